From an optimization exercise on the open Yosys and OpenROAD flow, aimed at small area and few clock cycles; shortcuts taken in it are not production practice. In this exercise RTL edits were held to simulation tests only and were not proved equivalent to the original. Order is by start time. A run may have started before the one above it ended, and the first run may already hold edits. Not every run is shown, and edits may drop behaviour that the tests do not exercise. No activity file was given, so power comes from the tool's default toggle rates.

<file path="flow/run.sh">
#!/bin/bash
# synth_recipe.tcl (not shown) runs the flow's synth.tcl, then flattens the netlist and writes it again
# the make line also repeats each setting of config.mk as NAME=value (left out here)
make -C /OpenROAD-flow-scripts/flow DESIGN_CONFIG=/design/flow/config.mk WORK_HOME=/design/flow/orfs CLKGATE_MAP_FILE= SYNTH_SCRIPT=/design/flow/synth_recipe.tcl finish
</file>
<file path="flow/config.mk">
export PLATFORM = sky130hd
export DESIGN_NAME = rv_core
export DESIGN_NICKNAME = rv_core
export VERILOG_FILES = /design/flow/design.v
export SDC_FILE = /design/flow/constraint.sdc
export NUM_CORES = 4
export LEC_CHECK = 0
export CAP_MARGIN = 20
export CORE_MARGIN = 2
export CORE_UTILIZATION = 30
export PLACE_DENSITY = 0.45
export SLEW_MARGIN = 20
</file>
<file path="flow/constraint.sdc">
create_clock -name core_clock -period 7.0 [get_ports {i_clk}]
set_input_delay 1.4000 -clock core_clock [delete_from_list [all_inputs] [get_ports {i_clk}]]
set_output_delay 1.4000 -clock core_clock [all_outputs]
set_load 0.01 [all_outputs]
</file>
<file path="flow/design.v">
`timescale 1ns/10ps
module fetch_unit #(
    parameter logic [31:0]     BOOT_ADDRESS = '0
) (
    input  logic            i_clk,
    input  logic            i_rst,
    input  logic [31:0]     i_instr,
    input  logic            i_load_stall,
    input  logic            i_freeze,
    output logic [31:0]     o_pc,
    output logic            o_instr_rd,
    output logic [31:0]     o_id_instr
);
    localparam int XLEN = 32;
    typedef logic [4:0] reg_idx_t;
    typedef enum logic [6:0] {
        OP_REG    = 7'b0110011,
        OP_IMM    = 7'b0010011,
        OP_LUI    = 7'b0110111,
        OP_LOAD   = 7'b0000011,
        OP_STORE  = 7'b0100011,
        OP_SYSTEM = 7'b1110011
    } opcode_e;
    typedef enum logic [3:0] {
        ALU_ADD,
        ALU_SUB,
        ALU_SLL,
        ALU_SLT,
        ALU_SLTU,
        ALU_XOR,
        ALU_SRL,
        ALU_SRA,
        ALU_OR,
        ALU_AND,
        ALU_PASS_B         
    } alu_op_e;
    typedef enum logic [1:0] {
        FWD_RF,
        FWD_EX,
        FWD_MEM,
        FWD_WB
    } fwd_sel_e;
    localparam logic [XLEN-1:0] NOP_INSTR = 32'h0000_0013;
    logic hold;
    assign hold = i_load_stall || i_freeze;
    assign o_instr_rd = !i_rst;      
    always_ff @(posedge i_clk or posedge i_rst)
    begin
        if (i_rst)
        begin
            o_pc       <= BOOT_ADDRESS;
            o_id_instr <= NOP_INSTR;
        end
        else
        begin
            if (!hold)
            begin
                o_pc       <= o_pc + 32'd4;
                o_id_instr <= i_instr;       
            end
        end
    end
endmodule
`timescale 1ns/10ps
module decode_stage (
    input  logic            i_clk,
    input  logic            i_rst,
    input  logic [31:0]     i_instr,
    input  logic [31:0]     i_rs1_data,
    input  logic [31:0]     i_rs2_data,
    input  logic [31:0]     i_ex_result,
    input  logic [31:0]     i_mem_result,
    input  logic [31:0]     i_wb_data,
    input  logic            i_load_stall,
    input  logic            i_freeze,
    output logic [4:0]      o_hz_rs1,
    output logic [4:0]      o_hz_rs2,
    output logic            o_hz_use_rs1,       
    output logic            o_hz_use_rs2,
    input  logic [1:0]      i_hz_fwd_rs1,
    input  logic [1:0]      i_hz_fwd_rs2,
    output logic [4:0]      o_rs1_addr,
    output logic [4:0]      o_rs2_addr,
    output logic [3:0]      o_alu_op,
    output logic [31:0]     o_op_a,
    output logic [31:0]     o_op_b,
    output logic [31:0]     o_store_data,
    output logic [4:0]      o_rd,
    output logic            o_wr_en,
    output logic            o_is_load,
    output logic            o_is_store,
    output logic            o_ecall
);
    localparam int XLEN = 32;
    typedef logic [4:0] reg_idx_t;
    typedef enum logic [6:0] {
        OP_REG    = 7'b0110011,
        OP_IMM    = 7'b0010011,
        OP_LUI    = 7'b0110111,
        OP_LOAD   = 7'b0000011,
        OP_STORE  = 7'b0100011,
        OP_SYSTEM = 7'b1110011
    } opcode_e;
    typedef enum logic [3:0] {
        ALU_ADD,
        ALU_SUB,
        ALU_SLL,
        ALU_SLT,
        ALU_SLTU,
        ALU_XOR,
        ALU_SRL,
        ALU_SRA,
        ALU_OR,
        ALU_AND,
        ALU_PASS_B         
    } alu_op_e;
    typedef enum logic [1:0] {
        FWD_RF,
        FWD_EX,
        FWD_MEM,
        FWD_WB
    } fwd_sel_e;
    localparam logic [XLEN-1:0] NOP_INSTR = 32'h0000_0013;
    opcode_e         src_op;
    opcode_e         ctl_op;
    logic [XLEN-1:0] dec_instr;
    logic [XLEN-1:0] imm;
    logic [XLEN-1:0] rs1_val;
    logic [XLEN-1:0] rs2_val;
    alu_op_e         alu_op;
    logic            wr_en;
    logic            is_load;
    logic            is_store;
    logic            ecall;
    function automatic alu_op_e funct_to_alu(input logic [2:0] f3, input logic alt,
                                             input logic is_reg);
        case (f3)
            3'b000:  funct_to_alu = (alt && is_reg) ? ALU_SUB : ALU_ADD;
            3'b001:  funct_to_alu = ALU_SLL;
            3'b010:  funct_to_alu = ALU_SLT;
            3'b011:  funct_to_alu = ALU_SLTU;
            3'b100:  funct_to_alu = ALU_XOR;
            3'b101:  funct_to_alu = alt ? ALU_SRA : ALU_SRL;
            3'b110:  funct_to_alu = ALU_OR;
            default: funct_to_alu = ALU_AND;
        endcase
    endfunction
    function automatic logic [XLEN-1:0] fwd_pick(input logic [1:0] sel,
                                                 input logic [XLEN-1:0] rf_val);
        case (sel)
            FWD_EX:  fwd_pick = i_ex_result;
            FWD_MEM: fwd_pick = i_mem_result;
            FWD_WB:  fwd_pick = i_wb_data;
            default: fwd_pick = rf_val;
        endcase
    endfunction
    assign src_op     = opcode_e'(i_instr[6:0]);
    assign o_rs1_addr = i_instr[19:15];
    assign o_rs2_addr = i_instr[24:20];
    assign o_hz_rs1     = i_instr[19:15];
    assign o_hz_rs2     = i_instr[24:20];
    assign o_hz_use_rs1 = (src_op == OP_REG) || (src_op == OP_IMM) ||
                        (src_op == OP_LOAD) || (src_op == OP_STORE);
    assign o_hz_use_rs2 = (src_op == OP_REG) || (src_op == OP_STORE);
    assign rs1_val = fwd_pick(i_hz_fwd_rs1, i_rs1_data);
    assign rs2_val = fwd_pick(i_hz_fwd_rs2, i_rs2_data);
    assign dec_instr = i_load_stall ? NOP_INSTR : i_instr;
    assign ctl_op    = opcode_e'(dec_instr[6:0]);
    always_comb
    begin
        alu_op   = ALU_ADD;
        imm      = {{20{dec_instr[31]}}, dec_instr[31:20]};       
        wr_en    = 1'b0;
        is_load  = 1'b0;
        is_store = 1'b0;
        ecall    = 1'b0;
        case (ctl_op)
            OP_REG:
            begin
                alu_op = funct_to_alu(dec_instr[14:12], dec_instr[30], 1'b1);
                wr_en  = 1'b1;
            end
            OP_IMM:
            begin
                alu_op = funct_to_alu(dec_instr[14:12], dec_instr[30], 1'b0);
                wr_en  = 1'b1;
            end
            OP_LUI:
            begin
                alu_op = ALU_PASS_B;
                imm    = {dec_instr[31:12], 12'b0};
                wr_en  = 1'b1;
            end
            OP_LOAD:
            begin
                is_load = 1'b1;
                wr_en   = 1'b1;
            end
            OP_STORE:
            begin
                imm      = {{20{dec_instr[31]}}, dec_instr[31:25], dec_instr[11:7]};
                is_store = 1'b1;
            end
            OP_SYSTEM: ecall = (dec_instr[31:7] == '0);
            default: ;       
        endcase
    end
    always_ff @(posedge i_clk or posedge i_rst)
    begin
        if (i_rst)
        begin
            o_wr_en    <= 1'b0;
            o_is_load  <= 1'b0;
            o_is_store <= 1'b0;
            o_ecall    <= 1'b0;
        end
        else if (!i_freeze)
        begin
            o_wr_en    <= wr_en;
            o_is_load  <= is_load;
            o_is_store <= is_store;
            o_ecall    <= ecall;
        end
    end
    always_ff @(posedge i_clk)
    begin
        if (!i_freeze)
        begin
            o_alu_op     <= alu_op;
            o_op_a       <= rs1_val;
            o_op_b       <= (ctl_op == OP_REG) ? rs2_val : imm;
            o_store_data <= rs2_val;
            o_rd         <= dec_instr[11:7];
        end
    end
endmodule
`timescale 1ns/10ps
module register_file (
    input  logic            i_clk,
    input  logic            i_rst,
    input  logic [4:0]      i_rs1_addr,
    input  logic [4:0]      i_rs2_addr,
    input  logic [4:0]      i_rd_addr,
    input  logic            i_wr_en,
    input  logic [31:0]     i_rd_data,
    output logic [31:0]     o_rs1_data,
    output logic [31:0]     o_rs2_data
);
    localparam int XLEN = 32;
    typedef logic [4:0] reg_idx_t;
    typedef enum logic [6:0] {
        OP_REG    = 7'b0110011,
        OP_IMM    = 7'b0010011,
        OP_LUI    = 7'b0110111,
        OP_LOAD   = 7'b0000011,
        OP_STORE  = 7'b0100011,
        OP_SYSTEM = 7'b1110011
    } opcode_e;
    typedef enum logic [3:0] {
        ALU_ADD,
        ALU_SUB,
        ALU_SLL,
        ALU_SLT,
        ALU_SLTU,
        ALU_XOR,
        ALU_SRL,
        ALU_SRA,
        ALU_OR,
        ALU_AND,
        ALU_PASS_B         
    } alu_op_e;
    typedef enum logic [1:0] {
        FWD_RF,
        FWD_EX,
        FWD_MEM,
        FWD_WB
    } fwd_sel_e;
    localparam logic [XLEN-1:0] NOP_INSTR = 32'h0000_0013;
    logic [XLEN-1:0] regs [1:31];        
    always_ff @(posedge i_clk or posedge i_rst)
    begin
        if (i_rst)
        begin
            for (int i = 1; i < 32; i++)
                regs[i] <= '0;
        end
        else if (i_wr_en && (i_rd_addr != '0))
            regs[i_rd_addr] <= i_rd_data;
    end
    assign o_rs1_data = (i_rs1_addr == '0) ? '0 : regs[i_rs1_addr];
    assign o_rs2_data = (i_rs2_addr == '0) ? '0 : regs[i_rs2_addr];
endmodule
`timescale 1ns/10ps
module execute_stage (
    input  logic            i_clk,
    input  logic            i_rst,
    input  logic            i_freeze,
    input  logic [3:0]      i_alu_op,
    input  logic [31:0]     i_op_a,
    input  logic [31:0]     i_op_b,
    input  logic [31:0]     i_store_data,
    input  logic [4:0]      i_rd,
    input  logic            i_wr_en,
    input  logic            i_is_load,
    input  logic            i_is_store,
    input  logic            i_ecall,
    output logic [31:0]     o_ex_result,
    output logic [4:0]      o_ex_rd,
    output logic            o_ex_wr_en,
    output logic            o_ex_is_load,
    output logic [31:0]     o_mem_addr,
    output logic [31:0]     o_mem_wdata,
    output logic [4:0]      o_mem_rd,
    output logic            o_mem_wr_en,
    output logic            o_mem_load,
    output logic            o_mem_store,
    output logic            o_mem_ecall
);
    localparam int XLEN = 32;
    typedef logic [4:0] reg_idx_t;
    typedef enum logic [6:0] {
        OP_REG    = 7'b0110011,
        OP_IMM    = 7'b0010011,
        OP_LUI    = 7'b0110111,
        OP_LOAD   = 7'b0000011,
        OP_STORE  = 7'b0100011,
        OP_SYSTEM = 7'b1110011
    } opcode_e;
    typedef enum logic [3:0] {
        ALU_ADD,
        ALU_SUB,
        ALU_SLL,
        ALU_SLT,
        ALU_SLTU,
        ALU_XOR,
        ALU_SRL,
        ALU_SRA,
        ALU_OR,
        ALU_AND,
        ALU_PASS_B         
    } alu_op_e;
    typedef enum logic [1:0] {
        FWD_RF,
        FWD_EX,
        FWD_MEM,
        FWD_WB
    } fwd_sel_e;
    localparam logic [XLEN-1:0] NOP_INSTR = 32'h0000_0013;
    logic [4:0] shamt;
    assign shamt = i_op_b[4:0];
    always_comb
    begin
        case (i_alu_op)
            ALU_SUB:    o_ex_result = i_op_a - i_op_b;
            ALU_SLL:    o_ex_result = i_op_a << shamt;
            ALU_SLT:    o_ex_result = {31'b0, $signed(i_op_a) < $signed(i_op_b)};
            ALU_SLTU:   o_ex_result = {31'b0, i_op_a < i_op_b};
            ALU_XOR:    o_ex_result = i_op_a ^ i_op_b;
            ALU_SRL:    o_ex_result = i_op_a >> shamt;
            ALU_SRA:    o_ex_result = $signed(i_op_a) >>> shamt;
            ALU_OR:     o_ex_result = i_op_a | i_op_b;
            ALU_AND:    o_ex_result = i_op_a & i_op_b;
            ALU_PASS_B: o_ex_result = i_op_b;
            default:    o_ex_result = i_op_a + i_op_b;       
        endcase
    end
    assign o_ex_rd      = i_rd;
    assign o_ex_wr_en   = i_wr_en;
    assign o_ex_is_load = i_is_load;
    always_ff @(posedge i_clk or posedge i_rst)
    begin
        if (i_rst)
        begin
            o_mem_wr_en <= 1'b0;
            o_mem_load  <= 1'b0;
            o_mem_store <= 1'b0;
            o_mem_ecall <= 1'b0;
        end
        else if (!i_freeze)
        begin
            o_mem_wr_en <= i_wr_en;
            o_mem_load  <= i_is_load;
            o_mem_store <= i_is_store;
            o_mem_ecall <= i_ecall;
        end
    end
    always_ff @(posedge i_clk)
    begin
        if (!i_freeze)
        begin
            o_mem_addr  <= o_ex_result;
            o_mem_wdata <= i_store_data;
            o_mem_rd    <= i_rd;
        end
    end
endmodule
`timescale 1ns/10ps
module memory_stage (
    input  logic            i_clk,
    input  logic            i_rst,
    input  logic [31:0]     i_addr,
    input  logic [31:0]     i_wdata,
    input  logic [4:0]      i_rd,
    input  logic            i_wr_en,
    input  logic            i_load,
    input  logic            i_store,
    input  logic            i_ecall,
    input  logic [31:0]     i_data_mem_out,
    input  logic            i_dcache_done,
    output logic [31:0]     o_data_mem_addr,
    output logic            o_data_mem_en,
    output logic            o_data_mem_rd_wr,
    output logic [31:0]     o_data_mem_in,
    output logic            o_mem_busy,
    output logic [31:0]     o_mem_result,
    output logic [4:0]      o_mem_rd,
    output logic            o_mem_wr_en,
    output logic [4:0]      o_wb_rd,
    output logic            o_wb_wr_en,
    output logic [31:0]     o_wb_data,
    output logic            o_ecall
);
    localparam int XLEN = 32;
    typedef logic [4:0] reg_idx_t;
    typedef enum logic [6:0] {
        OP_REG    = 7'b0110011,
        OP_IMM    = 7'b0010011,
        OP_LUI    = 7'b0110111,
        OP_LOAD   = 7'b0000011,
        OP_STORE  = 7'b0100011,
        OP_SYSTEM = 7'b1110011
    } opcode_e;
    typedef enum logic [3:0] {
        ALU_ADD,
        ALU_SUB,
        ALU_SLL,
        ALU_SLT,
        ALU_SLTU,
        ALU_XOR,
        ALU_SRL,
        ALU_SRA,
        ALU_OR,
        ALU_AND,
        ALU_PASS_B         
    } alu_op_e;
    typedef enum logic [1:0] {
        FWD_RF,
        FWD_EX,
        FWD_MEM,
        FWD_WB
    } fwd_sel_e;
    localparam logic [XLEN-1:0] NOP_INSTR = 32'h0000_0013;
    logic access;
    assign access = i_load || i_store;
    assign o_data_mem_en    = access;
    assign o_data_mem_rd_wr = i_store;      
    assign o_data_mem_addr  = i_addr;
    assign o_data_mem_in    = i_wdata;
    assign o_mem_busy   = access && !i_dcache_done;
    assign o_mem_result = (i_load && i_dcache_done) ? i_data_mem_out : i_addr;
    assign o_mem_rd     = i_rd;
    assign o_mem_wr_en  = i_wr_en;
    always_ff @(posedge i_clk or posedge i_rst)
    begin
        if (i_rst)
        begin
            o_wb_wr_en <= 1'b0;
            o_ecall    <= 1'b0;
        end
        else
        begin
            o_wb_wr_en <= i_wr_en && !o_mem_busy;
            o_ecall    <= i_ecall && !o_mem_busy;
        end
    end
    always_ff @(posedge i_clk)
    begin
        o_wb_rd   <= i_rd;
        o_wb_data <= o_mem_result;
    end
endmodule
`timescale 1ns/10ps
module hazard_unit (
    input  logic [4:0] i_hz_rs1,
    input  logic [4:0] i_hz_rs2,
    input  logic     i_hz_use_rs1,
    input  logic     i_hz_use_rs2,
    output logic [1:0] o_hz_fwd_rs1,
    output logic [1:0] o_hz_fwd_rs2,
    input  logic [4:0] i_ex_rd,
    input  logic     i_ex_wr_en,
    input  logic     i_ex_is_load,
    input  logic [4:0] i_mem_rd,
    input  logic     i_mem_wr_en,
    input  logic     i_mem_busy,
    input  logic [4:0] i_wb_rd,
    input  logic     i_wb_wr_en,
    output logic     o_load_stall,
    output logic     o_freeze
);
    localparam int XLEN = 32;
    typedef logic [4:0] reg_idx_t;
    typedef enum logic [6:0] {
        OP_REG    = 7'b0110011,
        OP_IMM    = 7'b0010011,
        OP_LUI    = 7'b0110111,
        OP_LOAD   = 7'b0000011,
        OP_STORE  = 7'b0100011,
        OP_SYSTEM = 7'b1110011
    } opcode_e;
    typedef enum logic [3:0] {
        ALU_ADD,
        ALU_SUB,
        ALU_SLL,
        ALU_SLT,
        ALU_SLTU,
        ALU_XOR,
        ALU_SRL,
        ALU_SRA,
        ALU_OR,
        ALU_AND,
        ALU_PASS_B         
    } alu_op_e;
    typedef enum logic [1:0] {
        FWD_RF,
        FWD_EX,
        FWD_MEM,
        FWD_WB
    } fwd_sel_e;
    localparam logic [XLEN-1:0] NOP_INSTR = 32'h0000_0013;
    logic ex_load_hit;
    function automatic fwd_sel_e pick_source(input reg_idx_t rs, input logic used);
        if (!used || (rs == '0))
            pick_source = FWD_RF;
        else if (i_ex_wr_en && !i_ex_is_load && (i_ex_rd == rs))
            pick_source = FWD_EX;
        else if (i_mem_wr_en && !i_mem_busy && (i_mem_rd == rs))
            pick_source = FWD_MEM;
        else if (i_wb_wr_en && (i_wb_rd == rs))
            pick_source = FWD_WB;
        else
            pick_source = FWD_RF;
    endfunction
    assign o_hz_fwd_rs1 = pick_source(i_hz_rs1, i_hz_use_rs1);
    assign o_hz_fwd_rs2 = pick_source(i_hz_rs2, i_hz_use_rs2);
    assign ex_load_hit = i_ex_is_load && i_ex_wr_en && (i_ex_rd != '0);
    assign o_load_stall = ex_load_hit &&
                          ((i_hz_use_rs1 && (i_hz_rs1 == i_ex_rd)) ||
                           (i_hz_use_rs2 && (i_hz_rs2 == i_ex_rd)));
    assign o_freeze = i_mem_busy;
endmodule
`timescale 1ns/10ps
module rv_core #(
    parameter logic [31:0]     BOOT_ADDRESS = '0
) (
    input  logic            i_clk,
    input  logic            i_rst,
    input  logic [31:0]     i_instr,
    output logic            o_instr_mem_rd,
    output logic [31:0]     o_instr_mem_addr,
    input  logic [31:0]     i_data_mem_out,
    input  logic            i_dcache_done,
    output logic [31:0]     o_data_mem_addr,
    output logic            o_data_mem_en,
    output logic            o_data_mem_rd_wr,
    output logic [31:0]     o_data_mem_in,
    output logic            o_ecall
);
    localparam int XLEN = 32;
    typedef logic [4:0] reg_idx_t;
    typedef enum logic [6:0] {
        OP_REG    = 7'b0110011,
        OP_IMM    = 7'b0010011,
        OP_LUI    = 7'b0110111,
        OP_LOAD   = 7'b0000011,
        OP_STORE  = 7'b0100011,
        OP_SYSTEM = 7'b1110011
    } opcode_e;
    typedef enum logic [3:0] {
        ALU_ADD,
        ALU_SUB,
        ALU_SLL,
        ALU_SLT,
        ALU_SLTU,
        ALU_XOR,
        ALU_SRL,
        ALU_SRA,
        ALU_OR,
        ALU_AND,
        ALU_PASS_B         
    } alu_op_e;
    typedef enum logic [1:0] {
        FWD_RF,
        FWD_EX,
        FWD_MEM,
        FWD_WB
    } fwd_sel_e;
    localparam logic [XLEN-1:0] NOP_INSTR = 32'h0000_0013;
    logic [XLEN-1:0] id_instr;
    reg_idx_t        rs1_addr;
    reg_idx_t        rs2_addr;
    logic [XLEN-1:0] rs1_data;
    logic [XLEN-1:0] rs2_data;
    alu_op_e         de_alu_op;
    logic [XLEN-1:0] de_op_a;
    logic [XLEN-1:0] de_op_b;
    logic [XLEN-1:0] de_store_data;
    reg_idx_t        de_rd;
    logic            de_wr_en;
    logic            de_is_load;
    logic            de_is_store;
    logic            de_ecall;
    logic [XLEN-1:0] ex_result;
    reg_idx_t        ex_rd;
    logic            ex_wr_en;
    logic            ex_is_load;
    logic [XLEN-1:0] em_addr;
    logic [XLEN-1:0] em_wdata;
    reg_idx_t        em_rd;
    logic            em_wr_en;
    logic            em_load;
    logic            em_store;
    logic            em_ecall;
    logic            mem_busy;
    logic [XLEN-1:0] mem_result;
    reg_idx_t        mem_rd;
    logic            mem_wr_en;
    reg_idx_t        wb_rd;
    logic            wb_wr_en;
    logic [XLEN-1:0] wb_data;
    logic            load_stall;
    logic            freeze;
    reg_idx_t        hz_rs1;
    reg_idx_t        hz_rs2;
    logic            hz_use_rs1;
    logic            hz_use_rs2;
    fwd_sel_e        hz_fwd_rs1;
    fwd_sel_e        hz_fwd_rs2;
    fetch_unit #(
        .BOOT_ADDRESS (BOOT_ADDRESS)
    ) u_fetch (
        .i_clk        (i_clk),
        .i_rst        (i_rst),
        .i_instr      (i_instr),
        .i_load_stall (load_stall),
        .i_freeze     (freeze),
        .o_pc         (o_instr_mem_addr),
        .o_instr_rd   (o_instr_mem_rd),
        .o_id_instr   (id_instr)
    );
    decode_stage u_decode (
        .i_clk        (i_clk),
        .i_rst        (i_rst),
        .i_instr      (id_instr),
        .i_rs1_data   (rs1_data),
        .i_rs2_data   (rs2_data),
        .i_ex_result  (ex_result),
        .i_mem_result (mem_result),
        .i_wb_data    (wb_data),
        .i_load_stall (load_stall),
        .i_freeze     (freeze),
        .o_hz_rs1     (hz_rs1),
        .o_hz_rs2     (hz_rs2),
        .o_hz_use_rs1 (hz_use_rs1),
        .o_hz_use_rs2 (hz_use_rs2),
        .i_hz_fwd_rs1 (hz_fwd_rs1),
        .i_hz_fwd_rs2 (hz_fwd_rs2),
        .o_rs1_addr   (rs1_addr),
        .o_rs2_addr   (rs2_addr),
        .o_alu_op     (de_alu_op),
        .o_op_a       (de_op_a),
        .o_op_b       (de_op_b),
        .o_store_data (de_store_data),
        .o_rd         (de_rd),
        .o_wr_en      (de_wr_en),
        .o_is_load    (de_is_load),
        .o_is_store   (de_is_store),
        .o_ecall      (de_ecall)
    );
    register_file u_regfile (
        .i_clk      (i_clk),
        .i_rst      (i_rst),
        .i_rs1_addr (rs1_addr),
        .i_rs2_addr (rs2_addr),
        .i_rd_addr  (wb_rd),
        .i_wr_en    (wb_wr_en),
        .i_rd_data  (wb_data),
        .o_rs1_data (rs1_data),
        .o_rs2_data (rs2_data)
    );
    execute_stage u_execute (
        .i_clk        (i_clk),
        .i_rst        (i_rst),
        .i_freeze     (freeze),
        .i_alu_op     (de_alu_op),
        .i_op_a       (de_op_a),
        .i_op_b       (de_op_b),
        .i_store_data (de_store_data),
        .i_rd         (de_rd),
        .i_wr_en      (de_wr_en),
        .i_is_load    (de_is_load),
        .i_is_store   (de_is_store),
        .i_ecall      (de_ecall),
        .o_ex_result  (ex_result),
        .o_ex_rd      (ex_rd),
        .o_ex_wr_en   (ex_wr_en),
        .o_ex_is_load (ex_is_load),
        .o_mem_addr   (em_addr),
        .o_mem_wdata  (em_wdata),
        .o_mem_rd     (em_rd),
        .o_mem_wr_en  (em_wr_en),
        .o_mem_load   (em_load),
        .o_mem_store  (em_store),
        .o_mem_ecall  (em_ecall)
    );
    memory_stage u_memory (
        .i_clk            (i_clk),
        .i_rst            (i_rst),
        .i_addr           (em_addr),
        .i_wdata          (em_wdata),
        .i_rd             (em_rd),
        .i_wr_en          (em_wr_en),
        .i_load           (em_load),
        .i_store          (em_store),
        .i_ecall          (em_ecall),
        .i_data_mem_out   (i_data_mem_out),
        .i_dcache_done    (i_dcache_done),
        .o_data_mem_addr  (o_data_mem_addr),
        .o_data_mem_en    (o_data_mem_en),
        .o_data_mem_rd_wr (o_data_mem_rd_wr),
        .o_data_mem_in    (o_data_mem_in),
        .o_mem_busy       (mem_busy),
        .o_mem_result     (mem_result),
        .o_mem_rd         (mem_rd),
        .o_mem_wr_en      (mem_wr_en),
        .o_wb_rd          (wb_rd),
        .o_wb_wr_en       (wb_wr_en),
        .o_wb_data        (wb_data),
        .o_ecall          (o_ecall)
    );
    hazard_unit u_hazard (
        .i_hz_rs1     (hz_rs1),
        .i_hz_rs2     (hz_rs2),
        .i_hz_use_rs1 (hz_use_rs1),
        .i_hz_use_rs2 (hz_use_rs2),
        .o_hz_fwd_rs1 (hz_fwd_rs1),
        .o_hz_fwd_rs2 (hz_fwd_rs2),
        .i_ex_rd      (ex_rd),
        .i_ex_wr_en   (ex_wr_en),
        .i_ex_is_load (ex_is_load),
        .i_mem_rd     (mem_rd),
        .i_mem_wr_en  (mem_wr_en),
        .i_mem_busy   (mem_busy),
        .i_wb_rd      (wb_rd),
        .i_wb_wr_en   (wb_wr_en),
        .o_load_stall (load_stall),
        .o_freeze     (freeze)
    );
endmodule
</file>
==> results of run 1 <==
==> cell usage in the layout (no fill, tap or decap), drive strengths merged, types with 21 or more instances in the layout <==
cell and instances:
xor2 29, mux2i 62, nor2 288, nand2b 25
mux4 59, o21ai 136, a221oi 43, a22o 39
a21oi 273, o31ai 27, o211ai 41, a222oi 67
mux2 1062, dfrtp 1061, ha 98, a31oi 30
a211oi 33, nor3 111, inv 139, dfxtp 37
nand3 150, or3 28, edfxtp 174, clkinv 32
and3 44, nand2 418, xnor2 38, nor4 58
o22ai 21, nand4 119, a22oi 827, nor2b 37
a21o 30, o21a 25, clkdlybuf4s50 164, buf 267
clkbuf 217
==> final timing paths <==
path,startpoint,endpoint,slack [ns]
min in group asynchronous,i_rst,u_regfile.regs[21][22]$_DFFE_PP0P_,1.03
worst max-delay path,u_decode.o_op_a[0]$_DFFE_PN_,u_decode.o_op_b[0]$_DFFE_PN_,1.71
worst max register to register,u_decode.o_op_a[0]$_DFFE_PN_,u_decode.o_op_b[0]$_DFFE_PN_,1.71
worst min register to register,u_decode.o_store_data[2]$_DFFE_PN_,u_execute.o_mem_wdata[2]$_DFFE_PN_,0.41
worst min-delay path,u_decode.o_store_data[2]$_DFFE_PN_,u_execute.o_mem_wdata[2]$_DFFE_PN_,0.41
max in group asynchronous,i_rst,u_regfile.regs[5][12]$_DFFE_PP0P_,3.18
==> layout make-up <==
class / instances / area share (%)
antenna: 8 / 0.02426
inverter: 133 / 0.6186
clock inverter: 52 / 0.9582
timing repair buffer: 431 / 4.737
multi-input combinational: 4511 / 43.99
clock buffer: 217 / 5.381
sequential: 1275 / 39.52
tap: 3150 / 4.776
==> per-layer routing <==
layer / global-route usage (%) / vias up / share of wire (%)
met1: 41.16 / 33110 / 39
met3: 8.975 / 1446 / 10
met2: 49.06 / 4720 / 43
li1: - / 24960 / -
met4: 20.31 / 29 / 7.7
met5: 0.1587 / - / 0.076
==> stage by stage <==
stage / util [%] / instance area [um2]
detailed placement: 32.85 / 77250
global route: 35.08 / 82500
floorplan: - / 71010
global placement: 32.81 / 77180
finish: 35.09 / 82520
CTS: 35.07 / 82480
==> report_power, final <==
group	total [uW]	internal (uW)	switching, uW
logic	2330	751	1580
registers	8450	7880	565
clock network	8400	4860	3540
total	19200	13500	5680
==> cell families after synthesis <==
group                      share of synthesized area, %
adders and majority gates                         1.783
DFF                                               45.91
other                                          0.005282
xor gates and xnor gates                         0.8265
buffers and inverters                             4.139
AOI/OAI and AO/OA                                 18.06
and+or+nand+nor                                   9.611
muxes                                             19.67
==> impl_metrics.csv, run 1 <==
group,metric,value,unit
synthesis,syn-instance-count,6510,
synthesis,synth.lib_cells_used.distinct,110,
run_status,run_status,"no timing/DRC/antenna violations",
layout,design.final.nets,6669,
clock_network,largest_buffer_count_on_any_clock_path,3,
clock_network,tritoncts,"built",
routing,wl_per_cell,41.46,um
worst_setup_path,number_of_logic_stages_on_the_critical_path_including_buffering,13,
die,design.die.area,240600,um2
layout,max_reg_flops,992,
die,boundaryPins,167,
routing,drt-initial-drc-count,10150,
clock_network,cts-root-buf,"sky130_fd_sc_hd__clkbuf_16",
worst_setup_path,kind_of_cell_adding_the_most_delay_to_the_critical_path,"compound AO/OA/AOI/OAI gates",
synthesis,fraction_of_synthesis_flops_using_an_asynchronous_set_or_reset_pin,83.45,%
routing,ant_nets,0,
routing,pre_antenna_drt_iters,10,
power_and_ir_drop,worst_ir_drop_vdd,0.0002697,V
power_and_ir_drop,power_dens_cells,232.4,nW/um2
routing,detail_route.wirelength,405.3,mm
power_and_ir_drop,totalPowerFinal,19180,uW
clock_network,postCtsSetupRepairBufs,0,
clock_network,htree_levels,4,
worst_setup_path,cp_cell_sequence,"inv_1 > ha_1 > inv_1 > fa_1 > nor3b_1 > o31ai_1 > a2111oi_1 > nor4_1 > o211ai_1 > a221oi_1 > nor2_1 > o211ai_1 > o21a_1",
layout,final_layout_size_suffix_gt1_share,27.48,%
worst_hold_path,instance_count_along_the_most_critical_hold_path,0,
timing,finalClockSkew,0.08122,ns
die,die-height,490.5,um
synthesis,post_synthesis_cell_area,71000,um2
timing,final_setup_margin,1.709,ns
placement,placer_congestion_estimate,0.9965,
routing,vias_per_cell,6.573,
die,dieWidth,490.5,um
layout,multi_input_area,36300,um2
worst_setup_path,worst_path_largest_cell_delay,0.82,ns
worst_setup_path,timing.setup.critical_path_class,"flip-flop to flip-flop",
synthesis,synth.most_common_cell,"sky130_fd_sc_hd__mux2_2",
clock_network,clkSinkCount,1275,
clock_network,cts_hold_repair.buffers,0,
timing,fin_crit_sh,75.58,%
synthesis,synth_area_leaders,"sky130_fd_sc_hd__dfrtp_1 (37%), sky130_fd_sc_hd__mux2_2 (17%), sky130_fd_sc_hd__a22oi_1 (8.7%)",
worst_setup_path,worst-endpoint-arrival,5.95,ns
synthesis,synthFlopType,"sky130_fd_sc_hd__dfrtp_1",
worst_setup_path,worst-endpoint-required,7.66,ns
placement,hpwlAfterDp,262.4,mm
worst_setup_path,cp_slowest_cell,"sky130_fd_sc_hd__a221oi_1",
layout,post_layout_nonfiller_instances,9777,
worst_hold_path,worst_hold_path_type,"flip-flop to flip-flop",
placement,dp_slack,1.555,ns
timing,setup_viol_count_final,0,
synthesis,netlist_top_cells_count,"sky130_fd_sc_hd__mux2_2 (1062), sky130_fd_sc_hd__dfrtp_1 (1061), sky130_fd_sc_hd__a22oi_1 (827)",
grt,grt_antenna_before_repair,30,
timing,grt_setup_unrepaired,"false",
timing,timing_worst_slew_pin_value,1.380,ns
synthesis,post-synth-top-area-cell,"sky130_fd_sc_hd__dfrtp_1",
synthesis,avgSynthCellArea,10.91,um2
layout,fillerInstances,23590,
job,timing.max_cap.violations,0,
die,core_area,235200,um2
synthesis,yosys_register_bits,1275,
layout,largest-register,"u_regfile.regs",
die,start_util,30.19,%
timing,final-hold-violation-count,0,
grt,globalRouteOverflowTotal,0,
synthesis,synth_top_area_share,37.39,%
die,placement_rows,178,
layout,layout-area-overhead-vs-synth,16.23,%
worst_setup_path,r2r.worst_path.cells,13,
power_and_ir_drop,power.leakage,0.03634,uW
grt,grt_start_max_net_pins,153,
timing,fin_crit,5.291,ns
timing,fin_tns_setup,0,ns
clock_network,worst_skew_pair_latency,0.87,ns
grt,grt_pass1_vias,62110,
synthesis,synth.yosys.warnings,7,
worst_setup_path,critPathBufInv,2,
worst_setup_path,critPathCaptureType,"flip-flop",
routing,num_vias,64270,
worst_setup_path,critical_path.startpoint_type,"flip-flop",
synthesis,number_of_enable_flip_flop_cells_after_synthesis,174,
clock_network,cts.repair.resized,0,
timing,clock.fmax,189.0,MHz
grt,global_route.usage.total,32.55,%
worst_setup_path,crit_path_max_fanout,7,
grt,grt_first_pass_wirelength,548.1,mm
placement,dpl.cell_count,9500,
placement,placement.io_buffers,164,
timing,slew_viol_final,0,
layout,seq_area,32610,um2
synthesis,synth_seq_area_share,45.91,%
clock_network,clock_transition_at_the_register_clock_pins_on_the_worst_setup_and_hold_paths_after_cts,0.07,ns
timing,slew_headroom,7.149,%
timing,hold_ws,0.4120,ns
routing,detail_route.drc_violations,0,
clock_network,cts_buffers,150,
Testbench counts, summed over its fixed seeds: cycles 11,690.
==> run 2: changes to the inputs <==
==> flow/design.v (replaced) <==
`timescale 1ns/10ps
module fetch_unit (
    input  logic            i_clk,
    input  logic            i_rst,
    input  logic            i_stall,
    output logic [31:0]     o_pc,
    output logic            o_instr_rd
);
    logic [31:2] pc;
    always_ff @(posedge i_clk or posedge i_rst)
    begin
        if (i_rst)
            pc <= '0;
        else if (!i_stall)
            pc <= pc + 30'd1;
    end
    assign o_pc       = {pc, 2'b00};
    assign o_instr_rd = !i_rst;
endmodule
`timescale 1ns/10ps
module decode_stage (
    input  logic            i_clk,
    input  logic            i_rst,
    input  logic            i_stall,
    input  logic [31:0]     i_instr,
    output logic [4:0]      o_rf_rs1,
    output logic [4:0]      o_rf_rs2,
    input  logic [31:0]     i_rf_rs1,
    input  logic [31:0]     i_rf_rs2,
    input  logic            i_rf_we,
    input  logic [4:0]      i_rf_waddr,
    input  logic [31:0]     i_rf_wdata,
    output logic            o_wr,            
    output logic            o_load,
    output logic            o_store,
    output logic            o_ecall,
    output logic            o_is_reg,
    output logic            o_is_imm,
    output logic            o_is_lui,
    output logic            o_use_rs1,
    output logic            o_use_rs2,
    output logic [31:7]     o_ir,
    output logic [31:0]     o_rs1_val,
    output logic [31:0]     o_rs2_val
);
    localparam logic [6:0] OP_REG    = 7'b0110011;
    localparam logic [6:0] OP_IMM    = 7'b0010011;
    localparam logic [6:0] OP_LUI    = 7'b0110111;
    localparam logic [6:0] OP_LOAD   = 7'b0000011;
    localparam logic [6:0] OP_STORE  = 7'b0100011;
    logic [6:0] op;
    logic       is_reg;
    logic       is_imm;
    logic       is_lui;
    logic       is_load;
    logic       is_store;
    logic       is_ecall;
    logic       wr;
    assign op       = i_instr[6:0];
    assign is_reg   = (op == OP_REG);
    assign is_imm   = (op == OP_IMM);
    assign is_lui   = (op == OP_LUI);
    assign is_load  = (op == OP_LOAD);
    assign is_store = (op == OP_STORE);
    assign is_ecall = (i_instr == 32'h0000_0073);
    assign wr       = (is_reg || is_imm || is_lui || is_load) && (i_instr[11:7] != 5'd0);
    assign o_rf_rs1 = i_instr[19:15];
    assign o_rf_rs2 = i_instr[24:20];
    always_ff @(posedge i_clk or posedge i_rst)
    begin
        if (i_rst)
        begin
            o_wr    <= 1'b0;
            o_load  <= 1'b0;
            o_store <= 1'b0;
            o_ecall <= 1'b0;
        end
        else if (!i_stall)
        begin
            o_wr    <= wr;
            o_load  <= is_load;
            o_store <= is_store;
            o_ecall <= is_ecall;
        end
    end
    always_ff @(posedge i_clk)
    begin
        if (!i_stall)
        begin
            o_is_reg  <= is_reg;
            o_is_imm  <= is_imm;
            o_is_lui  <= is_lui;
            o_use_rs1 <= is_reg || is_imm || is_load || is_store;
            o_use_rs2 <= is_reg || is_store;
            o_ir      <= i_instr[31:7];
            o_rs1_val <= (i_rf_we && (i_rf_waddr == i_instr[19:15])) ? i_rf_wdata : i_rf_rs1;
            o_rs2_val <= (i_rf_we && (i_rf_waddr == i_instr[24:20])) ? i_rf_wdata : i_rf_rs2;
        end
    end
endmodule
`timescale 1ns/10ps
module register_file (
    input  logic            i_clk,
    input  logic            i_rst,
    input  logic [4:0]      i_rs1_addr,
    input  logic [4:0]      i_rs2_addr,
    input  logic            i_wr_en,
    input  logic [4:0]      i_rd_addr,
    input  logic [31:0]     i_rd_data,
    output logic [31:0]     o_rs1_data,
    output logic [31:0]     o_rs2_data
);
    logic [31:0] regs [1:31];
    logic [31:1] valid;
    always_ff @(posedge i_clk or posedge i_rst)
    begin
        if (i_rst)
            valid <= '0;
        else if (i_wr_en && (i_rd_addr != 5'd0))
            valid[i_rd_addr] <= 1'b1;
    end
    always_ff @(posedge i_clk)
    begin
        if (i_wr_en && (i_rd_addr != 5'd0))
            regs[i_rd_addr] <= i_rd_data;
    end
    always_comb
    begin
        o_rs1_data = '0;
        o_rs2_data = '0;
        for (int i = 1; i < 32; i++)
        begin
            if ((i_rs1_addr == 5'(i)) && valid[i])
                o_rs1_data = o_rs1_data | regs[i];
            if ((i_rs2_addr == 5'(i)) && valid[i])
                o_rs2_data = o_rs2_data | regs[i];
        end
    end
endmodule
`timescale 1ns/10ps
module execute_stage (
    input  logic [31:0]     i_a,
    input  logic [31:0]     i_b,
    input  logic [2:0]      i_f3,
    input  logic            i_alt,
    output logic [31:0]     o_result
);
    logic        sub;
    logic [31:0] bx;
    logic [32:0] sum;
    logic        lt_u;
    logic        lt_s;
    logic        left;
    logic [31:0] sh_in;
    logic [31:0] sh_out;
    logic [31:0] sh_rev;
    function automatic logic [31:0] rev32(input logic [31:0] x);
        for (int i = 0; i < 32; i++)
            rev32[i] = x[31 - i];
    endfunction
    assign sub  = (i_f3 == 3'b010) || (i_f3 == 3'b011) || ((i_f3 == 3'b000) && i_alt);
    assign bx   = i_b ^ {32{sub}};
    assign sum  = {1'b0, i_a} + {1'b0, bx} + {32'd0, sub};
    assign lt_u = !sum[32];
    assign lt_s = (i_a[31] ^ i_b[31]) ? i_a[31] : sum[31];
    assign left   = !i_f3[2];
    assign sh_in  = left ? rev32(i_a) : i_a;
    assign sh_out = 32'($signed({i_alt && !left && i_a[31], sh_in}) >>> i_b[4:0]);
    assign sh_rev = rev32(sh_out);
    always_comb
    begin
        case (i_f3)
            3'b000:  o_result = sum[31:0];
            3'b001:  o_result = sh_rev;
            3'b010:  o_result = {31'b0, lt_s};
            3'b011:  o_result = {31'b0, lt_u};
            3'b100:  o_result = i_a ^ i_b;
            3'b101:  o_result = sh_out;
            3'b110:  o_result = i_a | i_b;
            default: o_result = i_a & i_b;
        endcase
    end
endmodule
`timescale 1ns/10ps
module memory_stage (
    input  logic            i_clk,
    input  logic            i_rst,
    input  logic            i_advance,       
    input  logic            i_kill_wr,       
    input  logic [31:0]     i_val,
    input  logic [31:0]     i_wdata,
    input  logic [4:0]      i_rd,
    input  logic            i_wr,
    input  logic            i_load,
    input  logic            i_store,
    input  logic            i_ecall,
    input  logic [31:0]     i_data_mem_out,
    input  logic            i_dcache_done,
    output logic [31:0]     o_data_mem_addr,
    output logic            o_data_mem_en,
    output logic            o_data_mem_rd_wr,
    output logic [31:0]     o_data_mem_in,
    output logic            o_busy,
    output logic            o_load,
    output logic            o_wr,
    output logic [4:0]      o_rd,
    output logic [31:0]     o_result,
    output logic            o_ecall
);
    logic [31:0] val;
    logic [31:0] wdata;
    logic        load;
    logic        store;
    always_ff @(posedge i_clk or posedge i_rst)
    begin
        if (i_rst)
        begin
            o_wr    <= 1'b0;
            load    <= 1'b0;
            store   <= 1'b0;
            o_ecall <= 1'b0;
        end
        else if (i_advance)
        begin
            o_wr    <= i_wr;
            load    <= i_load;
            store   <= i_store;
            o_ecall <= i_ecall;
        end
        else if (i_kill_wr)
            o_wr    <= 1'b0;
    end
    always_ff @(posedge i_clk)
    begin
        if (i_advance)
        begin
            val   <= i_val;
            wdata <= i_wdata;
            o_rd  <= i_rd;
        end
    end
    assign o_data_mem_en    = load || store;
    assign o_data_mem_rd_wr = store;
    assign o_data_mem_addr  = val;
    assign o_data_mem_in    = wdata;
    assign o_busy   = (load || store) && !i_dcache_done;
    assign o_load   = load;
    assign o_result = load ? i_data_mem_out : val;
endmodule
`timescale 1ns/10ps
module hazard_unit (
    input  logic            i_m_busy,
    input  logic            i_m_load,
    input  logic            i_m_wr,
    input  logic [4:0]      i_m_rd,
    input  logic            i_load,
    input  logic            i_store,
    input  logic            i_ecall,
    input  logic            i_use_rs1,
    input  logic            i_use_rs2,
    input  logic [4:0]      i_rs1,
    input  logic [4:0]      i_rs2,
    output logic            o_stall,
    output logic            o_fwd_rs1,
    output logic            o_fwd_rs2
);
    logic raw;
    assign o_fwd_rs1 = i_m_wr && (i_m_rd == i_rs1);
    assign o_fwd_rs2 = i_m_wr && (i_m_rd == i_rs2);
    assign raw = i_m_load && ((i_use_rs1 && o_fwd_rs1) || (i_use_rs2 && o_fwd_rs2));
    assign o_stall = i_m_busy && (i_load || i_store || i_ecall || raw);
endmodule
`timescale 1ns/10ps
module rv_core (
    input  logic            i_clk,
    input  logic            i_rst,
    input  logic [31:0]     i_instr,
    output logic            o_instr_mem_rd,
    output logic [31:0]     o_instr_mem_addr,
    input  logic [31:0]     i_data_mem_out,
    input  logic            i_dcache_done,
    output logic [31:0]     o_data_mem_addr,
    output logic            o_data_mem_en,
    output logic            o_data_mem_rd_wr,
    output logic [31:0]     o_data_mem_in,
    output logic            o_ecall
);
    logic [4:0]  f_rs1;
    logic [4:0]  f_rs2;
    logic [31:0] rf_rs1;
    logic [31:0] rf_rs2;
    logic        wr;
    logic        load;
    logic        store;
    logic        ecall;
    logic        is_reg;
    logic        is_imm;
    logic        is_lui;
    logic        use_rs1;
    logic        use_rs2;
    logic [31:7] ir;
    logic [31:0] a_rs1_val;
    logic [31:0] a_rs2_val;
    logic [4:0]  rd;
    logic [2:0]  f3;
    logic        alt;
    logic [31:0] imm;
    logic [31:0] rs1_val;
    logic [31:0] rs2_val;
    logic [31:0] op_a;
    logic [31:0] op_b;
    logic [31:0] result;
    logic        stall;
    logic        fwd_rs1;
    logic        fwd_rs2;
    logic        m_busy;
    logic        m_load;
    logic        m_wr;
    logic [4:0]  m_rd;
    logic [31:0] m_result;
    logic        direct;
    logic        rf_we;
    logic [4:0]  rf_waddr;
    logic [31:0] rf_wdata;
    fetch_unit u_fetch (
        .i_clk      (i_clk),
        .i_rst      (i_rst),
        .i_stall    (stall),
        .o_pc       (o_instr_mem_addr),
        .o_instr_rd (o_instr_mem_rd)
    );
    register_file u_regfile (
        .i_clk      (i_clk),
        .i_rst      (i_rst),
        .i_rs1_addr (f_rs1),
        .i_rs2_addr (f_rs2),
        .i_wr_en    (rf_we),
        .i_rd_addr  (rf_waddr),
        .i_rd_data  (rf_wdata),
        .o_rs1_data (rf_rs1),
        .o_rs2_data (rf_rs2)
    );
    decode_stage u_decode (
        .i_clk      (i_clk),
        .i_rst      (i_rst),
        .i_stall    (stall),
        .i_instr    (i_instr),
        .o_rf_rs1   (f_rs1),
        .o_rf_rs2   (f_rs2),
        .i_rf_rs1   (rf_rs1),
        .i_rf_rs2   (rf_rs2),
        .i_rf_we    (rf_we),
        .i_rf_waddr (rf_waddr),
        .i_rf_wdata (rf_wdata),
        .o_wr       (wr),
        .o_load     (load),
        .o_store    (store),
        .o_ecall    (ecall),
        .o_is_reg   (is_reg),
        .o_is_imm   (is_imm),
        .o_is_lui   (is_lui),
        .o_use_rs1  (use_rs1),
        .o_use_rs2  (use_rs2),
        .o_ir       (ir),
        .o_rs1_val  (a_rs1_val),
        .o_rs2_val  (a_rs2_val)
    );
    assign rd  = ir[11:7];
    assign f3  = (is_reg || is_imm) ? ir[14:12] : 3'b000;
    assign alt = ir[30] && (is_reg || (is_imm && (ir[14:12] == 3'b101)));
    always_comb
    begin
        if (is_lui)
            imm = {ir[31:12], 12'b0};
        else if (store)
            imm = {{20{ir[31]}}, ir[31:25], ir[11:7]};
        else
            imm = {{20{ir[31]}}, ir[31:20]};
    end
    hazard_unit u_hazard (
        .i_m_busy  (m_busy),
        .i_m_load  (m_load),
        .i_m_wr    (m_wr),
        .i_m_rd    (m_rd),
        .i_load    (load),
        .i_store   (store),
        .i_ecall   (ecall),
        .i_use_rs1 (use_rs1),
        .i_use_rs2 (use_rs2),
        .i_rs1     (ir[19:15]),
        .i_rs2     (ir[24:20]),
        .o_stall   (stall),
        .o_fwd_rs1 (fwd_rs1),
        .o_fwd_rs2 (fwd_rs2)
    );
    assign rs1_val = fwd_rs1 ? m_result : a_rs1_val;
    assign rs2_val = fwd_rs2 ? m_result : a_rs2_val;
    assign op_a    = is_lui ? 32'd0 : rs1_val;
    assign op_b    = is_reg ? rs2_val : imm;
    execute_stage u_execute (
        .i_a      (op_a),
        .i_b      (op_b),
        .i_f3     (f3),
        .i_alt    (alt),
        .o_result (result)
    );
    assign direct   = m_busy && !stall && wr;
    assign rf_we    = m_busy ? direct : m_wr;
    assign rf_waddr = m_busy ? rd : m_rd;
    assign rf_wdata = m_busy ? result : m_result;
    memory_stage u_memory (
        .i_clk            (i_clk),
        .i_rst            (i_rst),
        .i_advance        (!m_busy),
        .i_kill_wr        (direct && (rd == m_rd)),
        .i_val            (result),
        .i_wdata          (rs2_val),
        .i_rd             (rd),
        .i_wr             (wr),
        .i_load           (load),
        .i_store          (store),
        .i_ecall          (ecall),
        .i_data_mem_out   (i_data_mem_out),
        .i_dcache_done    (i_dcache_done),
        .o_data_mem_addr  (o_data_mem_addr),
        .o_data_mem_en    (o_data_mem_en),
        .o_data_mem_rd_wr (o_data_mem_rd_wr),
        .o_data_mem_in    (o_data_mem_in),
        .o_busy           (m_busy),
        .o_load           (m_load),
        .o_wr             (m_wr),
        .o_rd             (m_rd),
        .o_result         (m_result),
        .o_ecall          (o_ecall)
    );
endmodule
==> impl_metrics.csv, run 2 <==
group,metric,value,unit
synthesis,syn-instance-count,4849,
timing,fin_crit,6.509,ns
worst_setup_path,r2r.worst_path.cells,26,
grt,globalRouteOverflowTotal,0,
layout,final_layout_size_suffix_gt1_share,16.20,%
die,core_area,202100,um2
die,boundaryPins,167,
worst_setup_path,worst_r2r_endpoint,"u_regfile.regs[27][20]$_DFFE_PP_",
worst_hold_path,worst_hold_path_type,"flip-flop to flip-flop",
placement,placer_congestion_estimate,1.063,
clock_network,clkSinkCount,1224,
run_status,run_status,"no timing/DRC/antenna violations",
worst_setup_path,critPathBufInv,8,
placement,dp_slack,0.08809,ns
clock_network,clock_transition_at_the_register_clock_pins_on_the_worst_setup_and_hold_paths_after_cts,0.06,ns
power_and_ir_drop,power.leakage,0.02567,uW
die,die-height,455.0,um
clock_network,tritoncts,"built",
synthesis,yosys_register_bits,1224,
worst_hold_path,instance_count_along_the_most_critical_hold_path,2,
job,timing.max_cap.violations,0,
clock_network,worst_skew_pair_latency,0.86,ns
timing,grt_setup_unrepaired,"false",
timing,fin_crit_sh,92.99,%
synthesis,avgSynthCellArea,12.58,um2
timing,final-hold-violation-count,0,
synthesis,fraction_of_synthesis_flops_using_an_asynchronous_set_or_reset_pin,5.637,%
worst_setup_path,critical-path-top-cell-by-count,"sky130_fd_sc_hd__buf_4",
worst_setup_path,critical_path.startpoint_type,"flip-flop",
routing,ant_nets,0,
layout,layout.cells.most_common_list,"sky130_fd_sc_hd__edfxtp_1 (1155), sky130_fd_sc_hd__a221oi_1 (327), sky130_fd_sc_hd__buf_4 (322)",
synthesis,synth_area_leaders,"sky130_fd_sc_hd__edfxtp_1 (57%), sky130_fd_sc_hd__a221oi_1 (4.7%), sky130_fd_sc_hd__a22o_1 (4.4%)",
worst_setup_path,critical_path.reg2reg.startpoint,"u_memory.o_rd[2]$_DFFE_PN_",
synthesis,synth.yosys.warnings,6,
timing,slew_headroom,17.99,%
routing,num_vias,54000,
placement,hpwlAfterDp,223.9,mm
grt,grt_first_pass_wirelength,459.6,mm
placement,placement.io_buffers,164,
routing,wl_per_cell,44.03,um
synthesis,post-synth-top-area-cell,"sky130_fd_sc_hd__edfxtp_1",
layout,design.final.nets,5297,
worst_setup_path,worst-endpoint-required,7.55,ns
die,start_util,30.18,%
layout,layout-area-overhead-vs-synth,20.01,%
power_and_ir_drop,totalPowerFinal,17360,uW
layout,max_reg_flops,992,
worst_hold_path,hold_path_startpoint,"u_memory.o_ecall$_DFFE_PP0N_",
layout,fillerInstances,19400,
routing,drt-initial-drc-count,9885,
grt,grt_start_max_net_pins,70,
grt,grt_pass1_vias,50740,
layout,layout_commonest_cell,"sky130_fd_sc_hd__edfxtp_1",
synthesis,synthFlopType,"sky130_fd_sc_hd__edfxtp_1",
clock_network,htree_levels,4,
timing,slew_viol_final,0,
synthesis,netlist_top_cells_count,"sky130_fd_sc_hd__edfxtp_1 (1155), sky130_fd_sc_hd__a221oi_1 (327), sky130_fd_sc_hd__a22o_1 (308)",
worst_setup_path,kind_of_cell_adding_the_most_delay_to_the_critical_path,"compound AO/OA/AOI/OAI gates",
power_and_ir_drop,power_dens_cells,237.1,nW/um2
clock_network,postCtsSetupRepairBufs,0,
synthesis,post_synthesis_cell_area,61010,um2
synthesis,synth.most_common_cell,"sky130_fd_sc_hd__edfxtp_1",
worst_setup_path,critPathLaunch,"u_memory.o_rd[2]$_DFFE_PN_",
clock_network,cts_hold_repair.buffers,0,
worst_setup_path,worst-endpoint-arrival,7.06,ns
worst_setup_path,setup_slack_of_the_most_critical_reg_to_reg_path,0.49,ns
layout,utilization_after_layout,36.23,%
worst_setup_path,cp_slowest_cell,"sky130_fd_sc_hd__a31oi_1",
worst_setup_path,crit_path_max_fanout,42,
die,design.die.area,207000,um2
grt,grt_antenna_before_repair,18,
routing,detail_route.drc_violations,0,
worst_setup_path,critPathCaptureType,"flip-flop",
routing,detail_route.wirelength,348.6,mm
synthesis,synth_top_area_share,56.85,%
synthesis,synth.lib_cells_used.distinct,108,
worst_hold_path,endpoint_of_the_worst_hold_path,"u_memory.o_ecall$_DFFE_PP0N_",
clock_network,cts_buffers,139,
die,placement_rows,165,
worst_setup_path,worst_path_largest_cell_delay,0.57,ns
routing,pre_antenna_drt_iters,8,
timing,fin_tns_setup,0,ns
timing,finalClockSkew,0.06371,ns
synthesis,synth_seq_area_share,59.68,%
timing,final_setup_margin,0.4910,ns
clock_network,largest_buffer_count_on_any_clock_path,3,
power_and_ir_drop,worst_ir_drop_vdd,0.0001585,V
layout,largest-register,"u_regfile.regs",
clock_network,cts.repair.resized,0,
clock_network,cts-root-buf,"sky130_fd_sc_hd__clkbuf_16",
synthesis,number_of_enable_flip_flop_cells_after_synthesis,1155,
worst_setup_path,timing.setup.critical_path_class,"flip-flop to flip-flop",
routing,vias_per_cell,6.821,
die,dieWidth,455.0,um
timing,clock.fmax,153.6,MHz
timing,timing_worst_slew_pin_value,1.230,ns
grt,global_route.usage.total,32.67,%
timing,setup_viol_count_final,0,
## run 2: layout make-up
type	instances	area, um2	area share, %
Multi-Input combinational cell	3111	23110	31.57
Clock inverter	80	942.2	1.287
Inverter	96	370.4	0.5058
Tap cell	2672	3343	4.566
Sequential cell	1224	36410	49.73
Timing Repair Buffer	548	5285	7.219
Clock buffer	175	3727	5.091
Antenna cell	10	25.02	0.03418
## run 2: logic make-up after synthesis
logic type / synth area share (%)
compound gates: 21.76
flops: 59.68
simple gates: 8.556
buf+inv: 3.413
mux: 2.666
xor+xnor: 1.649
fa+ha+maj: 2.268
other cells: 0.006147
## run 2: how the worst max path moves through the flow
stage	end	slack [ns]	depth (start not counted)
6_report	u_regfile.regs[27][20]$_DFFE_PP_	0.49	26
5_1_grt	u_regfile.regs[8][20]$_DFFE_PP_	0.22	26
4_1_cts	u_regfile.regs[27][20]$_DFFE_PP_	0.73	22
3_5_place_dp	u_regfile.regs[20][28]$_DFFE_PP_	0.09	21
3_3_place_gp	u_regfile.regs[11][28]$_DFFE_PP_	-0.01	21
2_1_floorplan	u_regfile.regs[10][24]$_DFFE_PP_	0.40	19
## run 2: power by group
group | total (uW) | internal (uW) | leakage, uW | switching (uW)
clock network | 7650 | 4380 | 0.00228 | 3280
registers | 8300 | 8200 | 0.0118 | 103
logic | 1410 | 471 | 0.0116 | 935
total | 17400 | 13000 | 0.0257 | 4320
## run 2: metrics by stage
step / cells / area, um2 / hold WS [ns]
floorplan: 4850 / 61010 / 0.4332
global placement: 7650 / 68450 / 0.4584
detailed placement: 7651 / 68470 / 0.4641
CTS: 7906 / 73140 / 0.4785
global route: 7909 / 73200 / 0.5035
finish: 7916 / 73220 / 0.4740
## run 2: worst register-to-register path, delay by kind of cell, from the launching register on
kind	cells	cell delay [ns]
AO/OA/AOI/OAI	10	2.57
buffers and inverters	8	1.53
flip-flops	1	0.52
adder cells (fa/ha/maj)	1	0.35
AND/OR/NAND/NOR	4	0.74
XOR/XNOR	3	0.46
## run 2: routing by layer
layer  up-vias  wire [um]  track usage (%)
met1     26920     121500            38.49
met3      1591      42890            10.29
met5         -        255           0.1838
met2      5008     151600            50.11
met4        28      32290            23.99
li1      20450          -                -
Testbench counts for the RTL of run 2, summed over its fixed seeds: cycles 10,576.
==> run 3: changes to the inputs <==
--- a/flow/design.v
+++ b/flow/design.v
@@ -11,8 +11,8 @@
     begin
         if (i_rst)
             pc <= '0;
-        else if (!i_stall)
-            pc <= pc + 30'd1;
+        else
+            pc <= pc + {29'd0, !i_stall};
     end
     assign o_pc       = {pc, 2'b00};
     assign o_instr_rd = !i_rst;
@@ -27,21 +27,24 @@
     output logic [4:0]      o_rf_rs2,
     input  logic [31:0]     i_rf_rs1,
     input  logic [31:0]     i_rf_rs2,
-    input  logic            i_rf_we,
-    input  logic [4:0]      i_rf_waddr,
-    input  logic [31:0]     i_rf_wdata,
+    input  logic            i_m_wr_next,     
+    input  logic [4:0]      i_m_rd_next,     
     output logic            o_wr,            
     output logic            o_load,
     output logic            o_store,
     output logic            o_ecall,
     output logic            o_is_reg,
-    output logic            o_is_imm,
+    output logic [2:0]      o_f3,            
+    output logic            o_alt,           
+    output logic            o_sub,           
     output logic            o_is_lui,
     output logic            o_use_rs1,
     output logic            o_use_rs2,
     output logic [31:7]     o_ir,
     output logic [31:0]     o_rs1_val,
-    output logic [31:0]     o_rs2_val
+    output logic [31:0]     o_rs2_val,
+    output logic            o_fwd_rs1,       
+    output logic            o_fwd_rs2
 );
     localparam logic [6:0] OP_REG    = 7'b0110011;
     localparam logic [6:0] OP_IMM    = 7'b0010011;
@@ -56,6 +59,8 @@
     logic       is_store;
     logic       is_ecall;
     logic       wr;
+    logic [2:0] f3;
+    logic       alt;
     assign op       = i_instr[6:0];
     assign is_reg   = (op == OP_REG);
     assign is_imm   = (op == OP_IMM);
@@ -64,7 +69,9 @@
     assign is_store = (op == OP_STORE);
     assign is_ecall = (i_instr == 32'h0000_0073);
     assign wr       = (is_reg || is_imm || is_lui || is_load) && (i_instr[11:7] != 5'd0);
-    assign o_rf_rs1 = i_instr[19:15];
+    assign f3  = (is_reg || is_imm) ? i_instr[14:12] : 3'b000;
+    assign alt = i_instr[30] && (is_reg || (is_imm && (i_instr[14:12] == 3'b101)));
+    assign o_rf_rs1 = is_lui ? 5'd0 : i_instr[19:15];
     assign o_rf_rs2 = i_instr[24:20];
     always_ff @(posedge i_clk or posedge i_rst)
     begin
@@ -83,18 +90,40 @@
             o_ecall <= is_ecall;
         end
     end
+    logic        go;
+    logic        go_n;
+    logic [88:0] cur;
+    logic [88:0] nxt;
+    logic [88:0] upd;
+    assign go   = !i_stall;
+    assign go_n = i_stall;
+    assign cur  = {o_ir, o_rs1_val, o_rs2_val};
+    assign upd  = {i_instr[31:7], i_rf_rs1, i_rf_rs2};
+    for (genvar b = 0; b < 89; b++)
+    begin : g_hold
+        rf_hold u_hold (
+            .i_we   (go),
+            .i_we_n (go_n),
+            .i_d    (upd[b]),
+            .i_q    (cur[b]),
+            .o_next (nxt[b])
+        );
+    end
+    always_ff @(posedge i_clk)
+        {o_ir, o_rs1_val, o_rs2_val} <= nxt;
     always_ff @(posedge i_clk)
     begin
         if (!i_stall)
         begin
             o_is_reg  <= is_reg;
-            o_is_imm  <= is_imm;
+            o_f3      <= f3;
+            o_alt     <= alt;
+            o_sub     <= (f3 == 3'b010) || (f3 == 3'b011) || ((f3 == 3'b000) && alt);
             o_is_lui  <= is_lui;
             o_use_rs1 <= is_reg || is_imm || is_load || is_store;
             o_use_rs2 <= is_reg || is_store;
-            o_ir      <= i_instr[31:7];
-            o_rs1_val <= (i_rf_we && (i_rf_waddr == i_instr[19:15])) ? i_rf_wdata : i_rf_rs1;
-            o_rs2_val <= (i_rf_we && (i_rf_waddr == i_instr[24:20])) ? i_rf_wdata : i_rf_rs2;
+            o_fwd_rs1 <= i_m_wr_next && (i_m_rd_next == o_rf_rs1);
+            o_fwd_rs2 <= i_m_wr_next && (i_m_rd_next == i_instr[24:20]);
         end
     end
 endmodule
@@ -119,23 +148,98 @@
         else if (i_wr_en && (i_rd_addr != 5'd0))
             valid[i_rd_addr] <= 1'b1;
     end
+    logic [31:1] we;
+    logic [31:1] we_n;
+    logic [31:0] next [1:31];
+    always_comb
+    begin
+        for (int i = 1; i < 32; i++)
+        begin
+            we[i]   = i_wr_en && (i_rd_addr == 5'(i));
+            we_n[i] = !we[i];
+        end
+    end
+    for (genvar r = 1; r < 32; r++)
+    begin : g_wr
+        for (genvar b = 0; b < 32; b++)
+        begin : g_bit
+            rf_hold u_hold (
+                .i_we   (we[r]),
+                .i_we_n (we_n[r]),
+                .i_d    (i_rd_data[b]),
+                .i_q    (regs[r][b]),
+                .o_next (next[r][b])
+            );
+        end
+    end
     always_ff @(posedge i_clk)
     begin
-        if (i_wr_en && (i_rd_addr != 5'd0))
-            regs[i_rd_addr] <= i_rd_data;
+        for (int i = 1; i < 32; i++)
+            regs[i] <= next[i];
     end
+    logic [31:1] sel1;
+    logic [31:1] sel2;
+    logic        byp1;
+    logic        byp2;
+    assign byp1 = i_wr_en && (i_rd_addr == i_rs1_addr) && (i_rs1_addr != 5'd0);
+    assign byp2 = i_wr_en && (i_rd_addr == i_rs2_addr) && (i_rs2_addr != 5'd0);
     always_comb
     begin
-        o_rs1_data = '0;
-        o_rs2_data = '0;
         for (int i = 1; i < 32; i++)
         begin
-            if ((i_rs1_addr == 5'(i)) && valid[i])
-                o_rs1_data = o_rs1_data | regs[i];
-            if ((i_rs2_addr == 5'(i)) && valid[i])
-                o_rs2_data = o_rs2_data | regs[i];
+            sel1[i] = (i_rs1_addr == 5'(i)) && valid[i] && !we[i];
+            sel2[i] = (i_rs2_addr == 5'(i)) && valid[i] && !we[i];
         end
     end
+    for (genvar b = 0; b < 32; b++)
+    begin : g_bit
+        logic [31:1] col;
+        for (genvar r = 1; r < 32; r++)
+        begin : g_reg
+            assign col[r] = regs[r][b];
+        end
+        rf_read_slice u_rd1 (.i_sel(sel1), .i_bits(col), .i_byp(byp1), .i_wd(i_rd_data[b]), .o_bit(o_rs1_data[b]));
+        rf_read_slice u_rd2 (.i_sel(sel2), .i_bits(col), .i_byp(byp2), .i_wd(i_rd_data[b]), .o_bit(o_rs2_data[b]));
+    end
+endmodule
+module rf_read_slice (
+    input  logic [31:1]     i_sel,
+    input  logic [31:1]     i_bits,
+    input  logic            i_byp,
+    input  logic            i_wd,
+    output logic            o_bit
+);
+    logic [9:0] grp_n;
+    for (genvar g = 0; g < 10; g++)
+    begin : g_grp
+        rf_aoi3 u_aoi (
+            .i_s0 (i_sel[3*g+1]), .i_d0 (i_bits[3*g+1]),
+            .i_s1 (i_sel[3*g+2]), .i_d1 (i_bits[3*g+2]),
+            .i_s2 (i_sel[3*g+3]), .i_d2 (i_bits[3*g+3]),
+            .o_y_n (grp_n[g])
+        );
+    end
+    assign o_bit = !(&grp_n) || (i_sel[31] && i_bits[31]) || (i_byp && i_wd);
+endmodule
+module rf_aoi3 (
+    input  logic            i_s0,
+    input  logic            i_d0,
+    input  logic            i_s1,
+    input  logic            i_d1,
+    input  logic            i_s2,
+    input  logic            i_d2,
+    output logic            o_y_n
+);
+    assign o_y_n = !((i_s0 && i_d0) || (i_s1 && i_d1) || (i_s2 && i_d2));
+endmodule
+module rf_hold (
+    input  logic            i_we,
+    input  logic            i_we_n,
+    input  logic            i_d,
+    input  logic            i_q,
+    output logic            o_next
+);
+    assign o_next = (i_we && i_d) || (i_we_n && i_q);
 endmodule
 `timescale 1ns/10ps
 module execute_stage (
@@ -143,6 +247,7 @@
     input  logic [31:0]     i_b,
     input  logic [2:0]      i_f3,
     input  logic            i_alt,
+    input  logic            i_sub,
     output logic [31:0]     o_result
 );
     logic        sub;
@@ -158,14 +263,59 @@
         for (int i = 0; i < 32; i++)
             rev32[i] = x[31 - i];
     endfunction
-    assign sub  = (i_f3 == 3'b010) || (i_f3 == 3'b011) || ((i_f3 == 3'b000) && i_alt);
+    assign sub  = i_sub;
     assign bx   = i_b ^ {32{sub}};
-    assign sum  = {1'b0, i_a} + {1'b0, bx} + {32'd0, sub};
+    logic [31:0] p;
+    logic [31:0] g;
+    logic [31:0] gg [0:5];
+    logic [31:0] pp [0:5];
+    logic [31:0] gc;                     
+    assign p = i_a ^ bx;
+    assign g = (i_a & bx) | {31'd0, p[0] & sub};
+    always_comb
+    begin
+        gg[0] = g;
+        pp[0] = p;
+        for (int l = 1; l <= 5; l++)
+        begin
+            gg[l] = gg[l-1];
+            pp[l] = pp[l-1];
+            for (int i = 0; i < 32; i++)
+                if ((i % (1 << l)) == ((1 << l) - 1))
+                begin
+                    gg[l][i] = gg[l-1][i] | (pp[l-1][i] & gg[l-1][i - (1 << (l-1))]);
+                    pp[l][i] = pp[l-1][i] & pp[l-1][i - (1 << (l-1))];
+                end
+        end
+        gc = gg[5];
+        for (int l = 4; l >= 1; l--)
+            for (int i = 0; i < 32; i++)
+                if (((i % (1 << l)) == ((1 << (l-1)) - 1)) && (i >= (1 << l)))
+                    gc[i] = gg[l-1][i] | (pp[l-1][i] & gc[i - (1 << (l-1))]);
+    end
+    assign sum[0]    = p[0] ^ sub;
+    assign sum[31:1] = p[31:1] ^ gc[30:0];
+    assign sum[32]   = gc[31];
     assign lt_u = !sum[32];
     assign lt_s = (i_a[31] ^ i_b[31]) ? i_a[31] : sum[31];
-    assign left   = !i_f3[2];
-    assign sh_in  = left ? rev32(i_a) : i_a;
-    assign sh_out = 32'($signed({i_alt && !left && i_a[31], sh_in}) >>> i_b[4:0]);
+    logic        fill;
+    logic [31:0] lvl_n0;
+    logic [31:0] lvl1;
+    logic [31:0] lvl_n2;
+    logic [31:0] lvl3;
+    logic [31:0] lvl_n4;
+    assign left = !i_f3[2];
+    assign fill = i_alt && !left && i_a[31];
+    assign sh_in = i_a;
+    for (genvar i = 0; i < 32; i++)
+    begin : g_sh
+        alu_mux2i u_in (.i_s(left), .i_a(i_a[i]), .i_b(i_a[31 - i]), .o_y_n(lvl_n0[i]));
+        alu_mux2i u_l0 (.i_s(i_b[0]), .i_a(lvl_n0[i]), .i_b((i + 1 < 32) ? lvl_n0[(i + 1) % 32] : !fill), .o_y_n(lvl1[i]));
+        alu_mux2i u_l1 (.i_s(i_b[1]), .i_a(lvl1[i]),   .i_b((i + 2 < 32) ? lvl1[(i + 2) % 32] : fill),    .o_y_n(lvl_n2[i]));
+        alu_mux2i u_l2 (.i_s(i_b[2]), .i_a(lvl_n2[i]), .i_b((i + 4 < 32) ? lvl_n2[(i + 4) % 32] : !fill), .o_y_n(lvl3[i]));
+        alu_mux2i u_l3 (.i_s(i_b[3]), .i_a(lvl3[i]),   .i_b((i + 8 < 32) ? lvl3[(i + 8) % 32] : fill),    .o_y_n(lvl_n4[i]));
+        alu_mux2i u_l4 (.i_s(i_b[4]), .i_a(lvl_n4[i]), .i_b((i + 16 < 32) ? lvl_n4[(i + 16) % 32] : !fill), .o_y_n(sh_out[i]));
+    end
     assign sh_rev = rev32(sh_out);
     always_comb
     begin
@@ -174,13 +324,21 @@
             3'b001:  o_result = sh_rev;
             3'b010:  o_result = {31'b0, lt_s};
             3'b011:  o_result = {31'b0, lt_u};
-            3'b100:  o_result = i_a ^ i_b;
+            3'b100:  o_result = i_a ^ bx;
             3'b101:  o_result = sh_out;
-            3'b110:  o_result = i_a | i_b;
-            default: o_result = i_a & i_b;
+            3'b110:  o_result = i_a | bx;
+            default: o_result = i_a & bx;
         endcase
     end
 endmodule
+module alu_mux2i (
+    input  logic            i_s,
+    input  logic            i_a,
+    input  logic            i_b,
+    output logic            o_y_n
+);
+    assign o_y_n = !(i_s ? i_b : i_a);
+endmodule
 `timescale 1ns/10ps
 module memory_stage (
     input  logic            i_clk,
@@ -233,12 +391,27 @@
     always_ff @(posedge i_clk)
     begin
         if (i_advance)
-        begin
-            val   <= i_val;
-            wdata <= i_wdata;
             o_rd  <= i_rd;
-        end
     end
+    logic        adv_n;
+    logic [63:0] cur;
+    logic [63:0] nxt;
+    logic [63:0] upd;
+    assign adv_n = !i_advance;
+    assign cur   = {val, wdata};
+    assign upd   = {i_val, i_wdata};
+    for (genvar b = 0; b < 64; b++)
+    begin : g_hold
+        rf_hold u_hold (
+            .i_we   (i_advance),
+            .i_we_n (adv_n),
+            .i_d    (upd[b]),
+            .i_q    (cur[b]),
+            .o_next (nxt[b])
+        );
+    end
+    always_ff @(posedge i_clk)
+        {val, wdata} <= nxt;
     assign o_data_mem_en    = load || store;
     assign o_data_mem_rd_wr = store;
     assign o_data_mem_addr  = val;
@@ -251,23 +424,17 @@
 module hazard_unit (
     input  logic            i_m_busy,
     input  logic            i_m_load,
-    input  logic            i_m_wr,
-    input  logic [4:0]      i_m_rd,
     input  logic            i_load,
     input  logic            i_store,
     input  logic            i_ecall,
     input  logic            i_use_rs1,
     input  logic            i_use_rs2,
-    input  logic [4:0]      i_rs1,
-    input  logic [4:0]      i_rs2,
-    output logic            o_stall,
-    output logic            o_fwd_rs1,
-    output logic            o_fwd_rs2
+    input  logic            i_fwd_rs1,       
+    input  logic            i_fwd_rs2,
+    output logic            o_stall
 );
     logic raw;
-    assign o_fwd_rs1 = i_m_wr && (i_m_rd == i_rs1);
-    assign o_fwd_rs2 = i_m_wr && (i_m_rd == i_rs2);
-    assign raw = i_m_load && ((i_use_rs1 && o_fwd_rs1) || (i_use_rs2 && o_fwd_rs2));
+    assign raw = i_m_load && ((i_use_rs1 && i_fwd_rs1) || (i_use_rs2 && i_fwd_rs2));
     assign o_stall = i_m_busy && (i_load || i_store || i_ecall || raw);
 endmodule
 `timescale 1ns/10ps
@@ -294,7 +461,6 @@
     logic        store;
     logic        ecall;
     logic        is_reg;
-    logic        is_imm;
     logic        is_lui;
     logic        use_rs1;
     logic        use_rs2;
@@ -304,6 +470,7 @@
     logic [4:0]  rd;
     logic [2:0]  f3;
     logic        alt;
+    logic        sub;
     logic [31:0] imm;
     logic [31:0] rs1_val;
     logic [31:0] rs2_val;
@@ -319,6 +486,9 @@
     logic [4:0]  m_rd;
     logic [31:0] m_result;
     logic        direct;
+    logic        kill_wr;
+    logic        m_wr_next;
+    logic [4:0]  m_rd_next;
     logic        rf_we;
     logic [4:0]  rf_waddr;
     logic [31:0] rf_wdata;
@@ -349,25 +519,26 @@
         .o_rf_rs2   (f_rs2),
         .i_rf_rs1   (rf_rs1),
         .i_rf_rs2   (rf_rs2),
-        .i_rf_we    (rf_we),
-        .i_rf_waddr (rf_waddr),
-        .i_rf_wdata (rf_wdata),
+        .i_m_wr_next (m_wr_next),
+        .i_m_rd_next (m_rd_next),
         .o_wr       (wr),
         .o_load     (load),
         .o_store    (store),
         .o_ecall    (ecall),
         .o_is_reg   (is_reg),
-        .o_is_imm   (is_imm),
+        .o_f3       (f3),
+        .o_alt      (alt),
+        .o_sub      (sub),
         .o_is_lui   (is_lui),
         .o_use_rs1  (use_rs1),
         .o_use_rs2  (use_rs2),
         .o_ir       (ir),
         .o_rs1_val  (a_rs1_val),
-        .o_rs2_val  (a_rs2_val)
+        .o_rs2_val  (a_rs2_val),
+        .o_fwd_rs1  (fwd_rs1),
+        .o_fwd_rs2  (fwd_rs2)
     );
     assign rd  = ir[11:7];
-    assign f3  = (is_reg || is_imm) ? ir[14:12] : 3'b000;
-    assign alt = ir[30] && (is_reg || (is_imm && (ir[14:12] == 3'b101)));
     always_comb
     begin
         if (is_lui)
@@ -380,39 +551,39 @@
     hazard_unit u_hazard (
         .i_m_busy  (m_busy),
         .i_m_load  (m_load),
-        .i_m_wr    (m_wr),
-        .i_m_rd    (m_rd),
         .i_load    (load),
         .i_store   (store),
         .i_ecall   (ecall),
         .i_use_rs1 (use_rs1),
         .i_use_rs2 (use_rs2),
-        .i_rs1     (ir[19:15]),
-        .i_rs2     (ir[24:20]),
-        .o_stall   (stall),
-        .o_fwd_rs1 (fwd_rs1),
-        .o_fwd_rs2 (fwd_rs2)
+        .i_fwd_rs1 (fwd_rs1),
+        .i_fwd_rs2 (fwd_rs2),
+        .o_stall   (stall)
     );
     assign rs1_val = fwd_rs1 ? m_result : a_rs1_val;
     assign rs2_val = fwd_rs2 ? m_result : a_rs2_val;
-    assign op_a    = is_lui ? 32'd0 : rs1_val;
+    assign op_a    = rs1_val;
     assign op_b    = is_reg ? rs2_val : imm;
     execute_stage u_execute (
         .i_a      (op_a),
         .i_b      (op_b),
         .i_f3     (f3),
         .i_alt    (alt),
+        .i_sub    (sub),
         .o_result (result)
     );
     assign direct   = m_busy && !stall && wr;
     assign rf_we    = m_busy ? direct : m_wr;
     assign rf_waddr = m_busy ? rd : m_rd;
     assign rf_wdata = m_busy ? result : m_result;
+    assign kill_wr  = direct && (rd == m_rd);
+    assign m_wr_next = m_busy ? (m_wr && !kill_wr) : wr;
+    assign m_rd_next = m_busy ? m_rd : rd;
     memory_stage u_memory (
         .i_clk            (i_clk),
         .i_rst            (i_rst),
         .i_advance        (!m_busy),
-        .i_kill_wr        (direct && (rd == m_rd)),
+        .i_kill_wr        (kill_wr),
         .i_val            (result),
         .i_wdata          (rs2_val),
         .i_rd             (rd),
==> flow/flow/run.sh (new file) <==
#!/bin/bash
# The standard layout, with smaller port buffers: every input and output
# port still gets its own buffer, a sky130_fd_sc_hd__buf_2 instead of the
# delay cell buffer_ports picks by default.
set -euo pipefail
export BUFFER_PORTS_ARGS="-buffer_cell sky130_fd_sc_hd__buf_2"
bash standard.sh > standard.log 2>&1
==> flow/standard.sh (new file) <==
#!/bin/bash
# synth_recipe.tcl (not shown) runs the flow's synth.tcl, then flattens the netlist and writes it again
# the make line also repeats each setting of config.mk as NAME=value (left out here)
make -C /OpenROAD-flow-scripts/flow DESIGN_CONFIG=/design/flow/config.mk WORK_HOME=/design/flow/orfs CLKGATE_MAP_FILE= SYNTH_SCRIPT=/design/flow/synth_recipe.tcl "${@:-finish}"
--- a/flow/config.mk
+++ b/flow/config.mk
@@ -7,6 +7,10 @@
 export LEC_CHECK = 0
 export CAP_MARGIN = 20
 export CORE_MARGIN = 2
-export CORE_UTILIZATION = 30
-export PLACE_DENSITY = 0.45
+export CORE_UTILIZATION = 55
+export CTS_BUF_LIST = sky130_fd_sc_hd__clkbuf_16
+export CTS_CLUSTER_DIAMETER = 80
+export CTS_CLUSTER_SIZE = 20
+export PLACE_DENSITY = 0.65
 export SLEW_MARGIN = 20
+export SYNTH_HIERARCHICAL = 1
removed: flow/run.sh
==> impl_metrics.csv, run 3 <==
group,metric,value,unit
synthesis,yosys_register_bits,1230,
synthesis,synth.lib_cells_used.distinct,93,
die,die-height,321.3,um
timing,setup_viol_count_final,0,
synthesis,post_synthesis_cell_area,55360,um2
synthesis,synth_area_leaders,"sky130_fd_sc_hd__dfxtp_1 (41%), sky130_fd_sc_hd__a22o_1 (19%), sky130_fd_sc_hd__a222oi_1 (12%)",
placement,placement.io_buffers,164,
worst_hold_path,worst_hold_path_type,"flip-flop to flip-flop",
power_and_ir_drop,power.leakage,0.02469,uW
synthesis,synth_seq_area_share,45.39,%
routing,ant_nets,0,
die,design.die.area,103200,um2
clock_network,tritoncts,"built",
timing,fin_crit,6.455,ns
synthesis,post-synth-top-area-cell,"sky130_fd_sc_hd__dfxtp_1",
layout,design.final.nets,5416,
synthesis,syn-instance-count,4895,
placement,dp_slack,0.06148,ns
worst_setup_path,critical_path.reg2reg.startpoint,"u_decode.o_is_reg$_DFFE_PN_",
clock_network,worst_skew_pair_latency,0.71,ns
timing,fin_tns_setup,0,ns
worst_hold_path,endpoint_of_the_worst_hold_path,"u_regfile.valid[23]$_DFFE_PP0P_",
die,core_area,100000,um2
timing,timing_worst_slew_pin_value,1.186,ns
worst_setup_path,worst-endpoint-arrival,7.03,ns
clock_network,largest_buffer_count_on_any_clock_path,3,
timing,clock.fmax,154.9,MHz
worst_setup_path,timing.setup.critical_path_class,"flip-flop to flip-flop",
synthesis,compound_gate_fraction_of_synth_area,34.14,%
layout,layout-area-overhead-vs-synth,11.23,%
synthesis,yosys.area_share.xor_xnor,1.508,%
job,timing.max_cap.violations,0,
timing,slew_headroom,20.32,%
timing,fin_crit_sh,92.21,%
worst_setup_path,critical_path.startpoint_type,"flip-flop",
routing,num_vias,53120,
power_and_ir_drop,power_dens_cells,209.9,nW/um2
layout,final_layout_size_suffix_gt1_share,15.22,%
run_status,run_status,"no timing/DRC/antenna violations",
synthesis,avgSynthCellArea,11.31,um2
clock_network,cts-root-buf,"sky130_fd_sc_hd__clkbuf_16",
worst_setup_path,crit_path_max_fanout,11,
die,dieWidth,321.3,um
clock_network,htree_levels,3,
power_and_ir_drop,worst_ir_drop_vdd,0.0001860,V
grt,grt_start_max_net_pins,91,
synthesis,synth.area.mux_share,7.083,%
die,start_util,55.36,%
synthesis,post_synthesis_adder_cell_area_fraction,2.382,%
clock_network,clock_transition_at_the_register_clock_pins_on_the_worst_setup_and_hold_paths_after_cts,0.09,ns
clock_network,cts_hold_repair.buffers,0,
placement,placer_congestion_estimate,0.9885,
grt,grt_pass1_vias,48930,
worst_hold_path,instance_count_along_the_most_critical_hold_path,1,
routing,detail_route.wirelength,245.0,mm
layout,fillerInstances,8340,
grt,globalRouteOverflowTotal,0,
layout,layout.cells.most_common_list,"sky130_fd_sc_hd__a22o_1 (1217), sky130_fd_sc_hd__dfxtp_1 (1145), sky130_fd_sc_hd__a222oi_1 (640)",
worst_setup_path,critPathCaptureType,"flip-flop",
synthesis,synthFlopType,"sky130_fd_sc_hd__dfxtp_1",
die,placement_rows,116,
synthesis,number_of_enable_flip_flop_cells_after_synthesis,16,
layout,largest-register,"u_regfile.regs",
synthesis,synth.most_common_cell,"sky130_fd_sc_hd__a22o_1",
grt,grt_first_pass_wirelength,345.5,mm
power_and_ir_drop,totalPowerFinal,12930,uW
synthesis,largest_family_of_logic_cells_by_synthesized_area,"compound AO/OA/AOI/OAI gates",
synthesis,netlist_top_cells_count,"sky130_fd_sc_hd__a22o_1 (1217), sky130_fd_sc_hd__dfxtp_1 (1145), sky130_fd_sc_hd__a222oi_1 (640)",
placement,hpwlAfterDp,152.6,mm
clock_network,cts_buffers,73,
layout,max_reg_flops,992,
worst_setup_path,worst-endpoint-required,7.58,ns
synthesis,post_synth_and_or_nand_nor_area_fraction,7.590,%
worst_setup_path,worst_r2r_endpoint,"u_decode.o_rs2_val[0]$_DFF_P_",
routing,vias_per_cell,8.072,
clock_network,postCtsSetupRepairBufs,0,
clock_network,clkSinkCount,1230,
grt,grt_antenna_before_repair,13,
die,boundaryPins,167,
routing,wl_per_cell,37.23,um
routing,detail_route.drc_violations,0,
grt,global_route.usage.total,45.11,%
routing,pre_antenna_drt_iters,12,
synthesis,synth_top_area_share,41.41,%
timing,grt_setup_unrepaired,"false",
worst_hold_path,hold_path_startpoint,"u_regfile.valid[23]$_DFFE_PP0P_",
layout,layout_commonest_cell,"sky130_fd_sc_hd__a22o_1",
routing,drt-initial-drc-count,12740,
timing,finalClockSkew,0.04760,ns
timing,final_setup_margin,0.5453,ns
worst_setup_path,r2r.worst_path.cells,22,
clock_network,cts.repair.resized,0,
synthesis,synth.yosys.warnings,17,
timing,final-hold-violation-count,0,
timing,slew_viol_final,0,
worst_setup_path,setup_slack_of_the_most_critical_reg_to_reg_path,0.55,ns
synthesis,fraction_of_synthesis_flops_using_an_asynchronous_set_or_reset_pin,5.610,%
run 3: Yosys stat by module, one instance, submodules excluded:
module,cells,flip-flops and latches,area (um2)
rf_hold,1,0,8.758
alu_mux2i,1,0,10.01
hazard_unit,4,0,23.77
decode_stage,177,104,2689
rv_core,229,0,1896
fetch_unit,116,30,1361
rf_read_slice,5,0,36.28
rf_aoi3,1,0,10.01
memory_stage,119,73,2148
register_file,1381,1023,22760
execute_stage,572,0,3801
run 3: kinds of logic after synthesis:
group | count (synthesis)
compound gates | 2148
xor+xnor | 91
fa+ha+maj | 96
buf+inv | 227
flops | 1230
mux | 361
other cells | 1
simple gates | 741
run 3: worst max-delay path by stage:
stage / start / end / slack (ns) / cells past startpoint
floorplan: i_data_mem_out[3] / u_decode.o_rs2_val[0]$_DFF_P_ / 0.02 / 23
global placement: i_data_mem_out[3] / u_decode.o_rs1_val[0]$_DFF_P_ / 0.13 / 25
detailed placement: i_data_mem_out[3] / u_decode.o_rs1_val[0]$_DFF_P_ / 0.06 / 25
CTS: u_decode.o_is_reg$_DFFE_PN_ / u_decode.o_rs1_val[0]$_DFF_P_ / 0.73 / 22
global route: u_decode.o_is_reg$_DFFE_PN_ / u_decode.o_rs2_val[0]$_DFF_P_ / 0.28 / 22
finish: u_decode.o_is_reg$_DFFE_PN_ / u_decode.o_rs2_val[0]$_DFF_P_ / 0.55 / 22
run 3: report_power, final:
| part | leakage (uW) | switching, uW | internal (uW) |
|---|---|---|---|
| Combinational | 0.0132 | 627 | 373 |
| Clock | 0.00104 | 2510 | 1960 |
| Sequential | 0.0104 | 212 | 7250 |
run 3: final cells by class:
class                      count  area [um2]  area share, %
multi-input combinational   3439       29790          48.38
inverter                     128       481.7         0.7823
antenna                        6       15.01        0.02438
clock buffer                  75        1877          3.048
sequential                  1230       25130          40.81
clock inverter                22       176.4         0.2865
timing repair buffer         382        2482          4.031
tap                         1298        1624          2.637
run 3: per-stage QoR:
stage	cells	instance area (um2)	hold WS (ns)	util, %
final	6580	61580	0.4640	61.58
after global routing	6576	61570	0.4821	61.57
after CTS	6574	61550	0.4646	61.55
after detailed placement	6477	59500	0.4443	59.50
after global placement	6477	59490	0.4397	59.49
after floorplan	4896	55500	0.4276	-
run 3: critical path: stages (launching register included):
cell and delay (ns):
sky130_fd_sc_hd__edfxtp_1 0.66, sky130_fd_sc_hd__nor2_1 0.66, sky130_fd_sc_hd__a22o_1 0.27, sky130_fd_sc_hd__xor2_1 0.21, sky130_fd_sc_hd__inv_1 0.07, sky130_fd_sc_hd__ha_1 0.36
sky130_fd_sc_hd__o211ai_2 0.11, sky130_fd_sc_hd__o21ai_2 0.28, sky130_fd_sc_hd__o2111ai_2 0.22, sky130_fd_sc_hd__o31a_1 0.39, sky130_fd_sc_hd__o41ai_2 0.34, sky130_fd_sc_hd__buf_4 0.19
sky130_fd_sc_hd__a31oi_1 0.10, sky130_fd_sc_hd__fa_1 0.42, sky130_fd_sc_hd__xor2_1 0.18, sky130_fd_sc_hd__maj3_1 0.19, sky130_fd_sc_hd__o221ai_1 0.14, sky130_fd_sc_hd__o22ai_1 0.17
sky130_fd_sc_hd__a21oi_1 0.10, sky130_fd_sc_hd__mux2_2 0.36, sky130_fd_sc_hd__a22o_1 0.21, sky130_fd_sc_hd__or4_4 0.50, sky130_fd_sc_hd__a22o_1 0.21
run 3: layer usage:
layer	share of wire, %	global-route usage, %
met2	40	62.74
met4	7.4	30.23
met3	14	14.20
met5	0.036	0.09456
met1	38	59.67
Testbench counts for the RTL of run 3, summed over its fixed seeds: cycles 10,576.
==> run 4: changes to the inputs <==
==> flow/run.sh (new file) <==
#!/bin/bash
# synth_recipe.tcl (not shown) runs the flow's synth.tcl, then flattens the netlist and writes it again
# the make line also repeats each setting of config.mk as NAME=value (left out here)
make -C /OpenROAD-flow-scripts/flow DESIGN_CONFIG=/design/flow/config.mk WORK_HOME=/design/flow/orfs CLKGATE_MAP_FILE= SYNTH_SCRIPT=/design/flow/synth_recipe.tcl finish
removed: flow/flow/run.sh
removed: flow/standard.sh
==> impl_metrics.csv, run 4 <==
group,metric,value,unit
run_status,run_status,"no timing/DRC/antenna violations",
timing,clock.fmax,153.7,MHz
layout,fin_area,62860,um2
layout,layout-area-overhead-vs-synth,13.54,%
routing,routedLengthMet1,92.34,mm
placement,placement.io_buffers,164,
routing,wl_per_cell,37.22,um
routing,detail_route.wirelength,246.8,mm
clock_network,cts_buffers,74,
routing,pre_antenna_drt_iters,14,
power_and_ir_drop,totalPowerFinal,13060,uW
routing,detail_route.drc_violations,0,
routing,drt-initial-drc-count,12920,
routing,met2_length,98.65,mm
die,die-height,321.3,um
worst_hold_path,worst_hold_path_type,"flip-flop to flip-flop",
grt,global_route.usage.total,45.67,%
placement,placer_congestion_estimate,0.9757,
routing,ant_nets,0,
clock_network,tritoncts,"built",
power_and_ir_drop,comb_power_share,8.2,%
timing,hold_ws,0.4630,ns
power_and_ir_drop,power.leakage,0.02482,uW
synthesis,avgSynthCellArea,11.31,um2
worst_setup_path,worst-endpoint-required,7.60,ns
synthesis,netlist_top_cells_count,"sky130_fd_sc_hd__a22o_1 (1217), sky130_fd_sc_hd__dfxtp_1 (1145), sky130_fd_sc_hd__a222oi_1 (640)",
layout,max_reg_flops,992,
synthesis,synth.most_common_cell,"sky130_fd_sc_hd__a22o_1",
power_and_ir_drop,pwr-share-seq,57.1,%
timing,final_setup_margin,0.4942,ns
layout,design.final.nets,5471,
layout,largest-register,"u_regfile.regs",
power_and_ir_drop,netSwitchingFraction,25.88,%
worst_setup_path,worst-endpoint-arrival,7.11,ns
power_and_ir_drop,power_report.internal_total,9678,uW
synthesis,post_synthesis_cell_area,55360,um2
clock_network,cts-root-buf,"sky130_fd_sc_hd__clkbuf_16",
synthesis,yosys_register_bits,1230,
synthesis,fraction_of_synthesis_flops_using_an_asynchronous_set_or_reset_pin,5.610,%
layout,layout.cells.most_common_list,"sky130_fd_sc_hd__a22o_1 (1217), sky130_fd_sc_hd__dfxtp_1 (1145), sky130_fd_sc_hd__a222oi_1 (640)",
clock_network,postCtsSetupRepairBufs,0,
clock_network,clock_transition_at_the_register_clock_pins_on_the_worst_setup_and_hold_paths_after_cts,0.09,ns
placement,hpwlAfterDp,152.3,mm
grt,grt_first_pass_wirelength,349.9,mm
power_and_ir_drop,worst_ir_drop_vdd,0.0001980,V
grt,grt_pass1_vias,49540,
timing,timing_worst_slew_pin_value,1.116,ns
synthesis,synth.lib_cells_used.distinct,93,
timing,final-hold-violation-count,0,
layout,seq_area,25130,um2
clock_network,cts.repair.resized,0,
placement,dp_slack,-0.1344,ns
timing,slew_headroom,25.15,%
synthesis,number_of_enable_flip_flop_cells_after_synthesis,16,
layout,multi_input_area,29770,um2
power_and_ir_drop,power_switching,3380,uW
synthesis,syn-instance-count,4895,
worst_setup_path,critical_path.startpoint_type,"input port",
timing,grt_setup_unrepaired,"false",
worst_setup_path,timing.setup.critical_path_class,"input port to flip-flop",
synthesis,synth_top_area_share,41.41,%
die,placement_rows,116,
layout,final_layout_size_suffix_gt1_share,13.03,%
power_and_ir_drop,power_dens_cells,207.7,nW/um2
clock_network,largest_buffer_count_on_any_clock_path,3,
die,dieWidth,321.3,um
synthesis,synth.yosys.warnings,17,
timing,setup_viol_count_final,0,
worst_setup_path,critPathCaptureType,"flip-flop",
job,timing.max_cap.violations,0,
die,core_area,100000,um2
timing,slew_viol_final,0,
synthesis,synth_seq_area_share,45.39,%
clock_network,worst_skew_pair_latency,0.72,ns
die,start_util,55.36,%
clock_network,htree_levels,3,
power_and_ir_drop,clock_power_share,34.7,%
layout,fillerInstances,8200,
die,boundaryPins,167,
grt,globalRouteOverflowTotal,0,
timing,fin_crit,6.506,ns
grt,grt_start_max_net_pins,78,
placement,detailed_place.area,60740,um2
synthesis,synthFlopType,"sky130_fd_sc_hd__dfxtp_1",
layout,layout_commonest_cell,"sky130_fd_sc_hd__a22o_1",
grt,grt_antenna_before_repair,8,
routing,routed-wl-met3,36.22,mm
routing,num_vias,53240,
worst_setup_path,crit_path_max_fanout,4,
routing,vias_per_cell,8.030,
synthesis,synth_area_leaders,"sky130_fd_sc_hd__dfxtp_1 (41%), sky130_fd_sc_hd__a22o_1 (19%), sky130_fd_sc_hd__a222oi_1 (12%)",
clock_network,clkSinkCount,1230,
clock_network,cts_hold_repair.buffers,0,
timing,finalClockSkew,0.04834,ns
placement,dpl.cell_count,6531,
routing,maxUsedRoutingLayer,"met5",
die,design.die.area,103200,um2
timing,fin_crit_sh,92.94,%
layout,post_layout_nonfiller_instances,6631,
synthesis,post-synth-top-area-cell,"sky130_fd_sc_hd__dfxtp_1",
[run 4: cell count changes in the layout (fill, tap and decap cells not counted), moves of 3 or more]
cell                              change
sky130_fd_sc_hd__clkinv_1             +3
sky130_fd_sc_hd__diode_2              -5
sky130_fd_sc_hd__clkdlybuf4s50_1    +163
sky130_fd_sc_hd__clkinv_8             -3
sky130_fd_sc_hd__buf_4               +52
sky130_fd_sc_hd__buf_2              -163
sky130_fd_sc_hd__nor3_2               +3
sky130_fd_sc_hd__nor3_4               -3
[run 4: kinds of logic after synthesis]
family          Yosys count  share of synthesized area [%]
fa+ha+maj                96                          2.382
mux                     361                          7.083
simple gates            741                          7.590
flops                  1230                          45.39
xor+xnor                 91                          1.508
buf+inv                 227                          1.901
other cells               1                       0.006774
compound gates         2148                          34.14
[run 4: Yosys stat by module (local to each module, per instance), excerpt]
module / times used / flops+latches / cells inside
execute_stage: 1 / 0 / 572
memory_stage: 1 / 73 / 119
rv_core: 1 / 0 / 229
fetch_unit: 1 / 30 / 116
rf_read_slice: 64 / 0 / 5
hazard_unit: 1 / 0 / 4
rf_aoi3: 640 / 0 / 1
rf_hold: 1145 / 0 / 1
[run 4: critical path: stages]
cell and delay [ns]:
sky130_fd_sc_hd__clkdlybuf4s50_1 0.42, sky130_fd_sc_hd__mux2_4 0.27, sky130_fd_sc_hd__mux2_4 0.27, sky130_fd_sc_hd__a22o_1 0.19, sky130_fd_sc_hd__xor2_1 0.17, sky130_fd_sc_hd__inv_1 0.07, sky130_fd_sc_hd__ha_1 0.34, sky130_fd_sc_hd__o211ai_2 0.10
sky130_fd_sc_hd__o21ai_2 0.24, sky130_fd_sc_hd__o2111ai_2 0.19, sky130_fd_sc_hd__o31a_1 0.36, sky130_fd_sc_hd__o41ai_2 0.36, sky130_fd_sc_hd__buf_4 0.18, sky130_fd_sc_hd__a31oi_1 0.10, sky130_fd_sc_hd__fa_1 0.41, sky130_fd_sc_hd__xor2_1 0.18
sky130_fd_sc_hd__maj3_1 0.19, sky130_fd_sc_hd__o221ai_1 0.15, sky130_fd_sc_hd__o22ai_1 0.15, sky130_fd_sc_hd__a21oi_1 0.10, sky130_fd_sc_hd__mux2_2 0.35, sky130_fd_sc_hd__a22o_1 0.20, sky130_fd_sc_hd__or4_4 0.50, sky130_fd_sc_hd__a22o_1 0.21
[run 4: final cells by class]
cell class | instances | share of cell area [%]
clock buffer | 74 | 2.946
clock inverter | 25 | 0.4101
timing repair buffer | 436 | 5.944
inverter | 128 | 0.7664
antenna | 1 | 0.003981
multi-input combinational | 3439 | 47.36
sequential | 1230 | 39.98
tap | 1298 | 2.584
[run 4: final timing paths]
kind / startpoint / endpoint / slack [ns] / cells past startpoint
worst min register to register: u_regfile.valid[27]$_DFFE_PP0P_ / u_regfile.valid[27]$_DFFE_PP0P_ / 0.46 / 1
max in group asynchronous: i_rst / u_regfile.valid[25]$_DFFE_PP0P_ / 5.24 / 3
worst max register to register: u_decode.o_fwd_rs2$_DFFE_PN_ / u_decode.o_rs2_val[0]$_DFF_P_ / 0.76 / 22
worst max-delay path: i_data_mem_out[5] / u_decode.o_rs2_val[0]$_DFF_P_ / 0.49 / 24
worst min-delay path: u_regfile.valid[27]$_DFFE_PP0P_ / u_regfile.valid[27]$_DFFE_PP0P_ / 0.46 / 1
min in group asynchronous: i_rst / u_decode.o_wr$_DFFE_PP0N_ / 1.23 / 2
[run 4: per-stage QoR]
step / TNS (ns) / util (%)
after floorplan: 0 / -
after global placement: -0.2430 / 60.72
after detailed placement: -0.4362 / 60.74
after CTS: 0 / 62.85
after global routing: 0 / 62.85
final: 0 / 62.85
[run 4: power by group through the flow]
stage	registers (uW)	logic, uW	clock network, uW
floorplan	7560	598	0
global placement	7600	1010	0
detailed placement	7610	1030	0
CTS	7450	1030	4540
global route	7480	1120	4780
finish	7460	1070	4530
[run 4: routing by layer]
metal / vias up / global-route usage, %
met5: - / 0
met4: 14 / 30.81
met3: 898 / 15.72
met2: 4469 / 63.38
met1: 25930 / 59.61
li1: 21930 / -
==> run 5: changes to the inputs <==
==> flow/flow/run.sh (new file) <==
#!/bin/bash
# The standard layout, with smaller port buffers: every input and output
# port still gets its own buffer, a sky130_fd_sc_hd__buf_2 instead of the
# delay cell buffer_ports picks by default.
set -euo pipefail
export BUFFER_PORTS_ARGS="-buffer_cell sky130_fd_sc_hd__buf_2"
bash standard.sh > standard.log 2>&1
==> flow/standard.sh (new file) <==
#!/bin/bash
# synth_recipe.tcl (not shown) runs the flow's synth.tcl, then flattens the netlist and writes it again
# the make line also repeats each setting of config.mk as NAME=value (left out here)
make -C /OpenROAD-flow-scripts/flow DESIGN_CONFIG=/design/flow/config.mk WORK_HOME=/design/flow/orfs CLKGATE_MAP_FILE= SYNTH_SCRIPT=/design/flow/synth_recipe.tcl "${@:-finish}"
--- a/flow/config.mk
+++ b/flow/config.mk
@@ -9,8 +9,8 @@
 export CORE_MARGIN = 2
 export CORE_UTILIZATION = 55
 export CTS_BUF_LIST = sky130_fd_sc_hd__clkbuf_16
-export CTS_CLUSTER_DIAMETER = 80
-export CTS_CLUSTER_SIZE = 20
+export CTS_CLUSTER_DIAMETER = 90
+export CTS_CLUSTER_SIZE = 25
 export PLACE_DENSITY = 0.65
 export SLEW_MARGIN = 20
 export SYNTH_HIERARCHICAL = 1
removed: flow/run.sh
==> impl_metrics.csv, run 5 <==
group,metric,value,unit
clock_network,largest_buffer_count_on_any_clock_path,3,
worst_setup_path,worst-endpoint-arrival,7.02,ns
timing,timing_worst_slew_pin_value,1.170,ns
layout,seq_area,25130,um2
layout,layout_commonest_cell,"sky130_fd_sc_hd__a22o_1",
die,boundaryPins,167,
worst_setup_path,timing.setup.critical_path_class,"flip-flop to flip-flop",
layout,fillerInstances,8374,
job,timing.max_cap.violations,0,
clock_network,postCtsSetupRepairBufs,0,
routing,detail_route.drc_violations,0,
synthesis,synth_top_area_share,41.41,%
grt,globalRouteOverflowTotal,0,
die,placement_rows,116,
routing,ant_nets,0,
timing,slew_viol_final,0,
die,die-height,321.3,um
timing,final-hold-violation-count,0,
timing,setup_viol_count_final,0,
die,design.die.area,103200,um2
power_and_ir_drop,worst_ir_drop_vdd,0.0002230,V
worst_setup_path,worst-endpoint-required,7.62,ns
clock_network,tritoncts,"built",
power_and_ir_drop,totalPowerFinal,12440,uW
layout,final_layout_size_suffix_gt1_share,14.92,%
synthesis,yosys_register_bits,1230,
worst_setup_path,kind_of_cell_adding_the_most_delay_to_the_critical_path,"compound AO/OA/AOI/OAI gates",
synthesis,synth_area_leaders,"sky130_fd_sc_hd__dfxtp_1 (41%), sky130_fd_sc_hd__a22o_1 (19%), sky130_fd_sc_hd__a222oi_1 (12%)",
timing,fin_crit,6.400,ns
synthesis,syn-instance-count,4895,
synthesis,fraction_of_synthesis_flops_using_an_asynchronous_set_or_reset_pin,5.610,%
worst_setup_path,critPathBufInv,2,
worst_setup_path,cp_slowest_cell,"sky130_fd_sc_hd__edfxtp_1",
clock_network,clkSinkCount,1230,
synthesis,number_of_enable_flip_flop_cells_after_synthesis,16,
die,dieWidth,321.3,um
clock_network,cts.repair.resized,0,
synthesis,post-synth-top-area-cell,"sky130_fd_sc_hd__dfxtp_1",
routing,num_vias,53020,
timing,slew_headroom,21.40,%
placement,placer_congestion_estimate,0.9885,
worst_hold_path,endpoint_of_the_worst_hold_path,"u_fetch.pc[31]$_DFF_PP0_",
layout,largest-register,"u_regfile.regs",
grt,global_route.usage.total,45.00,%
synthesis,netlist_top_cells_count,"sky130_fd_sc_hd__a22o_1 (1217), sky130_fd_sc_hd__dfxtp_1 (1145), sky130_fd_sc_hd__a222oi_1 (640)",
die,core_area,100000,um2
worst_setup_path,critical-path-top-cell-by-count,"sky130_fd_sc_hd__a22o_1",
timing,finalClockSkew,0.03676,ns
worst_hold_path,hold_path_startpoint,"u_fetch.pc[31]$_DFF_PP0_",
worst_setup_path,critical_path.startpoint_type,"flip-flop",
routing,detail_route.wirelength,244.6,mm
layout,design.final.nets,5401,
placement,hpwlAfterDp,152.6,mm
power_and_ir_drop,power_dens_cells,203.4,nW/um2
worst_setup_path,setup_slack_of_the_most_critical_reg_to_reg_path,0.60,ns
routing,pre_antenna_drt_iters,14,
synthesis,synth.yosys.warnings,17,
timing,grt_setup_unrepaired,"false",
layout,utilization_after_layout,61.15,%
worst_setup_path,r2r.worst_path.cells,22,
placement,placement.io_buffers,164,
synthesis,avgSynthCellArea,11.31,um2
routing,wl_per_cell,37.30,um
layout,layout.cells.most_common_list,"sky130_fd_sc_hd__a22o_1 (1217), sky130_fd_sc_hd__dfxtp_1 (1145), sky130_fd_sc_hd__a222oi_1 (640)",
clock_network,cts_buffers,58,
clock_network,worst_skew_pair_latency,0.74,ns
routing,vias_per_cell,8.085,
run_status,run_status,"no timing/DRC/antenna violations",
routing,drt-initial-drc-count,12370,
layout,max_reg_flops,992,
synthesis,synthFlopType,"sky130_fd_sc_hd__dfxtp_1",
die,start_util,55.36,%
grt,grt_antenna_before_repair,19,
synthesis,synth.lib_cells_used.distinct,93,
worst_setup_path,cp_cell_sequence,"nor2_1 > a22o_1 > xor2_1 > inv_1 > ha_1 > o211ai_2 > o21ai_2 > o2111ai_2 > o31a_1 > o41ai_2 > buf_4 > a31oi_1 > fa_1 > xor2_1 > maj3_1 > o221ai_1 > o22ai_1 > a21oi_1 > mux2_2 > a22o_1 > or4_4 > a22o_1",
layout,layout-area-overhead-vs-synth,10.46,%
worst_setup_path,worst_r2r_endpoint,"u_decode.o_rs2_val[0]$_DFF_P_",
grt,grt_start_max_net_pins,91,
timing,fin_tns_setup,0,ns
clock_network,cts-root-buf,"sky130_fd_sc_hd__clkbuf_16",
worst_setup_path,critical_path.reg2reg.startpoint,"u_decode.o_is_reg$_DFFE_PN_",
worst_setup_path,crit_path_max_fanout,11,
worst_setup_path,critPathCaptureType,"flip-flop",
worst_hold_path,worst_hold_path_type,"flip-flop to flip-flop",
timing,clock.fmax,156.3,MHz
power_and_ir_drop,power.leakage,0.02448,uW
layout,multi_input_area,29790,um2
grt,grt_first_pass_wirelength,345.3,mm
synthesis,synth_seq_area_share,45.39,%
synthesis,synth.most_common_cell,"sky130_fd_sc_hd__a22o_1",
timing,fin_crit_sh,91.42,%
timing,hold_ws,0.4693,ns
worst_hold_path,instance_count_along_the_most_critical_hold_path,1,
clock_network,htree_levels,2,
worst_setup_path,worst_path_largest_cell_delay,0.65,ns
clock_network,clock_transition_at_the_register_clock_pins_on_the_worst_setup_and_hold_paths_after_cts,0.10,ns
grt,grt_pass1_vias,48890,
clock_network,cts_hold_repair.buffers,0,
synthesis,post_synthesis_cell_area,55360,um2
run 5: power by group:
group | internal [uW] | total (uW) | switching [uW] | leakage [uW]
combinational | 372 | 999 | 626 | 0.0132
sequential | 7250 | 7460 | 211 | 0.0104
clock | 1550 | 3980 | 2430 | 0.000829
total | 9170 | 12400 | 3270 | 0.0245
run 5: routing by layer:
layer | track usage [%] | part of all wire, % | up-vias
met4 | 30.24 | 7.6 | 18
met2 | 62.65 | 40 | 4410
li1 | - | - | 21790
met1 | 59.72 | 38 | 25980
met5 | 0.09456 | 0.048 | -
met3 | 13.72 | 14 | 824
run 5: per-module statistics from Yosys, one instance, submodules excluded:
module	flip-flops and latches	cell area, um2
register_file	1023	22760
execute_stage	0	3801
decode_stage	104	2689
memory_stage	73	2148
rv_core	0	1896
fetch_unit	30	1361
rf_read_slice	0	36.28
hazard_unit	0	23.77
alu_mux2i	0	10.01
rf_aoi3	0	10.01
rf_hold	0	8.758
run 5: metrics by stage:
step	area (um2)	cells	setup slack, ns
floorplan	55500	4896	0.02367
CTS	61130	6554	0.7605
detailed placement	59500	6477	0.06148
finish	61150	6558	0.6004
global placement	59490	6477	0.1261
global route	61140	6556	0.3105
run 5: worst max-delay path by stage:
stage                                           start                             to  slack (ns)  cells past startpoint
final                     u_decode.o_is_reg$_DFFE_PN_  u_decode.o_rs2_val[0]$_DFF_P_        0.60                     22
after global routing      u_decode.o_is_reg$_DFFE_PN_  u_decode.o_rs2_val[0]$_DFF_P_        0.31                     22
after CTS                   u_memory.load$_DFFE_PP0P_  u_decode.o_rs1_val[0]$_DFF_P_        0.76                     24
after detailed placement            i_data_mem_out[3]  u_decode.o_rs1_val[0]$_DFF_P_        0.06                     25
after global placement              i_data_mem_out[3]  u_decode.o_rs1_val[0]$_DFF_P_        0.13                     25
after floorplan                     i_data_mem_out[3]  u_decode.o_rs2_val[0]$_DFF_P_        0.02                     23
run 5: logic make-up after synthesis:
group / share of synthesized area (%)
simple gates: 7.590
mux: 7.083
fa+ha+maj: 2.382
buf+inv: 1.901
flops: 45.39
other cells: 0.006774
compound gates: 34.14
xor+xnor: 1.508
run 5: layout make-up:
type	instances	area share, %
inverter	128	0.7878
clock buffer	59	2.414
multi-input combinational	3439	48.72
clock inverter	18	0.2517
tap	1298	2.656
timing repair buffer	382	4.060
antenna	4	0.01637
sequential	1230	41.10
run 5: worst reg2reg max path, cell delays in order (launching register included):
cell	delay [ns]
sky130_fd_sc_hd__edfxtp_1	0.65
sky130_fd_sc_hd__nor2_1	0.64
sky130_fd_sc_hd__a22o_1	0.27
sky130_fd_sc_hd__xor2_1	0.20
sky130_fd_sc_hd__inv_1	0.07
sky130_fd_sc_hd__ha_1	0.37
sky130_fd_sc_hd__o211ai_2	0.11
sky130_fd_sc_hd__o21ai_2	0.28
sky130_fd_sc_hd__o2111ai_2	0.22
sky130_fd_sc_hd__o31a_1	0.39
sky130_fd_sc_hd__o41ai_2	0.34
sky130_fd_sc_hd__buf_4	0.19
sky130_fd_sc_hd__a31oi_1	0.11
sky130_fd_sc_hd__fa_1	0.42
sky130_fd_sc_hd__xor2_1	0.18
sky130_fd_sc_hd__maj3_1	0.19
sky130_fd_sc_hd__o221ai_1	0.14
sky130_fd_sc_hd__o22ai_1	0.17
sky130_fd_sc_hd__a21oi_1	0.10
sky130_fd_sc_hd__mux2_2	0.37
sky130_fd_sc_hd__a22o_1	0.21
sky130_fd_sc_hd__or4_4	0.50
sky130_fd_sc_hd__a22o_1	0.21
==> run 6: changes to the inputs <==
--- a/flow/config.mk
+++ b/flow/config.mk
@@ -7,10 +7,10 @@
 export LEC_CHECK = 0
 export CAP_MARGIN = 20
 export CORE_MARGIN = 2
-export CORE_UTILIZATION = 55
+export CORE_UTILIZATION = 60
 export CTS_BUF_LIST = sky130_fd_sc_hd__clkbuf_16
-export CTS_CLUSTER_DIAMETER = 90
-export CTS_CLUSTER_SIZE = 25
-export PLACE_DENSITY = 0.65
+export CTS_CLUSTER_DIAMETER = 80
+export CTS_CLUSTER_SIZE = 20
+export PLACE_DENSITY = 0.7
 export SLEW_MARGIN = 20
 export SYNTH_HIERARCHICAL = 1
==> impl_metrics.csv, run 6 <==
group,metric,value,unit
worst_hold_path,worst_hold_path_type,"flip-flop to flip-flop",
power_and_ir_drop,netSwitchingFraction,25.54,%
layout,layout_commonest_cell,"sky130_fd_sc_hd__a22o_1",
die,die-height,307.8,um
synthesis,synth_seq_area_share,45.39,%
worst_setup_path,cp_slowest_cell,"sky130_fd_sc_hd__edfxtp_1",
power_and_ir_drop,worst_ir_drop_vdd,0.0002388,V
power_and_ir_drop,power_dens_cells,211.8,nW/um2
clock_network,cts_hold_repair.buffers,0,
grt,globalRouteOverflowTotal,0,
clock_network,cts-root-buf,"sky130_fd_sc_hd__clkbuf_16",
placement,placement.io_buffers,164,
grt,grt_first_pass_wirelength,349.3,mm
power_and_ir_drop,power_report.internal_total,9684,uW
routing,drt-initial-drc-count,14190,
die,dieWidth,307.8,um
placement,placer_congestion_estimate,1.041,
synthesis,avgSynthCellArea,11.31,um2
power_and_ir_drop,clock_power_share,35.1,%
placement,dpl.cell_count,6356,
synthesis,yosys_register_bits,1230,
routing,detail_route.drc_violations,0,
synthesis,synthFlopType,"sky130_fd_sc_hd__dfxtp_1",
power_and_ir_drop,pwr-share-seq,57.4,%
worst_setup_path,worst-endpoint-arrival,7.05,ns
clock_network,worst_skew_pair_latency,0.70,ns
job,timing.max_cap.violations,0,
synthesis,syn-instance-count,4895,
timing,fin_crit,6.464,ns
synthesis,synth_top_area_share,41.41,%
worst_setup_path,critPathCaptureType,"flip-flop",
routing,num_vias,54060,
worst_setup_path,worst-endpoint-required,7.58,ns
grt,grt_start_max_net_pins,85,
synthesis,synth_area_leaders,"sky130_fd_sc_hd__dfxtp_1 (41%), sky130_fd_sc_hd__a22o_1 (19%), sky130_fd_sc_hd__a222oi_1 (12%)",
die,start_util,60.48,%
timing,setup_viol_count_final,0,
layout,design.final.nets,5408,
routing,pre_antenna_drt_iters,14,
timing,timing_worst_slew_pin_value,1.047,ns
timing,grt_setup_unrepaired,"false",
layout,multi_input_area,29760,um2
placement,hpwlAfterDp,147.9,mm
worst_setup_path,worst_path_largest_cell_delay,0.96,ns
timing,slew_viol_final,0,
layout,layout-area-overhead-vs-synth,10.91,%
die,core_area,91520,um2
timing,fin_tns_setup,0,ns
layout,final_layout_size_suffix_gt1_share,15.06,%
routing,detail_route.wirelength,246.6,mm
clock_network,clkSinkCount,1230,
power_and_ir_drop,power_switching,3321,uW
layout,max_reg_flops,992,
timing,fin_crit_sh,92.35,%
clock_network,htree_levels,3,
routing,vias_per_cell,8.374,
clock_network,cts_buffers,74,
die,boundaryPins,167,
layout,seq_area,25130,um2
layout,fillerInstances,7203,
synthesis,fraction_of_synthesis_flops_using_an_asynchronous_set_or_reset_pin,5.610,%
timing,final-hold-violation-count,0,
worst_setup_path,crit_path_max_fanout,15,
power_and_ir_drop,power.leakage,0.02465,uW
synthesis,post_synthesis_cell_area,55360,um2
routing,wl_per_cell,38.21,um
timing,slew_headroom,30.13,%
worst_setup_path,critical_path.startpoint_type,"flip-flop",
layout,layout.cells.most_common_list,"sky130_fd_sc_hd__a22o_1 (1217), sky130_fd_sc_hd__dfxtp_1 (1145), sky130_fd_sc_hd__a222oi_1 (640)",
grt,grt_antenna_before_repair,9,
run_status,run_status,"no timing/DRC/antenna violations",
worst_setup_path,cp_cell_sequence,"buf_4 > mux2_2 > nand2_1 > o21ai_0 > xor2_1 > inv_1 > ha_1 > nand2_1 > o21ai_0 > a21oi_1 > o31a_1 > o41ai_2 > a31oi_1 > fa_1 > xor2_1 > maj3_1 > o221ai_1 > o22ai_1 > a21oi_1 > mux2_2 > a22o_1 > or4_4 > a22o_1",
synthesis,netlist_top_cells_count,"sky130_fd_sc_hd__a22o_1 (1217), sky130_fd_sc_hd__dfxtp_1 (1145), sky130_fd_sc_hd__a222oi_1 (640)",
clock_network,postCtsSetupRepairBufs,0,
clock_network,cts.repair.resized,0,
die,placement_rows,111,
timing,finalClockSkew,0.03358,ns
synthesis,post-synth-top-area-cell,"sky130_fd_sc_hd__dfxtp_1",
synthesis,synth.most_common_cell,"sky130_fd_sc_hd__a22o_1",
clock_network,largest_buffer_count_on_any_clock_path,3,
worst_setup_path,timing.setup.critical_path_class,"flip-flop to flip-flop",
clock_network,tritoncts,"built",
synthesis,synth.yosys.warnings,17,
synthesis,number_of_enable_flip_flop_cells_after_synthesis,16,
grt,global_route.usage.total,49.72,%
synthesis,synth.lib_cells_used.distinct,93,
timing,clock.fmax,154.7,MHz
power_and_ir_drop,comb_power_share,7.5,%
layout,post_layout_nonfiller_instances,6455,
grt,grt_pass1_vias,50840,
routing,ant_nets,0,
layout,largest-register,"u_regfile.regs",
die,design.die.area,94710,um2
clock_network,clock_transition_at_the_register_clock_pins_on_the_worst_setup_and_hold_paths_after_cts,0.09,ns
## run 6: cell counts after synthesis
Identical to the previous run, type by type.
## run 6: worst paths after layout
kind                                                  from                               to  slack [ns]  cells after the start
max                           u_decode.o_fwd_rs2$_DFFE_PN_    u_decode.o_rs1_val[0]$_DFF_P_        0.54                     23
min                        u_regfile.valid[26]$_DFFE_PP0P_  u_regfile.valid[26]$_DFFE_PP0P_        0.46                      1
max reg2reg                   u_decode.o_fwd_rs2$_DFFE_PN_    u_decode.o_rs1_val[0]$_DFF_P_        0.54                     23
min reg2reg                u_regfile.valid[26]$_DFFE_PP0P_  u_regfile.valid[26]$_DFFE_PP0P_        0.46                      1
max in group asynchronous                            i_rst  u_regfile.valid[30]$_DFFE_PP0P_        5.76                      3
min in group asynchronous                            i_rst      u_decode.o_load$_DFFE_PP0N_        0.70                      2
## run 6: per-layer routing
metal	wire [um]	track usage, %	vias up	share of wire, %
met5	89	0.1550	-	0.036
met4	19370	34.25	14	7.9
met3	40620	19.75	1077	16
met2	98290	68.60	5116	40
met1	88240	63.26	26050	36
li1	-	-	21800	-
## run 6: final cells by class
type | instances | share of cell area (%)
well taps | 1186 | 2.417
repair buffers | 373 | 3.953
multi-input cells | 3439 | 48.46
clock inverters | 19 | 0.2996
inverters | 128 | 0.7846
flip-flops and latches | 1230 | 40.93
diodes | 3 | 0.01223
clock buffers | 77 | 3.138
## run 6: cells by family (layout without fill, tap and decap cells)
group | count (synthesis) | in the layout | share of synthesized area, %
AOI/OAI and AO/OA | 2148 | 2148 | 34.14
DFF | 1230 | 1230 | 45.39
and+or+nand+nor | 741 | 741 | 7.590
muxes | 361 | 361 | 7.083
buffers and inverters | 227 | 597 | 1.901
adders and majority gates | 96 | 96 | 2.382
xor gates and xnor gates | 91 | 91 | 1.508
other | 1 | 5 | 0.006774
## run 6: worst max-delay path: cells and delay by family, from the launching register on
kind / cells / cell delay [ns]
AO/OA/AOI/OAI: 11 / 2.07
adder cells (fa/ha/maj): 3 / 0.96
XOR/XNOR: 2 / 0.47
flip-flops: 1 / 0.96
buffers and inverters: 2 / 0.49
multiplexers: 2 / 0.74
AND/OR/NAND/NOR: 3 / 0.63
## run 6: Yosys stat by module, one instance, submodules excluded
module | cells | flops+latches | cell area (um2)
register_file | 1381 | 1023 | 22760
execute_stage | 572 | 0 | 3801
decode_stage | 177 | 104 | 2689
memory_stage | 119 | 73 | 2148
rv_core | 229 | 0 | 1896
fetch_unit | 116 | 30 | 1361
rf_read_slice | 5 | 0 | 36.28
hazard_unit | 4 | 0 | 23.77
alu_mux2i | 1 | 0 | 10.01
rf_aoi3 | 1 | 0 | 10.01
rf_hold | 1 | 0 | 8.758
## run 6: per-stage QoR
stage          hold slack [ns]  worst slack, ns  instance area [um2]  total power, uW  utilization [%]
2_1_floorplan           0.4276          0.02367                55500             8160                -
3_3_place_gp            0.4391          0.07219                59270             8523            64.76
3_5_place_dp            0.4445          0.02406                59280             8546            64.77
4_1_cts                 0.4645           0.6069                61390            12910            67.08
5_1_grt                 0.4776           0.2905                61390            13290            67.08
6_report                0.4637           0.5356                61400            13000            67.08
## run 6: power groups by stage
stage,combinational [uW],clock [uW],sequential (uW)
floorplan,598,0,7560
global placement,922,0,7600
detailed placement,938,0,7610
CTS,942,4520,7450
global route,1030,4780,7490
finish,979,4560,7470

static timing again, ports no longer ideal:
In the flow no input, the clock included, has a driving cell. The finished layouts below were timed again as built, in two steps.
Step 1: set_driving_cell puts a clkbuf_16 on i_clk and a buf_2 on each other input, an assumption about the parent block.
Step 2 moves the port delays by t, midway between the first and last clock arrival at a register: inputs arrive t later, outputs are due t later. That takes back most of the time a late clock gives input paths.
a / b / c = ideal ports / drivers / drivers and shift; a / b = the first two.
| run | t, ns | setup slack, ns | worst hold slack (ns) | worst setup path at the end | cell pins on the clock port's net |
|---|---|---|---|---|---|
| run 1 | 0.925 | 1.709 / 1.709 / 1.459 | 0.412 / 0.412 / 0.412 | input to register | 1 |
| run 2 | 0.916 | 0.491 / 0.491 / -0.115 | 0.474 / 0.474 / 0.474 | input to register | 1 |
| run 3 | 0.766 | 0.545 / 0.545 / -0.096 | 0.464 / 0.464 / 0.464 | input to register | 1 |
| run 4 | 0.768 | 0.494 / 0.547 / -0.220 | 0.463 / 0.463 / 0.463 | input to register | 1 |
| run 5 | 0.792 | 0.600 / 0.600 / -0.077 | 0.469 / 0.469 / 0.469 | input to register | 1 |
| run 6 | 0.759 | 0.536 / 0.536 / -0.042 | 0.464 / 0.464 / 0.464 | input to register | 1 |
Met with ideal ports but missed after step 2: setup timing in 5 of these runs. The setup slack of run 4, which loses most, moves by +0.053 ns with the drivers and by -0.714 ns with both steps.
